From an optimization exercise on the open Yosys and OpenROAD flow, aimed at small area, a short achievable clock period and few clock cycles per item; shortcuts taken in it are not production practice. Where RTL was checked, it was by simulation tests only, not by an equivalence proof against the original. Order is by start time. A run may have started before the one above it ended, and the first run may already hold edits. The series may have gaps, and a smaller design here may also do less where the tests do not look. For run 8, only the layout was checked, not whether the RTL still works. Power and IR drop assume default switching activity.

[design/flow/design.v]
`timescale 1ns/1ps
module fetch_decode #(
    parameter logic [31:0] RESET_PC = 32'h0000_0060
) (
    input  logic        clk,
    input  logic        rst,
    output logic [31:0] pc,
    output logic        inst_read,
    input  logic [31:0] inst_rdata,
    input  logic        inst_resp,
    output logic        iq_push,
    output logic [54:0] iq_item,
    input  logic        iq_full
);
    localparam logic [6:0] OP     = 7'b0110011;
    localparam logic [6:0] OP_IMM = 7'b0010011;
    localparam logic [6:0] LUI    = 7'b0110111;
    localparam logic [3:0] ALU_ADD  = 4'd0;
    localparam logic [3:0] ALU_SUB  = 4'd1;
    localparam logic [3:0] ALU_SLL  = 4'd2;
    localparam logic [3:0] ALU_SLT  = 4'd3;
    localparam logic [3:0] ALU_SLTU = 4'd4;
    localparam logic [3:0] ALU_XOR  = 4'd5;
    localparam logic [3:0] ALU_SRL  = 4'd6;
    localparam logic [3:0] ALU_SRA  = 4'd7;
    localparam logic [3:0] ALU_OR   = 4'd8;
    localparam logic [3:0] ALU_AND  = 4'd9;
    logic        fetch_en;
    logic        fetch_fire;
    logic        dec_valid;
    logic [31:0] dec_word;
    logic        is_nop;
    logic [6:0]  opcode;
    logic [4:0]  f_rd;
    logic [2:0]  funct3;
    logic [4:0]  f_rs1;
    logic [4:0]  f_rs2;
    logic        alt;
    logic [3:0]  it_fn;
    logic [4:0]  it_rd;
    logic [4:0]  it_rs1;
    logic [4:0]  it_rs2;
    logic        it_has_rs1;
    logic        it_has_rs2;
    logic        it_use_imm;
    logic        it_zero_opr1;
    logic [31:0] it_imm;
    logic [3:0]  fn_of;
    assign inst_read  = fetch_en & ~iq_full;
    assign fetch_fire = inst_read & inst_resp;
    always_ff @(posedge clk) begin
        if (rst) begin
            fetch_en  <= 1'b0;
            pc        <= RESET_PC;
            dec_valid <= 1'b0;
        end else begin
            fetch_en <= 1'b1;
            if (fetch_fire) begin
                pc        <= pc + 32'd4;
                dec_valid <= 1'b1;
            end else if (dec_valid && (is_nop || !iq_full)) begin
                dec_valid <= 1'b0;
            end
        end
    end
    always_ff @(posedge clk) begin
        if (fetch_fire) begin
            dec_word <= inst_rdata;
        end
    end
    assign opcode = dec_word[6:0];
    assign f_rd   = dec_word[11:7];
    assign funct3 = dec_word[14:12];
    assign f_rs1  = dec_word[19:15];
    assign f_rs2  = dec_word[24:20];
    assign alt = (opcode == OP_IMM) ? (funct3 == 3'b101 && dec_word[30]) : dec_word[30];
    always_comb begin
        case (funct3)
            3'b000:  fn_of = alt ? ALU_SUB : ALU_ADD;
            3'b001:  fn_of = ALU_SLL;
            3'b010:  fn_of = ALU_SLT;
            3'b011:  fn_of = ALU_SLTU;
            3'b100:  fn_of = ALU_XOR;
            3'b101:  fn_of = alt ? ALU_SRA : ALU_SRL;
            3'b110:  fn_of = ALU_OR;
            default: fn_of = ALU_AND;
        endcase
    end
    always_comb begin
        it_fn        = ALU_ADD;
        it_rd        = '0;
        it_rs1       = '0;
        it_rs2       = '0;
        it_has_rs1   = 1'b0;
        it_has_rs2   = 1'b0;
        it_use_imm   = 1'b0;
        it_zero_opr1 = 1'b0;
        it_imm       = '0;
        is_nop       = 1'b1;
        case (opcode)
            OP: begin
                it_rd      = f_rd;
                it_rs1     = f_rs1;
                it_rs2     = f_rs2;
                it_has_rs1 = 1'b1;
                it_has_rs2 = 1'b1;
                it_fn      = fn_of;
                is_nop     = f_rd == '0;
            end
            OP_IMM: begin
                it_rd      = f_rd;
                it_rs1     = f_rs1;
                it_has_rs1 = 1'b1;
                it_use_imm = 1'b1;
                it_imm     = {{20{dec_word[31]}}, dec_word[31:20]};
                it_fn      = fn_of;
                is_nop     = f_rd == '0;
            end
            LUI: begin
                it_rd        = f_rd;
                it_use_imm   = 1'b1;
                it_zero_opr1 = 1'b1;
                it_imm       = {dec_word[31:12], 12'b0};
                it_fn        = ALU_ADD;
                is_nop       = f_rd == '0;
            end
            default: ;
        endcase
    end
    assign iq_push = dec_valid & ~is_nop & ~iq_full;
    assign iq_item = {it_fn, it_rd, it_rs1, it_rs2, it_has_rs1, it_has_rs2,
                      it_use_imm, it_zero_opr1, it_imm};
endmodule
`timescale 1ns/1ps
module instr_queue #(
    parameter int IQ_DEPTH = 8
) (
    input  logic        clk,
    input  logic        rst,
    input  logic        push,
    input  logic [54:0] item,
    input  logic        pop,
    output logic        full,
    output logic        empty,
    output logic [54:0] head
);
    localparam int PTR_W = $clog2(IQ_DEPTH);
    localparam logic [PTR_W:0] FULL_COUNT = IQ_DEPTH[PTR_W:0];
    logic [54:0]      mem [IQ_DEPTH];
    logic [PTR_W-1:0] wr_ptr;
    logic [PTR_W-1:0] rd_ptr;
    logic [PTR_W:0]   count;
    logic             do_push;
    logic             do_pop;
    assign do_push = push & ~full;
    assign do_pop  = pop & ~empty;
    assign full  = count == FULL_COUNT;
    assign empty = count == '0;
    assign head  = mem[rd_ptr];
    always_ff @(posedge clk) begin
        if (rst) begin
            wr_ptr <= '0;
            rd_ptr <= '0;
            count  <= '0;
        end else begin
            if (do_push) begin
                wr_ptr <= wr_ptr + 1'b1;
            end
            if (do_pop) begin
                rd_ptr <= rd_ptr + 1'b1;
            end
            case ({do_push, do_pop})
                2'b10:   count <= count + 1'b1;
                2'b01:   count <= count - 1'b1;
                default: count <= count;
            endcase
        end
    end
    always_ff @(posedge clk) begin
        if (do_push) begin
            mem[wr_ptr] <= item;
        end
    end
endmodule
`timescale 1ns/1ps
module scoreboard (
    input  logic       clk,
    input  logic       rst,
    input  logic [4:0] rd,
    input  logic [4:0] rs1,
    input  logic [4:0] rs2,
    input  logic       has_rs1,
    input  logic       has_rs2,
    input  logic       issue,
    output logic       ready,
    input  logic       wb_valid,
    input  logic [4:0] wb_rd
);
    logic [31:0] pending;
    assign ready = ~(pending[rd] | (has_rs1 & pending[rs1]) | (has_rs2 & pending[rs2]));
    always_ff @(posedge clk) begin
        if (rst) begin
            pending <= '0;
        end else begin
            if (wb_valid) begin
                pending[wb_rd] <= 1'b0;
            end
            if (issue && rd != '0) begin
                pending[rd] <= 1'b1;
            end
        end
    end
endmodule
`timescale 1ns/1ps
module regfile (
    input  logic        clk,
    input  logic        rst,
    input  logic [4:0]  rs1,
    input  logic [4:0]  rs2,
    output logic [31:0] rs1_data,
    output logic [31:0] rs2_data,
    input  logic        wb_valid,
    input  logic [4:0]  wb_rd,
    input  logic [31:0] wb_data
);
    logic [31:0] regs [32];
    assign rs1_data = (rs1 == '0) ? '0 : regs[rs1];
    assign rs2_data = (rs2 == '0) ? '0 : regs[rs2];
    always_ff @(posedge clk) begin
        if (wb_valid && wb_rd != '0) begin
            regs[wb_rd] <= wb_data;
        end
    end
endmodule
`timescale 1ns/1ps
module issue_stage (
    input  logic        clk,
    input  logic        rst,
    output logic        iq_pop,
    input  logic        iq_empty,
    input  logic [54:0] iq_head,
    input  logic        wb_valid,
    input  logic [4:0]  wb_rd,
    input  logic [31:0] wb_data,
    output logic        ex_valid,
    output logic [4:0]  ex_rd,
    output logic [3:0]  ex_fn,
    output logic [31:0] ex_opr1,
    output logic [31:0] ex_opr2
);
    logic [3:0]  h_fn;
    logic [4:0]  h_rd;
    logic [4:0]  h_rs1;
    logic [4:0]  h_rs2;
    logic        h_has_rs1;
    logic        h_has_rs2;
    logic        h_use_imm;
    logic        h_zero_opr1;
    logic [31:0] h_imm;
    logic        ready;
    logic [31:0] rs1_data;
    logic [31:0] rs2_data;
    assign {h_fn, h_rd, h_rs1, h_rs2, h_has_rs1, h_has_rs2,
            h_use_imm, h_zero_opr1, h_imm} = iq_head;
    assign iq_pop = ~iq_empty & ready;
    scoreboard i_scoreboard (
        .clk      (clk),
        .rst      (rst),
        .rd       (h_rd),
        .rs1      (h_rs1),
        .rs2      (h_rs2),
        .has_rs1  (h_has_rs1),
        .has_rs2  (h_has_rs2),
        .issue    (iq_pop),
        .ready    (ready),
        .wb_valid (wb_valid),
        .wb_rd    (wb_rd)
    );
    regfile i_regfile (
        .clk      (clk),
        .rst      (rst),
        .rs1      (h_rs1),
        .rs2      (h_rs2),
        .rs1_data (rs1_data),
        .rs2_data (rs2_data),
        .wb_valid (wb_valid),
        .wb_rd    (wb_rd),
        .wb_data  (wb_data)
    );
    always_ff @(posedge clk) begin
        if (rst) begin
            ex_valid <= 1'b0;
        end else begin
            ex_valid <= iq_pop;
        end
    end
    always_ff @(posedge clk) begin
        if (iq_pop) begin
            ex_rd   <= h_rd;
            ex_fn   <= h_fn;
            ex_opr1 <= h_zero_opr1 ? '0 : rs1_data;
            ex_opr2 <= h_use_imm ? h_imm : rs2_data;
        end
    end
endmodule
`timescale 1ns/1ps
module alu_exec (
    input  logic        clk,
    input  logic        rst,
    input  logic        ex_valid,
    input  logic [4:0]  ex_rd,
    input  logic [3:0]  ex_fn,
    input  logic [31:0] ex_opr1,
    input  logic [31:0] ex_opr2,
    output logic        wb_valid,
    output logic [4:0]  wb_rd,
    output logic [31:0] wb_data
);
    localparam logic [3:0] ALU_ADD  = 4'd0;
    localparam logic [3:0] ALU_SUB  = 4'd1;
    localparam logic [3:0] ALU_SLL  = 4'd2;
    localparam logic [3:0] ALU_SLT  = 4'd3;
    localparam logic [3:0] ALU_SLTU = 4'd4;
    localparam logic [3:0] ALU_XOR  = 4'd5;
    localparam logic [3:0] ALU_SRL  = 4'd6;
    localparam logic [3:0] ALU_SRA  = 4'd7;
    localparam logic [3:0] ALU_OR   = 4'd8;
    localparam logic [3:0] ALU_AND  = 4'd9;
    logic [31:0] alu_res;
    logic [4:0]  shamt;
    assign shamt = ex_opr2[4:0];
    always_comb begin
        case (ex_fn)
            ALU_ADD:  alu_res = ex_opr1 + ex_opr2;
            ALU_SUB:  alu_res = ex_opr1 - ex_opr2;
            ALU_SLL:  alu_res = ex_opr1 << shamt;
            ALU_SLT:  alu_res = {31'b0, $signed(ex_opr1) < $signed(ex_opr2)};
            ALU_SLTU: alu_res = {31'b0, ex_opr1 < ex_opr2};
            ALU_XOR:  alu_res = ex_opr1 ^ ex_opr2;
            ALU_SRL:  alu_res = ex_opr1 >> shamt;
            ALU_SRA:  alu_res = $unsigned($signed(ex_opr1) >>> shamt);
            ALU_OR:   alu_res = ex_opr1 | ex_opr2;
            ALU_AND:  alu_res = ex_opr1 & ex_opr2;
            default:  alu_res = '0;
        endcase
    end
    always_ff @(posedge clk) begin
        if (rst) begin
            wb_valid <= 1'b0;
        end else begin
            wb_valid <= ex_valid;
        end
    end
    always_ff @(posedge clk) begin
        if (ex_valid) begin
            wb_rd   <= ex_rd;
            wb_data <= alu_res;
        end
    end
endmodule
`timescale 1ns/1ps
module alu_core #(
    parameter logic [31:0] RESET_PC = 32'h0000_0060,
    parameter int          IQ_DEPTH = 8
) (
    input  logic        clk,
    input  logic        rst,
    output logic [31:0] pc,
    output logic        inst_read,
    input  logic [31:0] inst_rdata,
    input  logic        inst_resp,
    output logic        wb_valid,
    output logic [4:0]  wb_rd,
    output logic [31:0] wb_data
);
    logic        ex_valid;
    logic [4:0]  ex_rd;
    logic [3:0]  ex_fn;
    logic [31:0] ex_opr1;
    logic [31:0] ex_opr2;
    logic        iq_push;
    logic        iq_pop;
    logic        iq_full;
    logic        iq_empty;
    logic [54:0] iq_item;
    logic [54:0] iq_head;
    fetch_decode #(.RESET_PC(RESET_PC)) i_fetch_decode (
        .clk        (clk),
        .rst        (rst),
        .pc         (pc),
        .inst_read  (inst_read),
        .inst_rdata (inst_rdata),
        .inst_resp  (inst_resp),
        .iq_push    (iq_push),
        .iq_item    (iq_item),
        .iq_full    (iq_full)
    );
    instr_queue #(.IQ_DEPTH(IQ_DEPTH)) i_instr_queue (
        .clk   (clk),
        .rst   (rst),
        .push  (iq_push),
        .item  (iq_item),
        .pop   (iq_pop),
        .full  (iq_full),
        .empty (iq_empty),
        .head  (iq_head)
    );
    issue_stage i_issue_stage (
        .clk      (clk),
        .rst      (rst),
        .iq_pop   (iq_pop),
        .iq_empty (iq_empty),
        .iq_head  (iq_head),
        .wb_valid (wb_valid),
        .wb_rd    (wb_rd),
        .wb_data  (wb_data),
        .ex_valid (ex_valid),
        .ex_rd    (ex_rd),
        .ex_fn    (ex_fn),
        .ex_opr1  (ex_opr1),
        .ex_opr2  (ex_opr2)
    );
    alu_exec i_alu_exec (
        .clk      (clk),
        .rst      (rst),
        .ex_valid (ex_valid),
        .ex_rd    (ex_rd),
        .ex_fn    (ex_fn),
        .ex_opr1  (ex_opr1),
        .ex_opr2  (ex_opr2),
        .wb_valid (wb_valid),
        .wb_rd    (wb_rd),
        .wb_data  (wb_data)
    );
endmodule
[design/flow/run.sh]
#!/bin/bash
# synth_recipe.tcl (not shown) runs the flow's synth.tcl, then flattens the netlist and writes it again
# the make line also repeats each setting of config.mk as NAME=value (left out here)
make -C /OpenROAD-flow-scripts/flow DESIGN_CONFIG=/design/flow/config.mk WORK_HOME=/design/flow/orfs CLKGATE_MAP_FILE= SYNTH_SCRIPT=/design/flow/synth_recipe.tcl finish
[design/flow/config.mk]
export PLATFORM = sky130hd
export DESIGN_NAME = alu_core
export DESIGN_NICKNAME = alu_core
export VERILOG_FILES = /design/flow/design.v
export SDC_FILE = /design/flow/constraint.sdc
export NUM_CORES = 4
export LEC_CHECK = 0
export CAP_MARGIN = 20
export CORE_MARGIN = 2
export CORE_UTILIZATION = 40
export PLACE_DENSITY = 0.6
export SLEW_MARGIN = 20
[design/flow/constraint.sdc]
create_clock -name core_clock -period 6.0 [get_ports {clk}]
set_input_delay 1.2000 -clock core_clock [delete_from_list [all_inputs] [get_ports {clk}]]
set_output_delay 1.2000 -clock core_clock [all_outputs]
set_load 0.01 [all_outputs]
==> results.cfg, run 1 <==
[cts]
cts_root_buffer = clkbuf_16
cts_resized = 0
cts_tree = built
path_clk_slew_ns = 0.06
post_cts_hold_buffer_count = 0
cts_buffers = 174
clockBufferDepth = 3
clock_latency_ns = 0.85
clock-sinks = 1685
h-tree-depth = 4
cts_setup_buffers = 0

[power]
power_density_nw_per_um2 = 259
leakage_nw = 32.1
clkPwrFrac = 0.453
power_switching_mw = 5.26
pwr-share-seq = 0.522
intPower_mw = 19.1
pwr-share-comb = 0.025
ir_drop_mv = 0.326
finalPower_mw = 24.4
switching_share = 0.216

[min_path]
min_from = i_issue_stage.ex_rd[2]
min_to = i_alu_exec.wb_rd[2]
hold_path_class = reg -> reg
whs_path_depth = 0

[drt]
ant_nets = 0
num_vias = 63300
vias_per_cell = 6.32
remaining_drc_errors = 0
wl_per_cell_um = 28.9
drt-total-wl_mm = 289
drtIter0Drc = 8699
drt_first_pass_iters = 9

[floorplan]
fp-row-count = 167
core_area_um2 = 207000
dieWidth_um = 461
io_pins = 106
chipHeight_um = 461
initial_utilization = 0.403
die-area_um2 = 213000

[sta]
tightest_slew_ns = 1.29
hold_viol = 0
fmaxAchievable_ghz = 0.204
slew_headroom = 0.142
rsz0062_at_grt = false
fin_skew_ns = 0.0419
fin_crit_ns = 4.89
setup_viol = 0
hold_slack_ns = 0.420
slew_viol_final = 0
tns_ns = 0
fin_crit_sh = 0.816

[synth]
synth_edf_count = 1606
netlist.top_cell.by_area = edfxtp_1
synth_adder_area_share = 0.0179
ys_seq_area_frac = 0.596
synth_compound_area_frac = 0.0857
synth_mux_area_frac = 0.0985
netlist_instances = 7135
synthFlopType = edfxtp_1
synth_xor_area_frac = 0.00545
yosysWarnings = 6
synth_comb_area_leader = simple AND/OR/NAND/NOR gates
synthSimpleGateAreaFrac = 0.163
synthArstFlopShare = 0
synth_area_leaders = edfxtp_1 58%, nand2_1 7.9%, mux4_2 7.8%
yosysTopAreaCellShare = 0.577
synth_cell_types = 80
syn_avg_cell_area_um2 = 11.7
ys_seq_elements = 1685
syn_area_um2 = 83600

[grt]
grt_max_degree = 157
grt_pass1_wl_mm = 417
grt_pass1_vias = 60600
track_usage = 0.267
grt_overflow_total = 0
antenna_found_initial = 16

[placement]
placedCellCount = 9686
place_congestion = 0.923
dpl.hpwl_mm = 177
port_buffers = 103

[finish]
nFillCells = 18500
nets = 7227
layout-drive-gt1-share = 0.120
fin_cells = 10000
area_growth_pct = 12.6

[setup_path]
cp-start-kind = flop
worstRegToRegCells = 16
r2r-end = i_instr_queue.count[3]
r2r_slack_ns = 1.11
worstPathMaxFanout = 35
required_ns = 6.75
arrival_ns = 5.64
path_class = reg -> reg
critPathCaptureType = flop

[flow_run]
drv_cap = 0

[status]
status = finished clean
[how the worst max path moves through the flow]
stage | start | cells past startpoint | endpoint
after CTS | flop | 16 | i_instr_queue.count[3]
after global placement | flop | 16 | i_instr_queue.count[3]
after global routing | flop | 16 | i_instr_queue.count[3]
after floorplan | i_fetch_decode.dec_word[6] | 8 | i_instr_queue.mem[4][0]
after detailed placement | flop | 16 | i_instr_queue.count[3]
final | flop | 16 | i_instr_queue.count[3]
[cell usage in the layout (no fill, tap or decap), types with 20 or more instances in the layout]
cell type / count
xnor2_1: 26
o22ai_1: 41
nor2_1: 227
clkbuf_16: 175
a31oi_1: 110
nor2b_1: 20
buf_12: 29
a211oi_1: 27
inv_1: 121
o21ai_0: 163
a21oi_1: 144
clkinv_2: 34
o211ai_1: 62
mux2i_1: 125
mux4_2: 285
edfxtp_1: 1606
clkbuf_1: 29
xor2_1: 26
nor3_1: 39
a22oi_1: 39
clkdlybuf4s50_1: 102
buf_4: 180
or3_1: 29
a221oi_1: 50
nand3_1: 711
mux2_2: 26
nand2_1: 1770
a311oi_1: 227
ha_1: 115
and3_1: 187
nor2_4: 34
nand4_1: 20
dfxtp_1: 75
clkinv_1: 43
[worst max-delay path, cell delays in order (launching register included)]
cell and delay [ns]:
dfxtp_4 0.71, buf_4 0.35, mux4_2 0.39, mux2_8 0.45, mux2i_1 0.16, mux2_2 0.27, a221o_1 0.35, o22ai_1 0.19
nand4b_4 0.19, clkinv_1 0.21, ha_1 0.31, ha_1 0.28, a21o_1 0.18, a21oi_1 0.17, xnor2_1 0.09, or3_1 0.30
a21oi_1 0.15
[registers in the layout, indices dropped and copies added, names as in the netlist, 3 cells and up, named ones only]
| signal | flops |
|---|---|
| i_instr_queue.mem | 440 |
| i_issue_stage.ex_rd | 5 |
| i_issue_stage.ex_opr2 | 32 |
| i_instr_queue.rd_ptr | 3 |
| i_alu_exec.wb_data | 32 |
| i_fetch_decode.pc | 30 |
| i_issue_stage.ex_opr1 | 32 |
| i_fetch_decode.dec_word | 32 |
| i_instr_queue.wr_ptr | 3 |
| i_instr_queue.count | 4 |
| i_issue_stage.i_regfile.regs | 1024 |
| i_issue_stage.i_scoreboard.pending | 32 |
| i_alu_exec.wb_rd | 5 |
| i_issue_stage.ex_fn | 4 |
[area by class of cell]
cell class | count | area, µm² | area share
Sequential cell | 1685 | 49800 | 0.529
Antenna cell | 4 | 10.0 | 0.000106
Clock buffer | 206 | 4520 | 0.0480
Tap cell | 2788 | 3490 | 0.0371
Inverter | 124 | 468 | 0.00497
Clock inverter | 119 | 1310 | 0.0139
Timing Repair Buffer | 315 | 3000 | 0.0319
Multi-Input combinational cell | 4774 | 31500 | 0.335
[kinds of logic (layout without fill, tap and decap cells)]
| group | count (synthesis) | in the layout |
|---|---|---|
| AO/OA/AOI/OAI | 1015 | 1015 |
| XOR/XNOR | 52 | 52 |
| flip-flops | 1685 | 1685 |
| adder cells (fa/ha/maj) | 118 | 118 |
| other | 1 | 6 |
| buffers and inverters | 677 | 764 |
| multiplexers | 455 | 455 |
| AND/OR/NAND/NOR | 3132 | 3132 |
[per-layer routing]
metal  global-route usage  wire length, µm
met5                    0               89
met4                0.134            15500
met2                0.399           127000
met3               0.0542            31800
met1                0.370           115000
[stage by stage]
stage	setup WS, ns	util	area (µm²)
global route	0.825	0.454	94100
floorplan	-0.426	-	83600
detailed placement	1.12	0.426	88300
CTS	1.08	0.454	94100
global placement	1.09	0.425	88300
finish	1.11	0.454	94100
[power groups by stage]
| stage | logic, mW | registers [mW] | clock network (mW) |
|---|---|---|---|
| global route | 0.639 | 12.7 | 11.6 |
| finish | 0.604 | 12.7 | 11.1 |
| detailed placement | 0.590 | 13.0 | 0 |
| floorplan | 0.364 | 13.0 | 0 |
| global placement | 0.584 | 13.0 | 0 |
| CTS | 0.592 | 12.7 | 11.2 |
[Yosys cell counts, types with 16 or more instances]
master / count
inv_1: 122
nand2b_1: 19
and2_1: 19
o32ai_1: 16
a31oi_1: 110
nor3_1: 43
nor2b_1: 20
xor2_1: 26
a21oi_1: 144
nand2_1: 1770
mux2i_1: 134
a311oi_1: 227
edfxtp_1: 1606
o21ai_0: 163
mux4_2: 290
dfxtp_1: 79
clkbuf_1: 351
a221oi_1: 50
buf_1: 47
o211ai_1: 62
buf_2: 140
nor2_1: 261
o22ai_1: 41
ha_1: 115
a211oi_1: 28
nand4_1: 20
and3_1: 189
a22oi_1: 39
nand3_1: 711
o31ai_1: 19
mux2_2: 29
or3_1: 29
xnor2_1: 26
Testbench counts, summed over its fixed seeds: cycles 9,244, items 4,136.
==> inputs of run 2 (changes only) <==
==> design/flow/design.v (replaced) <==
`timescale 1ns/1ps
module fetch_decode #(
    parameter logic [31:0] RESET_PC = 32'h0000_0060
) (
    input  logic        clk,
    input  logic        rst,
    output logic [31:0] pc,
    output logic        inst_read,
    input  logic [31:0] inst_rdata,
    input  logic        inst_resp,
    output logic        rr_valid,
    output logic [4:0]  rr_rd,
    output logic [4:0]  rr_rs1,
    output logic [4:0]  rr_rs2,
    output logic        rr_fwd1,
    output logic        rr_fwd2,
    output logic [31:0] rr_imm,
    output logic [9:0]  rr_ctl
);
    localparam logic [6:0] OP     = 7'b0110011;
    localparam logic [6:0] OP_IMM = 7'b0010011;
    localparam logic [6:0] LUI    = 7'b0110111;
    logic        fetch_en;
    logic [29:0] pc_q;
    logic        fetch_fire;
    logic [31:0] w;
    logic        is_op;
    logic        is_opi;
    logic        is_lui;
    logic [2:0]  f3;
    logic [4:0]  rd;
    logic [4:0]  rs1;
    logic [4:0]  rs2;
    logic        kept;
    logic [31:0] imm;
    logic [9:0]  ctl;
    assign pc         = {pc_q, 2'b00};
    assign inst_read  = fetch_en;
    assign fetch_fire = fetch_en & inst_resp;
    always_ff @(posedge clk) begin
        if (rst) begin
            fetch_en <= 1'b0;
            pc_q     <= RESET_PC[31:2];
        end else begin
            fetch_en <= 1'b1;
            if (fetch_fire) begin
                pc_q <= pc_q + 30'd1;
            end
        end
    end
    assign w      = inst_rdata;
    assign is_op  = w[6:0] == OP;
    assign is_opi = w[6:0] == OP_IMM;
    assign is_lui = w[6:0] == LUI;
    assign f3     = w[14:12];
    assign rd     = w[11:7];
    assign rs1    = (is_op | is_opi) ? w[19:15] : 5'd0;
    assign rs2    = is_op ? w[24:20] : 5'd0;
    assign kept   = (is_op | is_opi | is_lui) & (rd != 5'd0);
    always_comb begin
        imm = 32'd0;
        if (is_opi) imm = {{20{w[31]}}, w[31:20]};
        if (is_lui) imm = {w[31:12], 12'b0};
    end
    always_comb begin
        ctl = 10'd0;
        if (is_lui) begin
            ctl[1] = 1'b1;
        end else begin
            case (f3)
                3'b000: begin
                    ctl[1] = 1'b1;
                    ctl[0] = is_op & w[30];
                end
                3'b001: ctl[7] = 1'b1;
                3'b010: begin
                    ctl[2] = 1'b1;
                    ctl[0] = 1'b1;
                end
                3'b011: begin
                    ctl[3] = 1'b1;
                    ctl[0] = 1'b1;
                end
                3'b100: ctl[4] = 1'b1;
                3'b101: begin
                    ctl[8] = 1'b1;
                    ctl[9] = w[30];
                end
                3'b110: ctl[5] = 1'b1;
                default: ctl[6] = 1'b1;
            endcase
        end
    end
    always_ff @(posedge clk) begin
        if (rst) begin
            rr_valid <= 1'b0;
        end else begin
            rr_valid <= fetch_fire & kept;
        end
    end
    always_ff @(posedge clk) begin
        rr_rd   <= rd;
        rr_rs1  <= rs1;
        rr_rs2  <= rs2;
        rr_fwd1 <= rr_valid & (rs1 == rr_rd);
        rr_fwd2 <= rr_valid & (rs2 == rr_rd);
        rr_imm  <= imm;
        rr_ctl  <= ctl;
    end
endmodule
`timescale 1ns/1ps
module regfile (
    input  logic        clk,
    input  logic [4:0]  rs1,
    input  logic [4:0]  rs2,
    output logic [31:0] rs1_data,
    output logic [31:0] rs2_data,
    input  logic        we,
    input  logic [4:0]  wr_rd,
    input  logic [31:0] wr_data
);
    logic [31:0] regs [1:31];
    always_comb begin
        rs1_data = '0;
        rs2_data = '0;
        for (int i = 1; i < 32; i++) begin
            rs1_data = rs1_data | (regs[i] & {32{rs1 == 5'(i)}});
            rs2_data = rs2_data | (regs[i] & {32{rs2 == 5'(i)}});
        end
    end
    for (genvar i = 1; i < 32; i++) begin : g_reg
        always_ff @(posedge clk) begin
            if (we && wr_rd == 5'(i)) begin
                regs[i] <= wr_data;
            end
        end
    end
endmodule
`timescale 1ns/1ps
module alu_exec (
    input  logic [9:0]  ctl,
    input  logic [31:0] opr1,
    input  logic [31:0] opr2,
    output logic [31:0] res
);
    logic        sub;
    logic [31:0] b;
    logic [33:0] sum_w;
    logic [31:0] sum;
    logic        lt_u;
    logic        lt_s;
    logic [31:0] sll;
    logic [32:0] sr_w;
    logic [4:0]  shamt;
    assign sub   = ctl[0];
    assign b     = opr2 ^ {32{sub}};
    assign sum_w = {1'b0, opr1, 1'b1} + {1'b0, b, sub};
    assign sum   = sum_w[32:1];
    assign lt_u  = ~sum_w[33];
    assign lt_s  = lt_u ^ opr1[31] ^ opr2[31];
    assign shamt = opr2[4:0];
    assign sll   = opr1 << shamt;
    assign sr_w  = $signed({ctl[9] & opr1[31], opr1}) >>> shamt;
    assign res = ({32{ctl[1]}} & sum)
               | {31'd0, (ctl[2] & lt_s) | (ctl[3] & lt_u)}
               | ({32{ctl[4]}} & (opr1 ^ opr2))
               | ({32{ctl[5]}} & (opr1 | opr2))
               | ({32{ctl[6]}} & (opr1 & opr2))
               | ({32{ctl[7]}} & sll)
               | ({32{ctl[8]}} & sr_w[31:0]);
endmodule
`timescale 1ns/1ps
module alu_core (
    input  logic        clk,
    input  logic        rst,
    output logic [31:0] pc,
    output logic        inst_read,
    input  logic [31:0] inst_rdata,
    input  logic        inst_resp,
    output logic        wb_valid,
    output logic [4:0]  wb_rd,
    output logic [31:0] wb_data
);
    logic        rr_valid;
    logic [4:0]  rr_rd;
    logic [4:0]  rr_rs1;
    logic [4:0]  rr_rs2;
    logic        rr_fwd1;
    logic        rr_fwd2;
    logic [31:0] rr_imm;
    logic [9:0]  rr_ctl;
    logic        ex_valid;
    logic [4:0]  ex_rd;
    logic [9:0]  ex_ctl;
    logic [31:0] ex_opr1;
    logic [31:0] ex_opr2;
    logic [31:0] ex_res;
    logic [31:0] rs1_data;
    logic [31:0] rs2_data;
    fetch_decode i_fetch_decode (
        .clk        (clk),
        .rst        (rst),
        .pc         (pc),
        .inst_read  (inst_read),
        .inst_rdata (inst_rdata),
        .inst_resp  (inst_resp),
        .rr_valid   (rr_valid),
        .rr_rd      (rr_rd),
        .rr_rs1     (rr_rs1),
        .rr_rs2     (rr_rs2),
        .rr_fwd1    (rr_fwd1),
        .rr_fwd2    (rr_fwd2),
        .rr_imm     (rr_imm),
        .rr_ctl     (rr_ctl)
    );
    regfile i_regfile (
        .clk      (clk),
        .rs1      (rr_rs1),
        .rs2      (rr_rs2),
        .rs1_data (rs1_data),
        .rs2_data (rs2_data),
        .we       (ex_valid & ~rst),
        .wr_rd    (ex_rd),
        .wr_data  (ex_res)
    );
    always_ff @(posedge clk) begin
        if (rst) begin
            ex_valid <= 1'b0;
        end else begin
            ex_valid <= rr_valid;
        end
    end
    always_ff @(posedge clk) begin
        ex_rd   <= rr_rd;
        ex_ctl  <= rr_ctl;
        ex_opr1 <= rr_fwd1 ? ex_res : rs1_data;
        ex_opr2 <= rr_fwd2 ? ex_res : (rs2_data | rr_imm);
    end
    alu_exec i_alu_exec (
        .ctl  (ex_ctl),
        .opr1 (ex_opr1),
        .opr2 (ex_opr2),
        .res  (ex_res)
    );
    always_ff @(posedge clk) begin
        if (rst) begin
            wb_valid <= 1'b0;
        end else begin
            wb_valid <= ex_valid;
        end
    end
    always_ff @(posedge clk) begin
        wb_rd   <= ex_rd;
        wb_data <= ex_res;
    end
endmodule
==> run 2 against run 1 <==
- still clean on timing, DRC and antenna
- area after synthesis shrank 35%
- cell count decreased by 38%
- clock power down 25%
- sequential power is 29% lower
- synthesized cell count shrank 41%
- utilization is 1.3 points higher
- worst hold slack worse by 0.093 ns
- register-to-register slack worse by 0.62 ns
- maximum frequency shrank 11%
- clock skew grew 0.0088 ns
- setup slack lost 0.62 ns
- combinational power shrank 19%
- critical path type unchanged
- highest routed layer unchanged
==> results.cfg, run 2 <==
[status]
status = finished clean

[power]
leakage_nw = 21.1
power_density_nw_per_um2 = 282
ir_drop_mv = 0.271

[setup_path]
crit_path_max_incr_delay_ns = 0.86
crit_end = i_regfile.regs[27][28]
r2r-end = i_regfile.regs[27][28]
crit_buf_inv = 2
crit_cells = 10
crit_path_top_delay_cell = a21oi_1
worstRegToRegCells = 10
r2r-start = ex_ctl[0]
critPathCaptureType = flop
crit_family = compound AO/OA/AOI/OAI gates
r2r_slack_ns = 0.48
required_ns = 6.30
path_class = reg -> reg
worstPathMaxFanout = 32
cp-startpoint = ex_ctl[0]
worstPathCellList = buf_4 > xor2_1 > ha_1 > a31oi_1 > o22ai_1 > nor4_1 > o21bai_1 > mux2i_1 > a21oi_1 > inv_1
arrival_ns = 5.82
cp-start-kind = flop

[grt]
antenna_found_initial = 18
grt_pass1_wl_mm = 370
grt_overflow_total = 0
grt_pass1_vias = 44000
track_usage = 0.384
grt_max_degree = 95

[synth]
ys_top_cells_by_count = 992 x edfxtp_1, 657 x a22oi_1, 231 x clkbuf_1
synth_edf_count = 992
syn_avg_cell_area_um2 = 12.9
ys_seq_area_frac = 0.623
synth_cell_types = 73
synth.most_common_cell = edfxtp_1
synth_area_leaders = edfxtp_1 55%, a22oi_1 9.0%, dfxtp_1 7.7%
synthFlopType = edfxtp_1
syn_area_um2 = 54500
ys_seq_elements = 1201
netlist.top_cell.by_area = edfxtp_1
netlist_instances = 4239
synthArstFlopShare = 0
yosysWarnings = 4
yosysTopAreaCellShare = 0.546

[sta]
fmaxAchievable_ghz = 0.181
hold_slack_ns = 0.327
tightest_slew_ns = 1.39
fin_crit_sh = 0.920
slew_headroom = 0.0720
setup_viol = 0
worst_slack_ns = 0.482
fin_crit_ns = 5.52
slew_viol_final = 0
tns_ns = 0
hold_viol = 0
fin_skew_ns = 0.0507
rsz0062_at_grt = false

[cts]
cts_buffers = 121
cts_tree = built
h-tree-depth = 3
clock-sinks = 1201
cts_resized = 0
path_clk_slew_ns = 0.06
clock_latency_ns = 0.78
cts_setup_buffers = 0
clockBufferDepth = 3
cts_root_buffer = clkbuf_16
post_cts_hold_buffer_count = 0

[placement]
placedCellCount = 5992
dpl.hpwl_mm = 166
place_congestion = 1.02
port_buffers = 103
dpl_worst_slack_ns = 0.657

[finish]
seq_area_um2 = 34000
layout-drive-gt1-share = 0.131
largest-register = i_regfile.regs
nets = 4472
nFillCells = 11900
area_growth_pct = 16.1
final_common_cell = edfxtp_1
fin_cells = 6242
multi_input_area_um2 = 19700
largest_reg_flops = 992
layout_common_cells = 992 x edfxtp_1, 657 x a22oi_1, 201 x dfxtp_1

[drt]
drtIter0Drc = 10500
ant_nets = 0
remaining_drc_errors = 0
num_vias = 47800
wl_per_cell_um = 44.5
drt-total-wl_mm = 278
vias_per_cell = 7.65
drt_first_pass_iters = 12

[floorplan]
core_area_um2 = 135000
io_pins = 106
chipHeight_um = 373
die-area_um2 = 139000
fp-row-count = 135
initial_utilization = 0.403
dieWidth_um = 373

[flow_run]
drv_cap = 0

[min_path]
hold_path_class = reg -> reg
-- run 2: cell types whose count changed after synthesis, moves of 157 or more --
cell,before,now
and3_1,189,15
mux4_2,290,47
a22oi_1,39,657
nand3_1,711,86
nand4_1,20,189
a22o_1,2,159
edfxtp_1,1606,992
nand2_1,1770,156
a311oi_1,227,0
-- run 2: cell families after synthesis --
logic type	count (synthesis)	synth area share
AOI/OAI and AO/OA	1480	0.200
DFF	1201	0.623
and+or+nand+nor	835	0.0771
buffers and inverters	414	0.0295
muxes	124	0.0343
adders and majority gates	98	0.0225
xor gates and xnor gates	86	0.0138
other	1	0.0000688
-- run 2: worst min-delay path by stage --
stage | start | end | cells after the start
after floorplan | i_fetch_decode.rr_ctl[0] | ex_ctl[0] | 0
final | i_fetch_decode.rr_ctl[4] | ex_ctl[4] | 0
after global placement | i_fetch_decode.rr_ctl[1] | ex_ctl[1] | 0
after detailed placement | i_fetch_decode.rr_ctl[4] | ex_ctl[4] | 0
after CTS | i_fetch_decode.rr_ctl[4] | ex_ctl[4] | 0
after global routing | i_fetch_decode.rr_ctl[9] | ex_ctl[9] | 0
-- run 2: final cells by class --
| cell class | count | share of cell area |
|---|---|---|
| Sequential cell | 1201 | 0.537 |
| Antenna cell | 14 | 0.000554 |
| Timing Repair Buffer | 282 | 0.0404 |
| Clock buffer | 159 | 0.0522 |
| Tap cell | 1781 | 0.0352 |
| Multi-Input combinational cell | 2625 | 0.312 |
| Clock inverter | 72 | 0.0165 |
| Inverter | 108 | 0.00641 |
-- run 2: power breakdown --
part	switching, mW	internal, mW
registers	0.0536	9.03
logic	0.344	0.147
clock network	3.50	4.77
-- run 2: layer usage --
layer,vias up,GRT usage,routed length (µm)
met4,25,0.258,25200
met3,1700,0.180,49500
li1,17500,-,-
met5,-,0.0257,467
met1,23000,0.475,93700
met2,5504,0.528,109000
-- run 2: through the flow --
stage	instance area, µm²	utilization	total power, mW
floorplan	54500	-	9.48
global placement	58800	0.434	9.73
detailed placement	58800	0.434	9.73
CTS	63200	0.466	17.8
global route	63300	0.467	18.2
finish	63300	0.467	17.8
Testbench counts for the RTL of run 2, summed over its fixed seeds: cycles 4,832, items 4,136.
==> inputs of run 3 (changes only) <==
--- a/design/flow/design.v
+++ b/design/flow/design.v
@@ -10,8 +10,12 @@
     input  logic        inst_resp,
+    input  logic        ex_valid,
+    input  logic [4:0]  ex_rd,
     output logic        rr_valid,
     output logic [4:0]  rr_rd,
-    output logic [4:0]  rr_rs1,
-    output logic [4:0]  rr_rs2,
+    output logic [31:1] rr_rs1,
+    output logic [31:1] rr_rs2,
     output logic        rr_fwd1,
     output logic        rr_fwd2,
+    output logic        rr_wfw1,
+    output logic        rr_wfw2,
     output logic [31:0] rr_imm,
@@ -36,2 +40,4 @@
     logic [9:0]  ctl;
+    logic [31:1] rs1_oh;
+    logic [31:1] rs2_oh;
     assign pc         = {pc_q, 2'b00};
@@ -60,2 +66,8 @@
     always_comb begin
+        for (int i = 1; i < 32; i++) begin
+            rs1_oh[i] = rs1 == 5'(i);
+            rs2_oh[i] = rs2 == 5'(i);
+        end
+    end
+    always_comb begin
         imm = 32'd0;
@@ -102,6 +114,8 @@
         rr_rd   <= rd;
-        rr_rs1  <= rs1;
-        rr_rs2  <= rs2;
+        rr_rs1  <= rs1_oh;
+        rr_rs2  <= rs2_oh;
         rr_fwd1 <= rr_valid & (rs1 == rr_rd);
         rr_fwd2 <= rr_valid & (rs2 == rr_rd);
+        rr_wfw1 <= ex_valid & (rs1 == ex_rd);
+        rr_wfw2 <= ex_valid & (rs2 == ex_rd);
         rr_imm  <= imm;
@@ -113,4 +127,4 @@
     input  logic        clk,
-    input  logic [4:0]  rs1,
-    input  logic [4:0]  rs2,
+    input  logic [31:1] rs1,
+    input  logic [31:1] rs2,
     output logic [31:0] rs1_data,
@@ -126,4 +140,4 @@
         for (int i = 1; i < 32; i++) begin
-            rs1_data = rs1_data | (regs[i] & {32{rs1 == 5'(i)}});
-            rs2_data = rs2_data | (regs[i] & {32{rs2 == 5'(i)}});
+            rs1_data = rs1_data | (regs[i] & {32{rs1[i]}});
+            rs2_data = rs2_data | (regs[i] & {32{rs2[i]}});
         end
@@ -143,6 +157,5 @@
     input  logic [31:0] opr2,
+    input  logic [4:0]  shamt,
     output logic [31:0] res
 );
-    logic        sub;
-    logic [31:0] b;
     logic [33:0] sum_w;
@@ -151,14 +164,16 @@
     logic        lt_s;
-    logic [31:0] sll;
     logic [32:0] sr_w;
-    logic [4:0]  shamt;
-    assign sub   = ctl[0];
-    assign b     = opr2 ^ {32{sub}};
-    assign sum_w = {1'b0, opr1, 1'b1} + {1'b0, b, sub};
+    logic [31:0] sr;
+    logic [31:0] sr_rev;
+    assign sum_w = {1'b0, opr1, 1'b1} + {1'b0, opr2, ctl[0]};
     assign sum   = sum_w[32:1];
     assign lt_u  = ~sum_w[33];
-    assign lt_s  = lt_u ^ opr1[31] ^ opr2[31];
-    assign shamt = opr2[4:0];
-    assign sll   = opr1 << shamt;
+    assign lt_s  = lt_u ^ opr1[31] ^ ~opr2[31];
     assign sr_w  = $signed({ctl[9] & opr1[31], opr1}) >>> shamt;
+    assign sr    = sr_w[31:0];
+    always_comb begin
+        for (int i = 0; i < 32; i++) begin
+            sr_rev[i] = sr[31 - i];
+        end
+    end
     assign res = ({32{ctl[1]}} & sum)
@@ -168,4 +183,4 @@
                | ({32{ctl[6]}} & (opr1 & opr2))
-               | ({32{ctl[7]}} & sll)
-               | ({32{ctl[8]}} & sr_w[31:0]);
+               | ({32{ctl[7]}} & sr_rev)
+               | ({32{ctl[8]}} & sr);
 endmodule
@@ -185,6 +200,8 @@
     logic [4:0]  rr_rd;
-    logic [4:0]  rr_rs1;
-    logic [4:0]  rr_rs2;
+    logic [31:1] rr_rs1;
+    logic [31:1] rr_rs2;
     logic        rr_fwd1;
     logic        rr_fwd2;
+    logic        rr_wfw1;
+    logic        rr_wfw2;
     logic [31:0] rr_imm;
@@ -196,2 +213,3 @@
     logic [31:0] ex_opr2;
+    logic [4:0]  ex_shamt;
     logic [31:0] ex_res;
@@ -199,2 +217,7 @@
     logic [31:0] rs2_data;
+    logic [31:0] src1;
+    logic [31:0] src2;
+    logic [31:0] val1;
+    logic [31:0] val2;
+    logic [31:0] val1_rev;
     fetch_decode i_fetch_decode (
@@ -206,2 +229,4 @@
         .inst_resp  (inst_resp),
+        .ex_valid   (ex_valid),
+        .ex_rd      (ex_rd),
         .rr_valid   (rr_valid),
@@ -212,2 +237,4 @@
         .rr_fwd2    (rr_fwd2),
+        .rr_wfw1    (rr_wfw1),
+        .rr_wfw2    (rr_wfw2),
         .rr_imm     (rr_imm),
@@ -221,6 +248,15 @@
         .rs2_data (rs2_data),
-        .we       (ex_valid & ~rst),
-        .wr_rd    (ex_rd),
-        .wr_data  (ex_res)
+        .we       (wb_valid),
+        .wr_rd    (wb_rd),
+        .wr_data  (wb_data)
     );
+    assign src1 = rr_wfw1 ? wb_data : rs1_data;
+    assign src2 = rr_wfw2 ? wb_data : (rs2_data | rr_imm);
+    assign val1 = rr_fwd1 ? ex_res : src1;
+    assign val2 = rr_fwd2 ? ex_res : src2;
+    always_comb begin
+        for (int i = 0; i < 32; i++) begin
+            val1_rev[i] = val1[31 - i];
+        end
+    end
     always_ff @(posedge clk) begin
@@ -233,12 +269,14 @@
     always_ff @(posedge clk) begin
-        ex_rd   <= rr_rd;
-        ex_ctl  <= rr_ctl;
-        ex_opr1 <= rr_fwd1 ? ex_res : rs1_data;
-        ex_opr2 <= rr_fwd2 ? ex_res : (rs2_data | rr_imm);
+        ex_rd    <= rr_rd;
+        ex_ctl   <= rr_ctl;
+        ex_opr1  <= rr_ctl[7] ? val1_rev : val1;
+        ex_opr2  <= val2 ^ {32{rr_ctl[0]}};
+        ex_shamt <= val2[4:0] & {5{rr_ctl[7] | rr_ctl[8]}};
     end
     alu_exec i_alu_exec (
-        .ctl  (ex_ctl),
-        .opr1 (ex_opr1),
-        .opr2 (ex_opr2),
-        .res  (ex_res)
+        .ctl   (ex_ctl),
+        .opr1  (ex_opr1),
+        .opr2  (ex_opr2),
+        .shamt (ex_shamt),
+        .res   (ex_res)
     );
--- a/design/flow/config.mk
+++ b/design/flow/config.mk
@@ -10,3 +10,6 @@
 export CORE_UTILIZATION = 40
+export CTS_CLUSTER_DIAMETER = 60
+export CTS_CLUSTER_SIZE = 30
 export PLACE_DENSITY = 0.6
+export SETUP_SLACK_MARGIN = 3.0
 export SLEW_MARGIN = 20
==> run 3 against run 2 <==
- still clean
- power up 0.56%
- maximum frequency up 67%
- register-to-register slack better by 2.2 ns
- clock-buffer cell count decreased by 50
- first-iteration DRC count up 0.97%
- global-route usage fell by 0.093 points
- setup slack improved by 2.2 ns
- routed wire length is 1.3% higher
- worst hold slack improved by 0.0069 ns
- cell count is 0.79% higher
- area after synthesis increased by 2.1%
- largest cell class unchanged
==> results.cfg, run 3 <==
[cts]
clock-sinks = 1260
h-tree-depth = 3
path_clk_slew_ns = 0.09
post_cts_hold_buffer_count = 0
cts_tree = built
clockBufferDepth = 3
clock_latency_ns = 0.76
cts_buffers = 104
cts_root_buffer = clkbuf_16

[status]
status = finished clean

[drt]
drt_first_pass_iters = 13
vias_per_cell = 7.78
num_vias = 49000
remaining_drc_errors = 0
drt-total-wl_mm = 281
wl_per_cell_um = 44.7
ant_nets = 0
drtIter0Drc = 10600

[synth]
ys_top_cells_by_count = 992 x edfxtp_1, 408 x a22o_1, 386 x a221oi_1
synthFlopType = edfxtp_1
synth.most_common_cell = edfxtp_1
yosysTopAreaCellShare = 0.535
synth_edf_count = 992
synthArstFlopShare = 0
syn_avg_cell_area_um2 = 13.1
synth_area_leaders = edfxtp_1 53%, dfxtp_1 9.6%, a22o_1 6.4%
ys_seq_area_frac = 0.631
ys_seq_elements = 1260
netlist_instances = 4236
syn_area_um2 = 55700
yosysWarnings = 5
netlist.top_cell.by_area = edfxtp_1
synth_cell_types = 88

[power]
finalPower_mw = 17.9
leakage_nw = 22.0
ir_drop_mv = 0.228
power_density_nw_per_um2 = 274

[finish]
nFillCells = 12000
nets = 4498
final_util = 0.476
layout_common_cells = 992 x edfxtp_1, 408 x a22o_1, 380 x a221oi_1
layout-drive-gt1-share = 0.192
largest_reg_flops = 992
largest-register = i_regfile.regs
area_growth_pct = 17.8
final_common_cell = edfxtp_1

[sta]
slew_viol_final = 0
fin_crit_ns = 3.29
rsz0062_at_grt = true
worst_slack_ns = 2.71
fin_crit_sh = 0.549
hold_viol = 0
fmaxAchievable_ghz = 0.304
fin_skew_ns = 0.0824
tightest_slew_ns = 1.24
tns_ns = 0
slew_headroom = 0.170
hold_slack_ns = 0.334
setup_viol = 0

[setup_path]
arrival_ns = 3.87
r2r-start = i_fetch_decode.rr_rs2[1]
worstPathMaxFanout = 17
critPathCaptureType = flop
required_ns = 6.58
cp-start-kind = flop
path_class = reg -> reg
r2r_slack_ns = 2.71
worstRegToRegCells = 8
r2r-end = ex_opr2[27]

[grt]
track_usage = 0.383
grt_pass1_vias = 45000
grt_overflow_total = 0
grt_pass1_wl_mm = 375
antenna_found_initial = 18
grt_max_degree = 64

[min_path]
min_to = ex_ctl[5]
whs_path_depth = 0
hold_path_class = reg -> reg
min_from = i_fetch_decode.rr_ctl[5]

[floorplan]
die-area_um2 = 142000
dieWidth_um = 377
chipHeight_um = 377
io_pins = 106
core_area_um2 = 138000
fp-row-count = 136
initial_utilization = 0.404

[placement]
dpl.hpwl_mm = 162
dpl_worst_slack_ns = 1.84
place_congestion = 0.965
port_buffers = 103

[flow_run]
drv_cap = 0
run 3: cell types whose count changed after synthesis, moves of 40 or more:
| cell | previous run | this run |
|---|---|---|
| a22oi_1 | 657 | 188 |
| dfxtp_1 | 209 | 268 |
| a22o_1 | 159 | 408 |
| a221oi_1 | 172 | 386 |
| o21ai_0 | 102 | 62 |
| nand4_1 | 189 | 148 |
run 3: power breakdown:
part | total (mW) | switching (mW) | leakage (nW) | internal (mW)
Sequential | 9.58 | 0.0929 | 11.4 | 9.49
Clock | 7.57 | 3.93 | 1.82 | 3.64
Combinational | 0.798 | 0.527 | 8.78 | 0.270
run 3: layout make-up:
type                    instances  area, µm²  share of cell area
diodes                         11       27.5            0.000420
clock buffers                 109       2640              0.0403
clock inverters                86       1130              0.0172
inverters                      99        388             0.00591
multi-input cells            2566      20400               0.310
flip-flops and latches       1260      35400               0.540
well taps                    1794       2240              0.0342
repair buffers                364       3360              0.0512
repair inverters                2       12.5            0.000191
run 3: how the worst max path moves through the flow:
stage / from / to / depth (start not counted)
final: i_fetch_decode.rr_rs2[1] / ex_opr2[27] / 8
after CTS: wb_data[24] / wb_data[24] / 1
after global routing: ex_opr1[20] / ex_opr2[31] / 10
after global placement: inst_rdata[4] / i_fetch_decode.rr_imm[13] / 7
after detailed placement: inst_rdata[4] / i_fetch_decode.rr_imm[25] / 7
after floorplan: ex_opr1[14] / ex_opr2[0] / 10
run 3: cells by family after synthesis:
group,Yosys count,share of synthesized area
and+or+nand+nor,810,0.0719
muxes,85,0.0250
xor gates and xnor gates,71,0.0112
adders and majority gates,66,0.0150
DFF,1260,0.631
AOI/OAI and AO/OA,1532,0.217
other,1,0.0000673
buffers and inverters,411,0.0284
run 3: metal layers:
layer | routed length (µm) | vias up | global-route usage
met5 | 202 | - | 0.00583
met1 | 92300 | 23700 | 0.466
met4 | 26900 | 19 | 0.262
met2 | 111000 | 5636 | 0.536
li1 | - | 17900 | -
met3 | 50600 | 1735 | 0.179
run 3: timing repair:
item	4_1_cts	5_1_grt
gates resized for setup	261	172
cloned	4	1
pin swaps	40	56
hold endpoints to repair	0	0
endpoints found under the setup margin	172	132
setup buffers	51	31
run 3: per-stage QoR:
step                      instance area, µm²  cells
final                                  65600   6291
after floorplan                        55700   4237
after detailed placement               59500   5998
after CTS                              64600   6248
after global routing                   65600   6280
after global placement                 59400   5996
run 3: critical path: stages (launching register included):
cell and delay (ns):
dfxtp_2 1.01, buf_4 0.62, a22o_1 0.25, a221oi_1 0.05, nand4_1 0.18, o22ai_2 0.23
nor2_1 0.48, a21oi_1 0.11, xnor2_1 0.18
Testbench counts for the RTL of run 3, summed over its fixed seeds: cycles 4,832, items 4,136.
==> inputs of run 4 (changes only) <==
--- a/design/flow/design.v
+++ b/design/flow/design.v
@@ -160,4 +160,6 @@
 );
-    logic [33:0] sum_w;
+    logic [32:0] g [0:6];
+    logic [32:0] p [0:6];
     logic [31:0] sum;
+    logic        cout;
     logic        lt_u;
@@ -167,5 +169,18 @@
     logic [31:0] sr_rev;
-    assign sum_w = {1'b0, opr1, 1'b1} + {1'b0, opr2, ctl[0]};
-    assign sum   = sum_w[32:1];
-    assign lt_u  = ~sum_w[33];
+    assign g[0] = {opr1 & opr2, ctl[0]};
+    assign p[0] = {opr1 ^ opr2, 1'b0};
+    for (genvar l = 0; l < 6; l++) begin : g_lvl
+        for (genvar i = 0; i < 33; i++) begin : g_bit
+            if (i >= (1 << l)) begin : g_op
+                assign g[l+1][i] = g[l][i] | (p[l][i] & g[l][i - (1 << l)]);
+                assign p[l+1][i] = p[l][i] & p[l][i - (1 << l)];
+            end else begin : g_pass
+                assign g[l+1][i] = g[l][i];
+                assign p[l+1][i] = p[l][i];
+            end
+        end
+    end
+    assign sum  = p[0][32:1] ^ g[6][31:0];
+    assign cout = g[6][32];
+    assign lt_u = ~cout;
     assign lt_s  = lt_u ^ opr1[31] ^ ~opr2[31];
--- a/design/flow/config.mk
+++ b/design/flow/config.mk
@@ -9,6 +9,6 @@
 export CORE_MARGIN = 2
-export CORE_UTILIZATION = 40
+export CORE_UTILIZATION = 30
 export CTS_CLUSTER_DIAMETER = 60
 export CTS_CLUSTER_SIZE = 30
-export PLACE_DENSITY = 0.6
+export PLACE_DENSITY = 0.5
 export SETUP_SLACK_MARGIN = 3.0
==> run 4 against run 3 <==
- sequential share of layout area fell by 0.41 points
- still clean
- clock power fell by 1%
- largest cell class unchanged
- first-iteration DRC count fell by 16%
- die area rose by 32%
- critical path type unchanged
- critical path depth rose by 1
- routed wire length rose by 6.2%
- highest routed layer unchanged
- critical endpoint is now ex_opr2[19]
==> results.cfg, run 4 <==
[status]
status = finished clean

[sta]
slew_headroom = 0.166
setup_viol = 0
fin_crit_ns = 3.18
fmaxAchievable_ghz = 0.315
fin_skew_ns = 0.0743
hold_viol = 0
slew_viol_final = 0
tightest_slew_ns = 1.25
tns_ns = 0
fin_crit_sh = 0.530
rsz0062_at_grt = true

[cts]
cts_root_buffer = clkbuf_16
cts_buffers = 103
cts_tree = built
clock_latency_ns = 0.79
h-tree-depth = 3
clock-sinks = 1260
clockBufferDepth = 3
path_clk_slew_ns = 0.09
post_cts_hold_buffer_count = 0

[synth]
ys_top_cells_by_count = 992 x edfxtp_1, 410 x a22o_1, 390 x a221oi_1
synth_edf_count = 992
synthFlopType = edfxtp_1
synth_cell_types = 76
synth.most_common_cell = edfxtp_1
synthArstFlopShare = 0
synth_area_leaders = edfxtp_1 54%, dfxtp_1 9.7%, a22o_1 6.5%
ys_seq_area_frac = 0.635
syn_avg_cell_area_um2 = 13.4
netlist.top_cell.by_area = edfxtp_1
ys_seq_elements = 1260
netlist_instances = 4137
syn_area_um2 = 55400
yosysTopAreaCellShare = 0.538
yosysWarnings = 7

[drt]
drtIter0Drc = 8957
remaining_drc_errors = 0
vias_per_cell = 6.90
num_vias = 47500
ant_nets = 0
drt_first_pass_iters = 10
wl_per_cell_um = 43.4
drt-total-wl_mm = 299

[setup_path]
cp-startpoint = i_fetch_decode.rr_rs2[18]
cp-start-kind = flop
worstRegToRegCells = 9
path_class = reg -> reg
worstPathMaxFanout = 13
required_ns = 6.62
critPathCaptureType = flop
arrival_ns = 3.80
r2r-end = ex_opr2[19]
r2r_slack_ns = 2.82
r2r-start = i_fetch_decode.rr_rs2[18]
crit_end = ex_opr2[19]

[power]
ir_drop_mv = 0.220
power_density_nw_per_um2 = 268
switching_share = 0.248
clkPwrFrac = 0.422
pwr-share-seq = 0.539
power_switching_mw = 4.38
pwr-share-comb = 0.039
intPower_mw = 13.3
leakage_nw = 21.7

[finish]
area_growth_pct = 19.3
final_common_cell = edfxtp_1
final_util = 0.360
nets = 4412
layout-drive-gt1-share = 0.188
fin_cells = 6879
largest-register = i_regfile.regs
largest_reg_flops = 992
layout_common_cells = 992 x edfxtp_1, 410 x a22o_1, 387 x a221oi_1

[grt]
antenna_found_initial = 21
track_usage = 0.307
grt_pass1_wl_mm = 393
grt_max_degree = 58
grt_pass1_vias = 43900
grt_overflow_total = 0

[placement]
dpl.hpwl_mm = 181
place_congestion = 0.969
placedCellCount = 6599
port_buffers = 103

[floorplan]
io_pins = 106
core_area_um2 = 183000
chipHeight_um = 434
initial_utilization = 0.302
die-area_um2 = 188000
fp-row-count = 157
dieWidth_um = 434

[min_path]
hold_path_class = reg -> reg
min_from = i_fetch_decode.rr_ctl[5]

[flow_run]
drv_cap = 0
## run 4: cell types whose count changed in the layout (fill, tap and decap cells not counted), sizes merged, moves of 9 or more
cell / previous run / this run
xnor2: 44 / 55
mux2i: 34 / 54
inv: 142 / 126
or2: 17 / 7
buf: 257 / 271
nor3: 33 / 20
and3: 23 / 14
and2: 32 / 20
a21o: 42 / 23
mux2: 9 / 23
## run 4: logic make-up (layout without fill, tap and decap cells)
kind of cell | count (synthesis) | count (layout) | share of synthesized area
other cells | 1 | 17 | 0.0000677
simple gates | 744 | 744 | 0.0652
buf+inv | 396 | 658 | 0.0283
flops | 1260 | 1260 | 0.635
mux | 121 | 121 | 0.0335
xor+xnor | 85 | 85 | 0.0134
compound gates | 1464 | 1464 | 0.210
fa+ha+maj | 66 | 66 | 0.0150
## run 4: final cells by class
cell class / instances / area, µm²
repair buffers: 378 / 3710
clock inverters: 78 / 918
inverters: 86 / 334
clock buffers: 116 / 2730
diodes: 15 / 37.5
flip-flops and latches: 1260 / 35400
multi-input cells: 2482 / 19800
well taps: 2464 / 3080
fillers: 17500 / 117000
## run 4: what timing repair did
| action | 4_1_cts | 5_1_grt |
|---|---|---|
| pin swaps | 17 | 39 |
| setup endpoints to repair | 237 | 107 |
| gates cloned | 1 | 3 |
| setup buffers | 28 | 37 |
| resized for setup | 261 | 120 |
## run 4: through the flow
stage | hold slack (ns) | cell area [µm²] | power [mW] | setup WS, ns
after CTS | 0.330 | 65000 | 17.7 | 2.95
after detailed placement | 0.314 | 60300 | 10.3 | 2.34
after global routing | 0.334 | 66000 | 18.0 | 2.87
final | 0.329 | 66000 | 17.7 | 2.82
after global placement | 0.313 | 60200 | 10.3 | 2.31
after floorplan | 0.310 | 55400 | 10.0 | 3.12
## run 4: critical path, cell delays in order, from the launching register on
cell      delay (ns)
dfxtp_2         0.71
buf_4           0.51
buf_4           0.44
a22o_1          0.22
a221oi_1        0.06
nand4_1         0.15
o22ai_1         0.11
nor2_1          0.48
a21oi_1         0.11
xnor2_1         0.16
## run 4: worst min path at each step
stage | cells past startpoint | to
after floorplan | 0 | ex_ctl[1]
after global placement | 0 | ex_ctl[6]
after detailed placement | 0 | ex_ctl[5]
after CTS | 0 | ex_ctl[5]
after global routing | 0 | ex_ctl[6]
final | 0 | ex_ctl[5]
## run 4: layer usage
layer | global-route usage | wire length [µm] | share of wire | vias up
li1 | - | - | - | 17500
met3 | 0.119 | 45900 | 0.15 | 1417
met2 | 0.444 | 123000 | 0.41 | 4955
met1 | 0.378 | 104000 | 0.35 | 23600
met4 | 0.204 | 25300 | 0.085 | 22
met5 | 0 | 152 | 0.00051 | -
## run 4: power groups by stage
stage                     Clock, mW  Sequential [mW]  Combinational [mW]
after detailed placement          0             9.75               0.579
after global placement            0             9.75               0.577
after floorplan                   0             9.79               0.223
after CTS                      7.48             9.53               0.645
after global routing           7.78             9.53               0.727
final                          7.47             9.53               0.694
Testbench counts for the RTL of run 4, summed over its fixed seeds: cycles 4,832, items 4,136.
==> inputs of run 5 (changes only) <==
==> design/flow/flow/run.sh (new file) <==
#!/bin/bash
# The standard layout (standard.sh), with each port's buffer a buf_4
# instead of the default cell. Tool output goes to standard.log here.
set -euo pipefail
export BUFFER_PORTS_ARGS="-buffer_cell sky130_fd_sc_hd__buf_4"
bash standard.sh > standard.log 2>&1
==> design/flow/standard.sh (new file) <==
#!/bin/bash
# synth_recipe.tcl (not shown) runs the flow's synth.tcl, then flattens the netlist and writes it again
# the make line also repeats each setting of config.mk as NAME=value (left out here)
make -C /OpenROAD-flow-scripts/flow DESIGN_CONFIG=/design/flow/config.mk WORK_HOME=/design/flow/orfs CLKGATE_MAP_FILE= SYNTH_SCRIPT=/design/flow/synth_recipe.tcl "${@:-finish}"
removed: design/flow/run.sh
==> run 5 against run 4 <==
- still clean on timing, DRC and antenna
- maximum frequency shrank 2.1%
- clock skew shrank 0.014 ns
- routed wire length shrank 1.7%
- critical path depth shrank 1
- combinational power shrank 8.6%
- register-to-register slack lost 0.07 ns
- via count shrank 1.4%
- first-iteration DRC count is essentially flat
- setup slack lost 0.069 ns
- sequential share of layout area grew 0.63 points
- critical endpoint unchanged
- largest cell class unchanged
- highest routed layer unchanged
==> results.cfg, run 5 <==
[status]
status = finished clean

[setup_path]
crit_path_max_incr_delay_ns = 0.65
required_ns = 6.62
cp-start-kind = flop
critPathCaptureType = flop
crit_path_top_delay_cell = dfxtp_2
worstPathMaxFanout = 15
path_class = reg -> reg
arrival_ns = 3.87
worstPathCellList = buf_4 > buf_4 > a221oi_1 > nand4_1 > o22ai_1 > nor2_1 > a21oi_2 > xnor2_1
crit_buf_inv = 2
cp_common_cell = buf_4
crit_family = buffers and inverters

[finish]
multi_input_area_um2 = 19600
nFillCells = 17600
layout-drive-gt1-share = 0.199
seq_area_um2 = 35400
nets = 4395
largest_reg_flops = 992
layout_common_cells = 992 x edfxtp_1, 410 x a22o_1, 388 x a221oi_1
area_growth_pct = 17.7
final_common_cell = edfxtp_1
largest-register = i_regfile.regs

[synth]
synth_compound_area_frac = 0.210
synthFlopType = edfxtp_1
synth_comb_area_leader = compound AO/OA/AOI/OAI gates
synthArstFlopShare = 0
syn_avg_cell_area_um2 = 13.4
ys_seq_area_frac = 0.635
synthSimpleGateAreaFrac = 0.0652
ys_seq_elements = 1260
yosysTopAreaCellShare = 0.538
netlist_instances = 4137
synth_edf_count = 992
ys_top_cells_by_count = 992 x edfxtp_1, 410 x a22o_1, 390 x a221oi_1
netlist.top_cell.by_area = edfxtp_1
synth_cell_types = 76
syn_area_um2 = 55400
synth_xor_area_frac = 0.0134
yosysWarnings = 7
synth.most_common_cell = edfxtp_1
synth_mux_area_frac = 0.0335
synth_adder_area_share = 0.0150
synth_area_leaders = edfxtp_1 54%, dfxtp_1 9.7%, a22o_1 6.5%

[power]
power_density_nw_per_um2 = 274
pwr-share-comb = 0.036
power_switching_mw = 4.48
ir_drop_mv = 0.239
finalPower_mw = 17.9
intPower_mw = 13.4
clkPwrFrac = 0.431
leakage_nw = 21.5
pwr-share-seq = 0.533
switching_share = 0.251

[sta]
setup_viol = 0
slew_viol_final = 0
rsz0062_at_grt = true
fin_crit_ns = 3.25
tightest_slew_ns = 1.20
fmaxAchievable_ghz = 0.308
fin_crit_sh = 0.541
worst_slack_ns = 2.75
slew_headroom = 0.197
hold_viol = 0
fin_skew_ns = 0.0598
tns_ns = 0

[floorplan]
chipHeight_um = 434
io_pins = 106
core_area_um2 = 183000
fp-row-count = 157
initial_utilization = 0.302
die-area_um2 = 188000
dieWidth_um = 434

[grt]
antenna_found_initial = 22
grt_pass1_vias = 43600
track_usage = 0.302
grt_max_degree = 61
grt_overflow_total = 0
grt_pass1_wl_mm = 386

[cts]
path_clk_slew_ns = 0.08
h-tree-depth = 3
clock-sinks = 1260
post_cts_hold_buffer_count = 0
cts_tree = built
cts_buffers = 103
clockBufferDepth = 3
cts_root_buffer = clkbuf_16
clock_latency_ns = 0.81

[drt]
drt-total-wl_mm = 293
remaining_drc_errors = 0
wl_per_cell_um = 42.8
vias_per_cell = 6.83
num_vias = 46800
drtIter0Drc = 8956
ant_nets = 0
drt_first_pass_iters = 7

[placement]
dpl_worst_slack_ns = 2.19
place_congestion = 0.942
dpl.hpwl_mm = 178
port_buffers = 103

[min_path]
hold_path_class = reg -> reg

[flow_run]
drv_cap = 0
## run 5: routing by layer
metal  wire, µm  track usage  vias up
met4      24500        0.195       18
met2     120000        0.433     4714
met1     103000        0.378    23400
met3      45300        0.115     1309
li1           -            -    17400
met5        219            0        -
## run 5: repair_timing
item	4_1_cts	5_1_grt
setup buffers	22	29
gates cloned	0	1
pin swaps	18	30
setup endpoints to repair	118	82
gates resized for setup	104	114
## run 5: power groups by stage
stage,clock [mW],combinational (mW),sequential (mW)
floorplan,0,0.223,9.79
global placement,0,0.582,9.73
detailed placement,0,0.583,9.73
CTS,7.70,0.596,9.52
global route,8.00,0.668,9.53
finish,7.70,0.634,9.52
## run 5: final timing paths
kind | cells after the start | startpoint | slack (ns) | end
worst max-delay path | 8 | i_fetch_decode.rr_rs2[12] | 2.75 | ex_opr2[19]
worst min-delay path | 0 | i_fetch_decode.rr_ctl[4] | 0.33 | ex_ctl[4]
worst max register to register | 8 | i_fetch_decode.rr_rs2[12] | 2.75 | ex_opr2[19]
worst min register to register | 0 | i_fetch_decode.rr_ctl[4] | 0.33 | ex_ctl[4]
## run 5: cell families (layout without fill, tap and decap cells)
family,count (synthesis),count (layout)
adders and majority gates,66,66
buffers and inverters,396,643
xor gates and xnor gates,85,85
other,1,12
AOI/OAI and AO/OA,1464,1464
muxes,121,121
and+or+nand+nor,744,744
DFF,1260,1260
## run 5: metrics by stage
step / utilization / hold WS (ns) / std cells / area, µm²
finish: 0.356 / 0.332 / 6859 / 65200
global route: 0.356 / 0.337 / 6851 / 65200
CTS: 0.352 / 0.331 / 6819 / 64500
detailed placement: 0.328 / 0.317 / 6601 / 60100
global placement: 0.327 / 0.315 / 6593 / 59900
floorplan: - / 0.310 / 4138 / 55400
## run 5: layout make-up
cell class                      count  share of cell area
Antenna cell                       10            0.000384
Clock buffer                      112              0.0413
Clock inverter                     84              0.0173
Inverter                           86             0.00503
Multi-Input combinational cell   2482               0.300
Sequential cell                  1260               0.542
Tap cell                         2464              0.0473
Timing Repair Buffer              361              0.0463
==> inputs of run 6 (changes only) <==
==> design/flow/flow/run.sh (replaced) <==
#!/bin/bash
# The standard layout (standard.sh) with two changes: each port's buffer is
# a buf_4 instead of the default cell, and clock tree synthesis inserts no
# dummy loads. Tool output goes to standard.log here.
set -euo pipefail
export BUFFER_PORTS_ARGS="-buffer_cell sky130_fd_sc_hd__buf_4"
export CTS_ARGS="-sink_clustering_enable -repair_clock_nets -sink_clustering_size 30 -sink_clustering_max_diameter 60 -dont_use_dummy_load"
bash standard.sh > standard.log 2>&1
==> run 6 against run 5 <==
- still clean
- via count shrank 0.63%
- cell count shrank 1.4%
- worst hold slack lost 0.0060 ns
- first-iteration DRC count grew 0.64%
- non-clock buffer count shrank 5
- area after synthesis is the same
- register-to-register slack gained 0.02 ns
- sequential power is essentially flat
- die area is the same
- clock power shrank 21%
- largest power group unchanged
- highest routed layer unchanged
==> results.cfg, run 6 <==
[status]
status = finished clean

[sta]
slew_headroom = 0.211
fmaxAchievable_ghz = 0.310
setup_viol = 0
fin_crit_ns = 3.22
worst_slack_ns = 2.78
rsz0062_at_grt = true
hold_viol = 0
tns_ns = 0
hold_slack_ns = 0.326
fin_crit_sh = 0.537
tightest_slew_ns = 1.18
slew_viol_final = 0
fin_skew_ns = 0.105

[setup_path]
required_ns = 6.58
crit_path_max_incr_delay_ns = 0.66
worstPathMaxFanout = 15
cp-startpoint = i_fetch_decode.rr_rs2[12]
arrival_ns = 3.81
path_class = reg -> reg
cp_common_cell = buf_4
r2r_slack_ns = 2.78
critPathCaptureType = flop
worstRegToRegCells = 8
crit_end = ex_opr2[13]
crit_path_top_delay_cell = dfxtp_2
r2r-start = i_fetch_decode.rr_rs2[12]
worstPathCellList = buf_4 > buf_4 > a221oi_1 > nand4_1 > o22ai_1 > nor2_1 > a21oi_1 > xnor2_1
r2r-end = ex_opr2[13]
cp-start-kind = flop

[synth]
synthArstFlopShare = 0
synth.most_common_cell = edfxtp_1
ys_seq_elements = 1260
yosysTopAreaCellShare = 0.538
synthFlopType = edfxtp_1
ys_seq_area_frac = 0.635
ys_top_cells_by_count = 992 x edfxtp_1, 410 x a22o_1, 390 x a221oi_1
syn_avg_cell_area_um2 = 13.4
syn_area_um2 = 55400
yosysWarnings = 7
netlist.top_cell.by_area = edfxtp_1
synth_cell_types = 76
synth_area_leaders = edfxtp_1 54%, dfxtp_1 9.7%, a22o_1 6.5%
netlist_instances = 4137
synth_edf_count = 992

[floorplan]
io_pins = 106
fp-row-count = 157
dieWidth_um = 434
chipHeight_um = 434
initial_utilization = 0.302
die-area_um2 = 188000
core_area_um2 = 183000

[cts]
cts_buffers = 103
cts_root_buffer = clkbuf_16
cts_tree = built
h-tree-depth = 3
clock-sinks = 1260
clock_latency_ns = 0.79
path_clk_slew_ns = 0.06
clockBufferDepth = 3
post_cts_hold_buffer_count = 0

[drt]
drt-total-wl_mm = 293
ant_nets = 0
num_vias = 46500
drtIter0Drc = 9013
vias_per_cell = 6.88
remaining_drc_errors = 0
wl_per_cell_um = 43.4
drt_first_pass_iters = 8

[grt]
grt_overflow_total = 0
grt_pass1_vias = 43400
track_usage = 0.302
antenna_found_initial = 22
grt_pass1_wl_mm = 386
grt_max_degree = 61

[finish]
nets = 4390
largest_reg_flops = 992
final_util = 0.349
area_growth_pct = 15.6
layout_common_cells = 992 x edfxtp_1, 410 x a22o_1, 387 x a221oi_1
largest-register = i_regfile.regs
layout-drive-gt1-share = 0.186
final_common_cell = edfxtp_1
fin_cells = 6761

[power]
ir_drop_mv = 0.201
power_density_nw_per_um2 = 254
leakage_nw = 21.0

[min_path]
hold_path_class = reg -> reg
min_from = i_fetch_decode.rr_ctl[4]

[flow_run]
drv_cap = 0

[placement]
port_buffers = 103
place_congestion = 0.942
placedCellCount = 6601
dpl.hpwl_mm = 178
dpl_worst_slack_ns = 2.19
## run 6: power breakdown
group	total, mW	switching (mW)	internal (mW)
Clock	6.11	3.11	3.00
Sequential	9.53	0.0530	9.47
Combinational	0.640	0.452	0.187
## run 6: cell type report
class                           count  area [µm²]
Inverter                           86         328
Sequential cell                  1260       35400
Tap cell                         2464        3080
Fill cell                       17600      119000
Multi-Input combinational cell   2482       19700
Antenna cell                       10        25.0
Timing Repair Buffer              356        2950
Clock buffer                      103        2580
## run 6: logic make-up after synthesis
kind of cell | synth area share
AO/OA/AOI/OAI | 0.210
flip-flops | 0.635
other | 0.0000677
AND/OR/NAND/NOR | 0.0652
XOR/XNOR | 0.0134
buffers and inverters | 0.0283
adder cells (fa/ha/maj) | 0.0150
multiplexers | 0.0335
## run 6: what timing repair did
| item | CTS | global route |
|---|---|---|
| pin swaps | 15 | 38 |
| setup buffers | 25 | 22 |
| setup endpoints to repair | 119 | 81 |
| gates resized for setup | 124 | 111 |
## run 6: how the worst min path moves through the flow
stage	to	slack, ns	cells past startpoint
finish	ex_ctl[4]	0.33	0
CTS	ex_ctl[4]	0.33	0
global placement	ex_ctl[1]	0.32	0
floorplan	ex_ctl[1]	0.31	0
detailed placement	ex_ctl[6]	0.32	0
global route	ex_ctl[4]	0.33	0
## run 6: routing by layer
metal	track usage	wire length, µm	up-vias
met5	0	503	-
met4	0.194	24000	28
met3	0.115	45500	1295
met2	0.434	120000	4650
met1	0.378	103000	23300
li1	-	-	17300
## run 6: metrics by stage
stage	power, mW	instance area, µm²
6_report	16.3	64000
5_1_grt	16.6	64000
4_1_cts	16.2	63300
3_5_place_dp	10.3	60100
3_3_place_gp	10.3	59900
2_1_floorplan	10.0	55400
## run 6: worst max-delay path, delay by kind of cell, from the launching register on
family / cells / cell delay (ns)
buffers and inverters: 2 / 1.09
DFF: 1 / 0.66
and+or+nand+nor: 2 / 0.66
AOI/OAI and AO/OA: 3 / 0.42
xor gates and xnor gates: 1 / 0.16
==> inputs of run 7 (changes only) <==
--- a/design/flow/design.v
+++ b/design/flow/design.v
@@ -14,8 +14,6 @@
     output logic [4:0]  rr_rd,
-    output logic [31:1] rr_rs1,
-    output logic [31:1] rr_rs2,
+    output logic [31:0] rr_rs1,
+    output logic [31:0] rr_rs2,
     output logic        rr_fwd1,
     output logic        rr_fwd2,
-    output logic        rr_wfw1,
-    output logic        rr_wfw2,
     output logic [31:0] rr_imm,
@@ -42,2 +40,6 @@
     logic [31:1] rs2_oh;
+    logic        fwd1;
+    logic        fwd2;
+    logic        wfw1;
+    logic        wfw2;
     assign pc         = {pc_q, 2'b00};
@@ -105,2 +107,6 @@
     end
+    assign fwd1 = rr_valid & (rs1 == rr_rd);
+    assign fwd2 = rr_valid & (rs2 == rr_rd);
+    assign wfw1 = ex_valid & (rs1 == ex_rd);
+    assign wfw2 = ex_valid & (rs2 == ex_rd);
     always_ff @(posedge clk) begin
@@ -114,8 +120,6 @@
         rr_rd   <= rd;
-        rr_rs1  <= rs1_oh;
-        rr_rs2  <= rs2_oh;
-        rr_fwd1 <= rr_valid & (rs1 == rr_rd);
-        rr_fwd2 <= rr_valid & (rs2 == rr_rd);
-        rr_wfw1 <= ex_valid & (rs1 == ex_rd);
-        rr_wfw2 <= ex_valid & (rs2 == ex_rd);
+        rr_rs1  <= {rs1_oh & {31{~(fwd1 | wfw1)}}, wfw1 & ~fwd1};
+        rr_rs2  <= {rs2_oh & {31{~(fwd2 | wfw2)}}, wfw2 & ~fwd2};
+        rr_fwd1 <= fwd1;
+        rr_fwd2 <= fwd2;
         rr_imm  <= imm;
@@ -127,4 +131,5 @@
     input  logic        clk,
-    input  logic [31:1] rs1,
-    input  logic [31:1] rs2,
+    input  logic [31:0] rs1,
+    input  logic [31:0] rs2,
+    input  logic [31:0] byp,
     output logic [31:0] rs1_data,
@@ -137,4 +142,4 @@
     always_comb begin
-        rs1_data = '0;
-        rs2_data = '0;
+        rs1_data = byp & {32{rs1[0]}};
+        rs2_data = byp & {32{rs2[0]}};
         for (int i = 1; i < 32; i++) begin
@@ -166,5 +171,4 @@
     logic        lt_s;
+    logic [31:0] sll;
     logic [32:0] sr_w;
-    logic [31:0] sr;
-    logic [31:0] sr_rev;
     assign g[0] = {opr1 & opr2, ctl[0]};
@@ -185,10 +189,5 @@
     assign lt_u = ~cout;
-    assign lt_s  = lt_u ^ opr1[31] ^ ~opr2[31];
-    assign sr_w  = $signed({ctl[9] & opr1[31], opr1}) >>> shamt;
-    assign sr    = sr_w[31:0];
-    always_comb begin
-        for (int i = 0; i < 32; i++) begin
-            sr_rev[i] = sr[31 - i];
-        end
-    end
+    assign lt_s = lt_u ^ opr1[31] ^ ~opr2[31];
+    assign sll  = opr1 << shamt;
+    assign sr_w = $signed({ctl[9] & opr1[31], opr1}) >>> shamt;
     assign res = ({32{ctl[1]}} & sum)
@@ -198,4 +197,4 @@
                | ({32{ctl[6]}} & (opr1 & opr2))
-               | ({32{ctl[7]}} & sr_rev)
-               | ({32{ctl[8]}} & sr);
+               | ({32{ctl[7]}} & sll)
+               | ({32{ctl[8]}} & sr_w[31:0]);
 endmodule
@@ -215,8 +214,6 @@
     logic [4:0]  rr_rd;
-    logic [31:1] rr_rs1;
-    logic [31:1] rr_rs2;
+    logic [31:0] rr_rs1;
+    logic [31:0] rr_rs2;
     logic        rr_fwd1;
     logic        rr_fwd2;
-    logic        rr_wfw1;
-    logic        rr_wfw2;
     logic [31:0] rr_imm;
@@ -232,7 +229,4 @@
     logic [31:0] rs2_data;
-    logic [31:0] src1;
-    logic [31:0] src2;
     logic [31:0] val1;
     logic [31:0] val2;
-    logic [31:0] val1_rev;
     fetch_decode i_fetch_decode (
@@ -252,4 +246,2 @@
         .rr_fwd2    (rr_fwd2),
-        .rr_wfw1    (rr_wfw1),
-        .rr_wfw2    (rr_wfw2),
         .rr_imm     (rr_imm),
@@ -261,2 +253,3 @@
         .rs2      (rr_rs2),
+        .byp      (wb_data),
         .rs1_data (rs1_data),
@@ -267,11 +260,4 @@
     );
-    assign src1 = rr_wfw1 ? wb_data : rs1_data;
-    assign src2 = rr_wfw2 ? wb_data : (rs2_data | rr_imm);
-    assign val1 = rr_fwd1 ? ex_res : src1;
-    assign val2 = rr_fwd2 ? ex_res : src2;
-    always_comb begin
-        for (int i = 0; i < 32; i++) begin
-            val1_rev[i] = val1[31 - i];
-        end
-    end
+    assign val1 = (ex_res & {32{rr_fwd1}}) | rs1_data;
+    assign val2 = (ex_res & {32{rr_fwd2}}) | rs2_data | rr_imm;
     always_ff @(posedge clk) begin
@@ -286,3 +272,3 @@
         ex_ctl   <= rr_ctl;
-        ex_opr1  <= rr_ctl[7] ? val1_rev : val1;
+        ex_opr1  <= val1;
         ex_opr2  <= val2 ^ {32{rr_ctl[0]}};
==> design/flow/flow/run.sh (replaced) <==
#!/bin/bash
# The standard layout (standard.sh) with three changes: slow many-input cells
# (mux4, 4-input and-or/or-and stacks, or4/nor4/and4) join the platform's
# don't-use list so that synthesis maps to faster cells; each port's buffer
# is a buf_4 instead of the default cell; and clock tree synthesis inserts
# no dummy loads. Tool output goes to standard.log here.
set -euo pipefail
export BUFFER_PORTS_ARGS="-buffer_cell sky130_fd_sc_hd__buf_4"
export CTS_ARGS="-sink_clustering_enable -repair_clock_nets -sink_clustering_size 30 -sink_clustering_max_diameter 60 -dont_use_dummy_load"
bash standard.sh DONT_USE_CELLS="sky130_fd_sc_hd__probe_p_8 sky130_fd_sc_hd__probec_p_8 sky130_fd_sc_hd__lpflow_bleeder_1 sky130_fd_sc_hd__lpflow_clkbufkapwr_1 sky130_fd_sc_hd__lpflow_clkbufkapwr_16 sky130_fd_sc_hd__lpflow_clkbufkapwr_2 sky130_fd_sc_hd__lpflow_clkbufkapwr_4 sky130_fd_sc_hd__lpflow_clkbufkapwr_8 sky130_fd_sc_hd__lpflow_clkinvkapwr_1 sky130_fd_sc_hd__lpflow_clkinvkapwr_16 sky130_fd_sc_hd__lpflow_clkinvkapwr_2 sky130_fd_sc_hd__lpflow_clkinvkapwr_4 sky130_fd_sc_hd__lpflow_clkinvkapwr_8 sky130_fd_sc_hd__lpflow_decapkapwr_12 sky130_fd_sc_hd__lpflow_decapkapwr_3 sky130_fd_sc_hd__lpflow_decapkapwr_4 sky130_fd_sc_hd__lpflow_decapkapwr_6 sky130_fd_sc_hd__lpflow_decapkapwr_8 sky130_fd_sc_hd__lpflow_inputiso0n_1 sky130_fd_sc_hd__lpflow_inputiso0p_1 sky130_fd_sc_hd__lpflow_inputiso1n_1 sky130_fd_sc_hd__lpflow_inputiso1p_1 sky130_fd_sc_hd__lpflow_inputisolatch_1 sky130_fd_sc_hd__lpflow_isobufsrc_1 sky130_fd_sc_hd__lpflow_isobufsrc_16 sky130_fd_sc_hd__lpflow_isobufsrc_2 sky130_fd_sc_hd__lpflow_isobufsrc_4 sky130_fd_sc_hd__lpflow_isobufsrc_8 sky130_fd_sc_hd__lpflow_isobufsrckapwr_16 sky130_fd_sc_hd__lpflow_lsbuf_lh_hl_isowell_tap_1 sky130_fd_sc_hd__lpflow_lsbuf_lh_hl_isowell_tap_2 sky130_fd_sc_hd__lpflow_lsbuf_lh_hl_isowell_tap_4 sky130_fd_sc_hd__lpflow_lsbuf_lh_isowell_4 sky130_fd_sc_hd__lpflow_lsbuf_lh_isowell_tap_1 sky130_fd_sc_hd__lpflow_lsbuf_lh_isowell_tap_2 sky130_fd_sc_hd__lpflow_lsbuf_lh_isowell_tap_4 sky130_fd_sc_hd__a2111o_1 sky130_fd_sc_hd__a2111o_2 sky130_fd_sc_hd__a2111o_4 sky130_fd_sc_hd__a2111oi_0 sky130_fd_sc_hd__a2111oi_1 sky130_fd_sc_hd__a2111oi_2 sky130_fd_sc_hd__a2111oi_4 sky130_fd_sc_hd__a311o_1 sky130_fd_sc_hd__a311o_2 sky130_fd_sc_hd__a311o_4 sky130_fd_sc_hd__a41o_1 sky130_fd_sc_hd__a41o_2 sky130_fd_sc_hd__a41o_4 sky130_fd_sc_hd__and4_1 sky130_fd_sc_hd__and4_2 sky130_fd_sc_hd__and4_4 sky130_fd_sc_hd__and4b_1 sky130_fd_sc_hd__and4b_2 sky130_fd_sc_hd__and4b_4 sky130_fd_sc_hd__and4bb_1 sky130_fd_sc_hd__and4bb_2 sky130_fd_sc_hd__and4bb_4 sky130_fd_sc_hd__mux4_1 sky130_fd_sc_hd__mux4_2 sky130_fd_sc_hd__mux4_4 sky130_fd_sc_hd__nor4_1 sky130_fd_sc_hd__nor4_2 sky130_fd_sc_hd__nor4_4 sky130_fd_sc_hd__nor4b_1 sky130_fd_sc_hd__nor4b_2 sky130_fd_sc_hd__nor4b_4 sky130_fd_sc_hd__nor4bb_1 sky130_fd_sc_hd__nor4bb_2 sky130_fd_sc_hd__nor4bb_4 sky130_fd_sc_hd__o2111a_1 sky130_fd_sc_hd__o2111a_2 sky130_fd_sc_hd__o2111a_4 sky130_fd_sc_hd__o2111ai_1 sky130_fd_sc_hd__o2111ai_2 sky130_fd_sc_hd__o2111ai_4 sky130_fd_sc_hd__o311a_1 sky130_fd_sc_hd__o311a_2 sky130_fd_sc_hd__o311a_4 sky130_fd_sc_hd__o41a_1 sky130_fd_sc_hd__o41a_2 sky130_fd_sc_hd__o41a_4 sky130_fd_sc_hd__or4_1 sky130_fd_sc_hd__or4_2 sky130_fd_sc_hd__or4_4 sky130_fd_sc_hd__or4b_1 sky130_fd_sc_hd__or4b_2 sky130_fd_sc_hd__or4b_4 sky130_fd_sc_hd__or4bb_1 sky130_fd_sc_hd__or4bb_2 sky130_fd_sc_hd__or4bb_4" finish > standard.log 2>&1
==> run 7 against run 6 <==
- routed wire length grew 0.74%
- clock skew grew 0.0052 ns
- critical path depth shrank 3
- largest power group unchanged
- highest routed layer unchanged
==> results.cfg, run 7 <==
[setup_path]
r2r-end = ex_opr1[23]
r2r_slack_ns = 2.84
r2r-start = i_fetch_decode.rr_rs1[12]
arrival_ns = 3.72
cp-start-kind = flop
path_class = reg -> reg
required_ns = 6.56
critPathCaptureType = flop
worstRegToRegCells = 5
worstPathMaxFanout = 17

[synth]
netlist.top_cell.by_area = edfxtp_1
yosysTopAreaCellShare = 0.529
netlist_instances = 4337
synthArstFlopShare = 0
synthFlopType = edfxtp_1
synth_area_leaders = edfxtp_1 53%, dfxtp_1 9.5%, a221oi_1 5.1%
synth_cell_types = 78
synth.most_common_cell = edfxtp_1
ys_seq_elements = 1260
synth_edf_count = 992
yosysWarnings = 7
syn_area_um2 = 56300
ys_seq_area_frac = 0.624
syn_avg_cell_area_um2 = 13.0
ys_top_cells_by_count = 992 x edfxtp_1, 330 x a221oi_1, 327 x a22oi_1

[sta]
hold_viol = 0
fin_crit_sh = 0.527
tightest_slew_ns = 1.25
slew_viol_final = 0
slew_headroom = 0.168
worst_slack_ns = 2.84
fmaxAchievable_ghz = 0.316
rsz0062_at_grt = true
fin_skew_ns = 0.111
fin_crit_ns = 3.16
setup_viol = 0
tns_ns = 0

[floorplan]
core_area_um2 = 187000
die-area_um2 = 191000
chipHeight_um = 437
initial_utilization = 0.301
io_pins = 106
fp-row-count = 159
dieWidth_um = 437

[cts]
clock-sinks = 1260
post_cts_hold_buffer_count = 0
cts_root_buffer = clkbuf_16
clock_latency_ns = 0.79
h-tree-depth = 3
clockBufferDepth = 3
path_clk_slew_ns = 0.09
cts_tree = built
cts_buffers = 101

[finish]
nFillCells = 18200
largest-register = i_regfile.regs
area_growth_pct = 14.2
layout_common_cells = 992 x edfxtp_1, 327 x a22oi_1, 327 x a221oi_1
largest_reg_flops = 992
final_common_cell = edfxtp_1
nets = 4537
layout-drive-gt1-share = 0.161

[flow_run]
drv_cap = 0

[grt]
grt_overflow_total = 0
grt_pass1_vias = 44300
track_usage = 0.296
antenna_found_initial = 21
grt_pass1_wl_mm = 391
grt_max_degree = 50

[status]
status = finished clean

[min_path]
min_to = ex_ctl[5]
min_from = i_fetch_decode.rr_ctl[5]
whs_path_depth = 0
hold_path_class = reg -> reg

[drt]
remaining_drc_errors = 0
drt_first_pass_iters = 19
num_vias = 47700
wl_per_cell_um = 42.5
vias_per_cell = 6.87
drt-total-wl_mm = 295
drtIter0Drc = 10000
ant_nets = 0

[power]
power_density_nw_per_um2 = 251
ir_drop_mv = 0.218
leakage_nw = 21.2

[placement]
dpl.hpwl_mm = 171
port_buffers = 103
dpl_worst_slack_ns = 2.19
place_congestion = 0.938
==> run 7: worst max-delay path by stage <==
stage	from	endpoint
2_1_floorplan	inst_rdata[3]	i_fetch_decode.rr_rs2[10]
3_3_place_gp	inst_rdata[3]	i_fetch_decode.rr_rs2[15]
3_5_place_dp	inst_rdata[3]	i_fetch_decode.rr_rs2[4]
4_1_cts	ex_opr1[9]	ex_opr1[31]
5_1_grt	ex_opr1[0]	ex_opr1[23]
6_report	i_fetch_decode.rr_rs1[12]	ex_opr1[23]
==> run 7: logic make-up after synthesis <==
group / after synthesis / share of synthesized area
AO/OA/AOI/OAI: 1481 / 0.206
flip-flops: 1260 / 0.624
AND/OR/NAND/NOR: 824 / 0.0732
buffers and inverters: 409 / 0.0295
multiplexers: 213 / 0.0390
XOR/XNOR: 83 / 0.0129
adder cells (fa/ha/maj): 66 / 0.0148
other: 1 / 0.0000666
==> run 7: critical path, stage by stage, from the launching register on <==
cell	delay, ns
dfxtp_2	0.56
buf_4	0.46
a22o_1	0.25
a221oi_1	0.34
nand4_1	0.81
a211o_1	0.56
==> run 7: report_power, final <==
part           internal [mW]  switching (mW)
clock                   2.94            3.10
combinational          0.177           0.406
sequential              9.45          0.0601
total                   12.6            3.56
==> run 7: routing by layer <==
metal  global-route usage  vias up  wire length (µm)
met2                0.426     4679            121000
met1                0.371    23800            106000
li1                     -    17900                 -
met4                0.182       22             23200
met5              0.00554        -               292
met3                0.117     1344             45200
==> run 7: metrics by stage <==
| stage | instance area (µm²) | cells | hold slack (ns) | utilization | power, mW |
|---|---|---|---|---|---|
| 2_1_floorplan | 56300 | 4338 | 0.310 | - | 9.96 |
| 3_3_place_gp | 60500 | 6779 | 0.311 | 0.323 | 10.2 |
| 3_5_place_dp | 60500 | 6780 | 0.313 | 0.323 | 10.2 |
| 4_1_cts | 63700 | 6898 | 0.334 | 0.340 | 16.1 |
| 5_1_grt | 64300 | 6933 | 0.345 | 0.343 | 16.4 |
| 6_report | 64300 | 6941 | 0.334 | 0.344 | 16.1 |
==> run 7: area by class of cell <==
type                       count  area [µm²]  share of cell area
sequential                  1260       35400               0.550
multi-input combinational   2669       20400               0.318
tap                         2495        3120              0.0485
clock buffer                 101        2530              0.0393
timing repair buffer         307        2480              0.0385
inverter                      97         377             0.00586
antenna                       12        30.0            0.000467
==> run 7: repair_timing <==
action                                  4_1_cts  5_1_grt
endpoints found under the setup margin      127      132
setup buffers                                17       31
pin swaps                                    17       18
gates resized for setup                     118       79
Testbench counts for the RTL of run 7, summed over its fixed seeds: cycles 4,832, items 4,136.
==> inputs of run 8 (changes only) <==
--- a/design/flow/design.v
+++ b/design/flow/design.v
@@ -173,4 +173,6 @@
     logic [32:0] sr_w;
-    assign g[0] = {opr1 & opr2, ctl[0]};
-    assign p[0] = {opr1 ^ opr2, 1'b0};
+    logic [31:0] b;
+    assign b    = opr2 ^ {32{ctl[0]}};
+    assign g[0] = {opr1 & b, ctl[0]};
+    assign p[0] = {opr1 ^ b, 1'b0};
     for (genvar l = 0; l < 6; l++) begin : g_lvl
@@ -189,3 +191,3 @@
     assign lt_u = ~cout;
-    assign lt_s = lt_u ^ opr1[31] ^ ~opr2[31];
+    assign lt_s = lt_u ^ opr1[31] ^ opr2[31];
     assign sll  = opr1 << shamt;
@@ -273,3 +275,3 @@
         ex_opr1  <= val1;
-        ex_opr2  <= val2 ^ {32{rr_ctl[0]}};
+        ex_opr2  <= val2;
         ex_shamt <= val2[4:0] & {5{rr_ctl[7] | rr_ctl[8]}};
==> run 8 against run 7 <==
- setup slack got worse by 0.30 ns
- clock-buffer cell count fell by 5
- register-to-register slack got worse by 0.30 ns
- cell count rose by 0.13%
- clock skew fell by 0.016 ns
- routed wire length rose by 1.3%
- critical path type unchanged
- critical endpoint is now ex_opr1[26]
- largest cell class unchanged
- largest power group unchanged
==> results.cfg, run 8 <==
[sta]
slew_headroom = 0.119
fin_crit_ns = 3.46
fmaxAchievable_ghz = 0.289
fin_crit_sh = 0.577
hold_viol = 0
rsz0062_at_grt = true
tightest_slew_ns = 1.32
setup_viol = 0
slew_viol_final = 0
tns_ns = 0
fin_skew_ns = 0.0945

[synth]
synth_xor_area_frac = 0.0140
synth_compound_area_frac = 0.206
synth.most_common_cell = edfxtp_1
synth_comb_area_leader = compound AO/OA/AOI/OAI gates
synthArstFlopShare = 0
netlist_instances = 4312
synthSimpleGateAreaFrac = 0.0730
ys_seq_elements = 1260
synth_cell_types = 72
yosysWarnings = 7
ys_top_cells_by_count = 992 x edfxtp_1, 438 x a22oi_1, 284 x a221oi_1
yosysTopAreaCellShare = 0.534
syn_area_um2 = 55800
synth_area_leaders = edfxtp_1 53%, dfxtp_1 9.6%, a22oi_1 5.9%
ys_seq_area_frac = 0.630
synth_edf_count = 992
synthFlopType = edfxtp_1
syn_avg_cell_area_um2 = 12.9
netlist.top_cell.by_area = edfxtp_1
synth_adder_area_share = 0.0217
synth_mux_area_frac = 0.0268

[cts]
post_cts_hold_buffer_count = 0
cts_root_buffer = clkbuf_16
cts_buffers = 96
clock-sinks = 1260
clock_latency_ns = 0.79
path_clk_slew_ns = 0.08
h-tree-depth = 3
clockBufferDepth = 3
cts_tree = built

[grt]
grt_pass1_wl_mm = 394
grt_pass1_vias = 44300
antenna_found_initial = 14
track_usage = 0.302
grt_overflow_total = 0
grt_max_degree = 70

[status]
status = finished clean

[floorplan]
dieWidth_um = 435
initial_utilization = 0.301
io_pins = 106
chipHeight_um = 435
die-area_um2 = 190000
core_area_um2 = 185000
fp-row-count = 158

[placement]
port_buffers = 103
dpl.hpwl_mm = 176
place_area_um2 = 60200
place_congestion = 1.00

[drt]
drtIter0Drc = 9793
wl_per_cell_um = 43.0
num_vias = 47700
drt-total-wl_mm = 299
drt_first_pass_iters = 10
remaining_drc_errors = 0
vias_per_cell = 6.86
ant_nets = 0

[finish]
area_growth_pct = 14.7
fin_area_um2 = 64000
layout_common_cells = 992 x edfxtp_1, 437 x a22oi_1, 319 x buf_4
layout-drive-gt1-share = 0.157
largest_reg_flops = 992
largest-register = i_regfile.regs
final_common_cell = edfxtp_1
nets = 4592

[setup_path]
required_ns = 6.58
r2r_slack_ns = 2.54
critPathCaptureType = flop
path_class = reg -> reg
arrival_ns = 4.04
cp-start-kind = flop
worstPathMaxFanout = 5

[power]
ir_drop_mv = 0.189
power_density_nw_per_um2 = 246
leakage_nw = 21.9

[min_path]
hold_path_class = reg -> reg

[flow_run]
drv_cap = 0
run 8: cell types whose count changed after synthesis, sizes merged, moves of 15 or more:
cell	previous run	this run
mux2i	179	118
a22oi	327	438
a22o	319	258
nand2	138	169
xnor2	61	30
inv	96	111
o21ai	88	112
and2	33	16
nor3	84	62
nand4	181	201
a221oi	334	284
ha	65	97
xor2	22	59
run 8: report_power, final:
group          switching (mW)  internal (mW)  leakage [nW]
clock                    3.05           2.81          1.18
sequential             0.0441           9.39          11.3
combinational           0.325          0.151          9.45
total                    3.41           12.3          21.9
run 8: through the flow:
stage | util | hold slack, ns | power [mW] | setup slack, ns | std cells
6_report | 0.346 | 0.324 | 15.8 | 2.54 | 6950
5_1_grt | 0.346 | 0.334 | 16.1 | 2.39 | 6940
4_1_cts | 0.342 | 0.326 | 15.7 | 2.57 | 6901
3_5_place_dp | 0.325 | 0.315 | 10.0 | 1.68 | 6764
3_3_place_gp | 0.325 | 0.312 | 10.0 | 1.71 | 6763
2_1_floorplan | - | 0.310 | 9.84 | 2.87 | 4313
run 8: cell type report:
class,count,area (µm²)
timing repair buffer,347,2840
sequential,1260,35300
antenna,12,30.0
clock buffer,96,2400
tap,2480,3100
inverter,113,434
fill,18000,121000
multi-input combinational,2642,20000
run 8: routing by layer:
metal / vias to the layer above / GRT usage / part of all wire
li1: 17800 / - / -
met1: 23700 / 0.400 / 0.37
met2: 4947 / 0.420 / 0.40
met3: 1267 / 0.112 / 0.16
met4: 14 / 0.175 / 0.071
met5: - / 0.00277 / 0.00054
run 8: final timing paths:
kind	endpoint	cells past startpoint	start
max	ex_opr1[26]	13	ex_ctl[0]
min reg2reg	ex_ctl[2]	0	i_fetch_decode.rr_ctl[2]
max reg2reg	ex_opr1[26]	13	ex_ctl[0]
min	ex_ctl[2]	0	i_fetch_decode.rr_ctl[2]
run 8: cell families after synthesis:
family / count (synthesis)
simple gates: 823
mux: 146
xor+xnor: 89
buf+inv: 411
compound gates: 1485
fa+ha+maj: 97
other cells: 1
flops: 1260
run 8: what timing repair did:
item / 4_1_cts / 5_1_grt
gates cloned: 0 / 1
setup buffers: 41 / 35
pin swaps: 40 / 52
setup endpoints to repair: 154 / 172
resized for setup: 78 / 82
run 8: worst max-delay path: stages, from the launching register on:
cell	delay, ns
dfxtp_4	0.39
buf_12	0.14
xor2_1	0.14
ha_1	0.36
a21oi_2	0.19
o22ai_2	0.12
o41ai_4	0.40
a21oi_2	0.12
o31a_1	0.33
buf_4	0.17
o31ai_4	0.21
xor2_1	0.18
o211ai_1	0.20
a211o_1	0.36
==> inputs of run 9 (changes only) <==
--- a/design/flow/design.v
+++ b/design/flow/design.v
@@ -173,6 +173,4 @@
     logic [32:0] sr_w;
-    logic [31:0] b;
-    assign b    = opr2 ^ {32{ctl[0]}};
-    assign g[0] = {opr1 & b, ctl[0]};
-    assign p[0] = {opr1 ^ b, 1'b0};
+    assign g[0] = {opr1 & opr2, ctl[0]};
+    assign p[0] = {opr1 ^ opr2, 1'b0};
     for (genvar l = 0; l < 6; l++) begin : g_lvl
@@ -191,3 +189,3 @@
     assign lt_u = ~cout;
-    assign lt_s = lt_u ^ opr1[31] ^ opr2[31];
+    assign lt_s = lt_u ^ opr1[31] ^ ~opr2[31];
     assign sll  = opr1 << shamt;
@@ -275,3 +273,3 @@
         ex_opr1  <= val1;
-        ex_opr2  <= val2;
+        ex_opr2  <= val2 ^ {32{rr_ctl[0]}};
         ex_shamt <= val2[4:0] & {5{rr_ctl[7] | rr_ctl[8]}};
==> design/flow/flow/run.sh (replaced) <==
#!/bin/bash
# The standard layout (standard.sh), with slow many-input cells (mux4, 4-input
# and-or/or-and stacks, or4/nor4/and4) added to the platform's don't-use list
# so that synthesis maps to faster cells. Tool output goes to standard.log here.
set -euo pipefail
bash standard.sh DONT_USE_CELLS="sky130_fd_sc_hd__probe_p_8 sky130_fd_sc_hd__probec_p_8 sky130_fd_sc_hd__lpflow_bleeder_1 sky130_fd_sc_hd__lpflow_clkbufkapwr_1 sky130_fd_sc_hd__lpflow_clkbufkapwr_16 sky130_fd_sc_hd__lpflow_clkbufkapwr_2 sky130_fd_sc_hd__lpflow_clkbufkapwr_4 sky130_fd_sc_hd__lpflow_clkbufkapwr_8 sky130_fd_sc_hd__lpflow_clkinvkapwr_1 sky130_fd_sc_hd__lpflow_clkinvkapwr_16 sky130_fd_sc_hd__lpflow_clkinvkapwr_2 sky130_fd_sc_hd__lpflow_clkinvkapwr_4 sky130_fd_sc_hd__lpflow_clkinvkapwr_8 sky130_fd_sc_hd__lpflow_decapkapwr_12 sky130_fd_sc_hd__lpflow_decapkapwr_3 sky130_fd_sc_hd__lpflow_decapkapwr_4 sky130_fd_sc_hd__lpflow_decapkapwr_6 sky130_fd_sc_hd__lpflow_decapkapwr_8 sky130_fd_sc_hd__lpflow_inputiso0n_1 sky130_fd_sc_hd__lpflow_inputiso0p_1 sky130_fd_sc_hd__lpflow_inputiso1n_1 sky130_fd_sc_hd__lpflow_inputiso1p_1 sky130_fd_sc_hd__lpflow_inputisolatch_1 sky130_fd_sc_hd__lpflow_isobufsrc_1 sky130_fd_sc_hd__lpflow_isobufsrc_16 sky130_fd_sc_hd__lpflow_isobufsrc_2 sky130_fd_sc_hd__lpflow_isobufsrc_4 sky130_fd_sc_hd__lpflow_isobufsrc_8 sky130_fd_sc_hd__lpflow_isobufsrckapwr_16 sky130_fd_sc_hd__lpflow_lsbuf_lh_hl_isowell_tap_1 sky130_fd_sc_hd__lpflow_lsbuf_lh_hl_isowell_tap_2 sky130_fd_sc_hd__lpflow_lsbuf_lh_hl_isowell_tap_4 sky130_fd_sc_hd__lpflow_lsbuf_lh_isowell_4 sky130_fd_sc_hd__lpflow_lsbuf_lh_isowell_tap_1 sky130_fd_sc_hd__lpflow_lsbuf_lh_isowell_tap_2 sky130_fd_sc_hd__lpflow_lsbuf_lh_isowell_tap_4 sky130_fd_sc_hd__a2111o_1 sky130_fd_sc_hd__a2111o_2 sky130_fd_sc_hd__a2111o_4 sky130_fd_sc_hd__a2111oi_0 sky130_fd_sc_hd__a2111oi_1 sky130_fd_sc_hd__a2111oi_2 sky130_fd_sc_hd__a2111oi_4 sky130_fd_sc_hd__a311o_1 sky130_fd_sc_hd__a311o_2 sky130_fd_sc_hd__a311o_4 sky130_fd_sc_hd__a41o_1 sky130_fd_sc_hd__a41o_2 sky130_fd_sc_hd__a41o_4 sky130_fd_sc_hd__and4_1 sky130_fd_sc_hd__and4_2 sky130_fd_sc_hd__and4_4 sky130_fd_sc_hd__and4b_1 sky130_fd_sc_hd__and4b_2 sky130_fd_sc_hd__and4b_4 sky130_fd_sc_hd__and4bb_1 sky130_fd_sc_hd__and4bb_2 sky130_fd_sc_hd__and4bb_4 sky130_fd_sc_hd__mux4_1 sky130_fd_sc_hd__mux4_2 sky130_fd_sc_hd__mux4_4 sky130_fd_sc_hd__nor4_1 sky130_fd_sc_hd__nor4_2 sky130_fd_sc_hd__nor4_4 sky130_fd_sc_hd__nor4b_1 sky130_fd_sc_hd__nor4b_2 sky130_fd_sc_hd__nor4b_4 sky130_fd_sc_hd__nor4bb_1 sky130_fd_sc_hd__nor4bb_2 sky130_fd_sc_hd__nor4bb_4 sky130_fd_sc_hd__o2111a_1 sky130_fd_sc_hd__o2111a_2 sky130_fd_sc_hd__o2111a_4 sky130_fd_sc_hd__o2111ai_1 sky130_fd_sc_hd__o2111ai_2 sky130_fd_sc_hd__o2111ai_4 sky130_fd_sc_hd__o311a_1 sky130_fd_sc_hd__o311a_2 sky130_fd_sc_hd__o311a_4 sky130_fd_sc_hd__o41a_1 sky130_fd_sc_hd__o41a_2 sky130_fd_sc_hd__o41a_4 sky130_fd_sc_hd__or4_1 sky130_fd_sc_hd__or4_2 sky130_fd_sc_hd__or4_4 sky130_fd_sc_hd__or4b_1 sky130_fd_sc_hd__or4b_2 sky130_fd_sc_hd__or4b_4 sky130_fd_sc_hd__or4bb_1 sky130_fd_sc_hd__or4bb_2 sky130_fd_sc_hd__or4bb_4" finish > standard.log 2>&1
==> run 9 against run 8 <==
- final area up 2.8%
- via count up 0.17%
- power up 11%
==> results.cfg, run 9 <==
[synth]
netlist.top_cell.by_area = edfxtp_1
netlist_instances = 4337
ys_seq_elements = 1260
syn_avg_cell_area_um2 = 13.0
ys_top_cells_by_count = 992 x edfxtp_1, 330 x a221oi_1, 327 x a22oi_1
synthFlopType = edfxtp_1
synthArstFlopShare = 0
synth_cell_types = 78
synth_area_leaders = edfxtp_1 53%, dfxtp_1 9.5%, a221oi_1 5.1%
ys_seq_area_frac = 0.624
synth.most_common_cell = edfxtp_1
syn_area_um2 = 56300
yosysTopAreaCellShare = 0.529
synth_edf_count = 992
yosysWarnings = 7

[setup_path]
critPathCaptureType = flop
arrival_ns = 3.69
path_class = reg -> reg
cp-start-kind = flop
required_ns = 6.61
worstPathMaxFanout = 6

[min_path]
hold_path_class = reg -> reg

[power]
power_density_nw_per_um2 = 266
intPower_mw = 13.1
finalPower_mw = 17.5
switching_share = 0.250
clkPwrFrac = 0.423
leakage_nw = 21.7
ir_drop_mv = 0.232
pwr-share-seq = 0.542
pwr-share-comb = 0.035
power_switching_mw = 4.38

[floorplan]
fp-row-count = 159
initial_utilization = 0.301
die-area_um2 = 191000
chipHeight_um = 437
dieWidth_um = 437
core_area_um2 = 187000
io_pins = 106

[placement]
port_buffers = 103
place_congestion = 0.950
dpl_worst_slack_ns = 1.82
dpl.hpwl_mm = 173
place_area_um2 = 60700

[grt]
grt_max_degree = 53
track_usage = 0.298
grt_overflow_total = 0
antenna_found_initial = 19
grt_pass1_vias = 44500
grt_pass1_wl_mm = 393

[cts]
clock-sinks = 1260
post_cts_hold_buffer_count = 0
cts_root_buffer = clkbuf_16
clockBufferDepth = 3
clock_latency_ns = 0.77
cts_buffers = 96
path_clk_slew_ns = 0.09
cts_tree = built
h-tree-depth = 3

[sta]
fin_crit_ns = 3.07
fin_crit_sh = 0.512
rsz0062_at_grt = true
fin_skew_ns = 0.0612
hold_viol = 0
slew_headroom = 0.174
setup_viol = 0
tightest_slew_ns = 1.24
worst_slack_ns = 2.93
tns_ns = 0
fmaxAchievable_ghz = 0.326
slew_viol_final = 0

[drt]
vias_per_cell = 6.80
drt_first_pass_iters = 9
wl_met3_mm = 45.7
drt-total-wl_mm = 297
remaining_drc_errors = 0
num_vias = 47800
drtIter0Drc = 9482
wl_met2_mm = 122
ant_nets = 0
highest_layer = met5
met1_length_mm = 104
wl_per_cell_um = 42.3

[finish]
fin_area_um2 = 65800
nets = 4528
final_common_cell = edfxtp_1
layout_common_cells = 992 x edfxtp_1, 327 x a22oi_1, 327 x a221oi_1
largest-register = i_regfile.regs
layout-drive-gt1-share = 0.156
final_util = 0.352
area_growth_pct = 16.9
largest_reg_flops = 992

[flow_run]
drv_cap = 0

[status]
status = finished clean
run 9: metal layers:
layer,track usage,vias to the layer above
met1,0.369,23900
met5,0.00151,-
met2,0.432,4557
met3,0.115,1325
met4,0.190,16
li1,-,18000
run 9: area by class of cell:
type | count | area, µm²
clock inverter | 79 | 1100
fill | 18000 | 121000
tap | 2495 | 3120
multi-input combinational | 2669 | 20500
antenna | 15 | 37.5
clock buffer | 103 | 2520
inverter | 97 | 375
timing repair buffer | 303 | 2820
sequential | 1260 | 35400
run 9: kinds of logic after synthesis:
family	synth area share
fa+ha+maj	0.0148
flops	0.624
simple gates	0.0732
compound gates	0.206
xor+xnor	0.0129
mux	0.0390
other cells	0.0000666
buf+inv	0.0295
run 9: power by group through the flow:
stage / Combinational, mW / Clock [mW] / Sequential, mW
6_report: 0.616 / 7.41 / 9.49
5_1_grt: 0.649 / 7.71 / 9.49
4_1_cts: 0.573 / 7.42 / 9.49
3_5_place_dp: 0.548 / 0 / 9.69
3_3_place_gp: 0.547 / 0 / 9.69
2_1_floorplan: 0.214 / 0 / 9.75
run 9: final timing paths:
| path | cells after the start | startpoint | end | slack (ns) |
|---|---|---|---|---|
| max | 10 | ex_opr1[2] | ex_opr1[15] | 2.93 |
| min | 0 | i_fetch_decode.rr_ctl[1] | ex_ctl[1] | 0.31 |
| max reg2reg | 10 | ex_opr1[2] | ex_opr1[15] | 2.93 |
| min reg2reg | 0 | i_fetch_decode.rr_ctl[1] | ex_ctl[1] | 0.31 |
run 9: critical path, cell delays in order, from the launching register on:
cell      delay (ns)
dfxtp_4         0.39
inv_1           0.08
ha_4            0.26
and3_1          0.20
a221o_1         0.43
a211oi_4        0.25
buf_6           0.16
o31ai_4         0.07
xor2_1          0.18
a221o_2         0.49
a211o_4         0.44
run 9: timing repair:
action                     CTS  global route
setup buffers               26            22
cloned                       0             0
setup endpoints to repair  221           155
pin swaps                   23            36
gates resized for setup    227            99
run 9: metrics by stage:
step / cells / hold WS, ns
after CTS: 6984 / 0.304
after global routing: 7018 / 0.316
after detailed placement: 6776 / 0.312
final: 7021 / 0.309
after floorplan: 4338 / 0.310
after global placement: 6774 / 0.315
Testbench counts for the RTL of run 9, summed over its fixed seeds: cycles 4,832, items 4,136.
==> inputs of run 10 (changes only) <==
--- a/design/flow/config.mk
+++ b/design/flow/config.mk
@@ -9,6 +9,6 @@
 export CORE_MARGIN = 2
-export CORE_UTILIZATION = 30
+export CORE_UTILIZATION = 35
 export CTS_CLUSTER_DIAMETER = 60
 export CTS_CLUSTER_SIZE = 30
-export PLACE_DENSITY = 0.5
+export PLACE_DENSITY = 0.55
 export SETUP_SLACK_MARGIN = 3.0
==> run 10 against run 9 <==
- still clean on timing, DRC and antenna
- clock power down 0.7%
- sequential power is essentially flat
- die area fell by 14%
- non-clock buffer count increased by 28
- routed wire length shrank 4.5%
- register-to-register slack worse by 0.08 ns
- worst hold slack better by 0.020 ns
- global-route usage up 3.7 points
- critical path type unchanged
- critical endpoint unchanged
- largest power group unchanged
==> results.cfg, run 10 <==
[setup_path]
critPathCaptureType = flop
required_ns = 6.61
arrival_ns = 3.77
path_class = reg -> reg
worstPathMaxFanout = 18
cp-start-kind = flop

[drt]
wl_per_cell_um = 42.3
drtIter0Drc = 9837
remaining_drc_errors = 0
ant_nets = 0
drt_first_pass_iters = 10
drt-total-wl_mm = 284
vias_per_cell = 7.17
num_vias = 48200

[synth]
synth_adder_area_share = 0.0148
synth_compound_area_frac = 0.206
synth_edf_count = 992
yosysWarnings = 7
synth_cell_types = 78
ys_seq_area_frac = 0.624
synth.most_common_cell = edfxtp_1
synth_xor_area_frac = 0.0129
synthArstFlopShare = 0
syn_avg_cell_area_um2 = 13.0
netlist.top_cell.by_area = edfxtp_1
synthSimpleGateAreaFrac = 0.0732
ys_top_cells_by_count = 992 x edfxtp_1, 330 x a221oi_1, 327 x a22oi_1
synth_mux_area_frac = 0.0390
ys_seq_elements = 1260
syn_area_um2 = 56300
synth_comb_area_leader = compound AO/OA/AOI/OAI gates
synthFlopType = edfxtp_1
netlist_instances = 4337
synth_area_leaders = edfxtp_1 53%, dfxtp_1 9.5%, a221oi_1 5.1%
yosysTopAreaCellShare = 0.529

[floorplan]
fp-row-count = 147
die-area_um2 = 164000
chipHeight_um = 405
io_pins = 106
core_area_um2 = 160000
initial_utilization = 0.352
dieWidth_um = 405

[sta]
fin_skew_ns = 0.0348
fmaxAchievable_ghz = 0.317
rsz0062_at_grt = true
setup_viol = 0
tightest_slew_ns = 1.29
hold_viol = 0
tns_ns = 0
fin_crit_ns = 3.16
fin_crit_sh = 0.526
slew_headroom = 0.137
slew_viol_final = 0

[finish]
fin_cells = 6719
fin_area_um2 = 65900
layout_common_cells = 992 x edfxtp_1, 327 x a22oi_1, 327 x a221oi_1
final_common_cell = edfxtp_1
largest-register = i_regfile.regs
final_util = 0.411
area_growth_pct = 17.0
layout-drive-gt1-share = 0.164
nets = 4562
largest_reg_flops = 992

[cts]
cts_root_buffer = clkbuf_16
clock_latency_ns = 0.76
h-tree-depth = 3
cts_buffers = 102
path_clk_slew_ns = 0.08
clock-sinks = 1260
clockBufferDepth = 3
cts_tree = built

[flow_run]
drv_cap = 0

[status]
status = finished clean

[min_path]
hold_path_class = reg -> reg

[grt]
grt_pass1_wl_mm = 378
grt_pass1_vias = 45000
track_usage = 0.335
grt_overflow_total = 0
antenna_found_initial = 18
grt_max_degree = 53

[placement]
port_buffers = 103
place_area_um2 = 60200
placedCellCount = 6428
dpl.hpwl_mm = 158
place_congestion = 0.954

[power]
intPower_mw = 13.2
switching_share = 0.248
ir_drop_mv = 0.234
clkPwrFrac = 0.421
pwr-share-comb = 0.036
power_density_nw_per_um2 = 265
leakage_nw = 21.9
pwr-share-seq = 0.543
power_switching_mw = 4.33
==> run 10: layout make-up <==
| cell class | count | area, µm² |
|---|---|---|
| Antenna cell | 8 | 20.0 |
| Tap cell | 2160 | 2700 |
| Timing Repair Buffer | 331 | 3110 |
| Clock inverter | 86 | 1040 |
| Sequential cell | 1260 | 35400 |
| Multi-Input combinational cell | 2669 | 20600 |
| Inverter | 97 | 389 |
| Clock buffer | 108 | 2600 |
| Fill cell | 14800 | 94300 |
==> run 10: critical path, stage by stage (launching register included) <==
cell      delay [ns]
dfxtp_2         0.64
buf_4           0.47
a22o_1          0.28
a221oi_1        0.24
nand4_1         0.75
a211o_1         0.55
==> run 10: worst paths after layout <==
| check | startpoint | to | slack [ns] | cells after the start |
|---|---|---|---|---|
| worst max-delay path | i_fetch_decode.rr_rs1[4] | ex_opr1[15] | 2.84 | 5 |
| worst min-delay path | i_fetch_decode.rr_ctl[3] | ex_ctl[3] | 0.33 | 0 |
| worst max register to register | i_fetch_decode.rr_rs1[4] | ex_opr1[15] | 2.84 | 5 |
| worst min register to register | i_fetch_decode.rr_ctl[3] | ex_ctl[3] | 0.33 | 0 |
==> run 10: routing by layer <==
metal | part of all wire | global-route usage | vias to the layer above
met1 | 0.35 | 0.421 | 23900
met3 | 0.17 | 0.146 | 1326
met4 | 0.075 | 0.195 | 31
met2 | 0.41 | 0.476 | 4914
li1 | - | - | 18000
met5 | 0.0018 | 0 | -
==> run 10: timing repair <==
| item | CTS | global route |
|---|---|---|
| gates resized for setup | 283 | 76 |
| hold buffers | 0 | 0 |
| gates cloned | 1 | 0 |
| setup buffers | 36 | 51 |
| endpoints found under the setup margin | 171 | 153 |
| hold endpoints to repair | 0 | 0 |
| pin swaps | 21 | 42 |
==> run 10: cell families after synthesis <==
logic type                 after synthesis
AOI/OAI and AO/OA                     1481
and+or+nand+nor                        824
other                                    1
xor gates and xnor gates                83
muxes                                  213
DFF                                   1260
buffers and inverters                  409
adders and majority gates               66
==> run 10: through the flow <==
step	power [mW]	hold slack, ns	setup WS, ns
after CTS	17.4	0.333	2.80
after floorplan	9.96	0.310	2.99
after detailed placement	10.2	0.314	1.74
final	17.5	0.329	2.84
after global placement	10.2	0.310	1.92
after global routing	17.8	0.344	2.89
==> run 10: power groups by stage <==
stage	Combinational, mW	Sequential (mW)	Clock [mW]
final	0.628	9.49	7.36
after global routing	0.661	9.49	7.69
after CTS	0.584	9.49	7.37
after detailed placement	0.528	9.70	0
after global placement	0.525	9.70	0
after floorplan	0.214	9.75	0

re-timing with driven ports:
In the flow no input, the clock included, has a driving cell. The finished layouts below were timed again as built, in two steps.
Step 1: set_driving_cell puts a clkbuf_16 on clk and a buf_2 on each other input, an assumption about the parent block.
Step 2 times the ports against the registers' clock, not the clock port: input delays grow and output delays shrink by t, the midpoint of the rising clock arrivals with the driver on.
Three values: ideal, step 1, step 2; two values: the first two.
run	t (ns)	slack for setup (ns)	worst setup path after step 2	clock arrival spread, ns
run 1	0.911	1.106 / 1.106 / 1.106	register to register	0.056 / 0.056
run 2	0.827	0.482 / 0.482 / 0.482	register to register	0.051 / 0.051
run 3	0.805	2.705 / 2.705 / 2.431	input to register	0.084 / 0.083
run 4	0.846	2.823 / 2.823 / 2.404	input to register	0.084 / 0.085
run 5	0.857	2.753 / 2.753 / 2.610	input to register	0.063 / 0.063
run 6	0.831	2.777 / 2.777 / 2.619	input to register	0.117 / 0.117
run 7	0.810	2.837 / 2.837 / 2.471	input to register	0.125 / 0.126
run 8	0.814	2.539 / 2.539 / 2.302	input to register	0.103 / 0.103
run 9	0.829	2.928 / 2.891 / 2.300	input to register	0.063 / 0.063
run 10	0.816	2.845 / 2.845 / 2.385	input to register	0.039 / 0.039
After both steps setup and hold are still met in every run listed. For run 9, which loses most, drivers alone change the setup slack by -0.037 ns; drivers and shift together by -0.628 ns.
